From an optimization exercise on the open Yosys and OpenROAD flow, aimed at small area; shortcuts taken in it are not production practice. Where RTL was checked, it was by simulation tests only, not by an equivalence proof against the original. Order is by start time. A run may have started before the one above it ended, and the first run may already hold edits. Not every run is shown, and edits may drop behaviour that the tests do not exercise. No functional check of the RTL was part of runs 3 and 4.

$ cat config.mk
export PLATFORM = sky130hd
export DESIGN_NAME = rob_commit
export DESIGN_NICKNAME = rob_commit
export VERILOG_FILES = /design/flow/design.v
export SDC_FILE = /design/flow/constraint.sdc
export NUM_CORES = 4
export LEC_CHECK = 0
export CAP_MARGIN = 20
export CORE_MARGIN = 2
export CORE_UTILIZATION = 35
export PLACE_DENSITY = 0.55
export SLEW_MARGIN = 20
$ cat constraint.sdc
create_clock -name core_clock -period 6.0 [get_ports {clk}]
set_input_delay 1.2000 -clock core_clock [delete_from_list [all_inputs] [get_ports {clk}]]
set_output_delay 1.2000 -clock core_clock [all_outputs]
set_load 0.01 [all_outputs]
$ cat run.sh
#!/bin/bash
# synth_recipe.tcl (not shown) runs the flow's synth.tcl, then flattens the netlist and writes it again
# the make line also repeats each setting of config.mk as NAME=value (left out here)
make -C /OpenROAD-flow-scripts/flow DESIGN_CONFIG=/design/flow/config.mk WORK_HOME=/design/flow/orfs CLKGATE_MAP_FILE= SYNTH_SCRIPT=/design/flow/synth_recipe.tcl finish
$ cat design.v
package rob_pkg;
    localparam int ROB_DEPTH = 16;
    localparam int ROB_IDX   = 4;
    localparam int RETIRE_W  = 3;
    localparam int AR_SIZE   = 7;
    localparam int DATA_W    = 32;
endpackage
module rob_retire_sel #(
    parameter int RETIRE_W = rob_pkg::RETIRE_W,
    parameter int AR_SIZE  = rob_pkg::AR_SIZE,
    parameter int DATA_W   = rob_pkg::DATA_W
) (
    input  logic [RETIRE_W-1:0]                 head_valid,
    input  logic [RETIRE_W-1:0]                 head_done,
    input  logic [RETIRE_W-1:0]                 head_dest_en,
    input  logic [RETIRE_W-1:0][AR_SIZE-1:0]    head_rd,
    input  logic [RETIRE_W-1:0][DATA_W-1:0]     head_data,
    output logic [1:0]                          ret_cnt,
    output logic [RETIRE_W-1:0]                 wr_en,
    output logic [RETIRE_W-1:0][AR_SIZE-1:0]    wr_addr,
    output logic [RETIRE_W-1:0][DATA_W-1:0]     wr_data
);
    logic [RETIRE_W-1:0] ready;
    logic [RETIRE_W-1:0] take;
    logic [RETIRE_W-1:0] raw_en;
    always_comb begin
        ready   = '0;
        take    = '0;
        raw_en  = '0;
        wr_en   = '0;
        wr_addr = '0;
        wr_data = '0;
        for (int i = 0; i < RETIRE_W; i++) begin
            ready[i] = head_valid[i] && head_done[i];
        end
        take[0] = ready[0];
        for (int i = 1; i < RETIRE_W; i++) begin
            take[i] = take[i-1] && ready[i];
        end
        ret_cnt = {1'b0, take[0]} + {1'b0, take[1]} + {1'b0, take[2]};
        for (int i = 0; i < RETIRE_W; i++) begin
            raw_en[i]  = take[i] && head_dest_en[i] && (head_rd[i] != '0);
            wr_addr[i] = head_rd[i];
            wr_data[i] = head_data[i];
        end
        for (int i = 0; i < RETIRE_W; i++) begin
            wr_en[i] = raw_en[i];
            for (int j = i + 1; j < RETIRE_W; j++) begin
                if (raw_en[j] && (head_rd[j] == head_rd[i])) begin
                    wr_en[i] = 1'b0;
                end
            end
        end
    end
endmodule
module rob_commit #(
    parameter int ROB_DEPTH = rob_pkg::ROB_DEPTH,
    parameter int ROB_IDX   = rob_pkg::ROB_IDX,
    parameter int AR_SIZE   = rob_pkg::AR_SIZE,
    parameter int DATA_W    = rob_pkg::DATA_W
) (
    input  logic                clk,
    input  logic                rstn,
    input  logic                flush,
    input  logic                alloc_valid,
    input  logic                alloc_dest_en,
    input  logic [AR_SIZE-1:0]  alloc_rd,
    output logic                alloc_ready,
    output logic [ROB_IDX-1:0]  alloc_idx,
    input  logic                cmpl0_valid,
    input  logic [ROB_IDX-1:0]  cmpl0_idx,
    input  logic [DATA_W-1:0]   cmpl0_data,
    input  logic                cmpl1_valid,
    input  logic [ROB_IDX-1:0]  cmpl1_idx,
    input  logic [DATA_W-1:0]   cmpl1_data,
    output logic                ret_wr_en1,
    output logic [AR_SIZE-1:0]  ret_wr_addr1,
    output logic [DATA_W-1:0]   ret_wr_data1,
    output logic                ret_wr_en2,
    output logic [AR_SIZE-1:0]  ret_wr_addr2,
    output logic [DATA_W-1:0]   ret_wr_data2,
    output logic                ret_wr_en3,
    output logic [AR_SIZE-1:0]  ret_wr_addr3,
    output logic [DATA_W-1:0]   ret_wr_data3,
    output logic [1:0]          retire_count,
    output logic [ROB_IDX:0]    rob_count,
    output logic                rob_empty
);
    localparam int RETIRE_W = rob_pkg::RETIRE_W;
    logic [ROB_DEPTH-1:0]                valid_q, valid_d;
    logic [ROB_DEPTH-1:0]                done_q, done_d;
    logic [ROB_DEPTH-1:0]                dest_en_q, dest_en_d;
    logic [ROB_DEPTH-1:0][AR_SIZE-1:0]   rd_q, rd_d;
    logic [ROB_DEPTH-1:0][DATA_W-1:0]    data_q, data_d;
    logic [ROB_IDX-1:0]                  head_q, head_d;
    logic [ROB_IDX-1:0]                  tail_q, tail_d;
    logic [ROB_IDX:0]                    count_q, count_d;
    logic [RETIRE_W-1:0]                 ret_en_q, ret_en_d;
    logic [RETIRE_W-1:0][AR_SIZE-1:0]    ret_addr_q, ret_addr_d;
    logic [RETIRE_W-1:0][DATA_W-1:0]     ret_data_q, ret_data_d;
    logic [1:0]                          ret_cnt_q, ret_cnt_d;
    logic [RETIRE_W-1:0]                 hv, hd, hde;
    logic [RETIRE_W-1:0][AR_SIZE-1:0]    hrd;
    logic [RETIRE_W-1:0][DATA_W-1:0]     hdata;
    logic [RETIRE_W-1:0][ROB_IDX-1:0]    hidx;
    logic [1:0]                          sel_cnt;
    logic [RETIRE_W-1:0]                 sel_en;
    logic [RETIRE_W-1:0][AR_SIZE-1:0]    sel_addr;
    logic [RETIRE_W-1:0][DATA_W-1:0]     sel_data;
    logic                                alloc_fire;
    assign alloc_ready = (count_q != ROB_DEPTH[ROB_IDX:0]);
    assign alloc_idx   = tail_q;
    assign alloc_fire  = alloc_valid && alloc_ready;
    always_comb begin
        for (int i = 0; i < RETIRE_W; i++) begin
            hidx[i]  = head_q + i[ROB_IDX-1:0];
            hv[i]    = valid_q[hidx[i]];
            hd[i]    = done_q[hidx[i]];
            hde[i]   = dest_en_q[hidx[i]];
            hrd[i]   = rd_q[hidx[i]];
            hdata[i] = data_q[hidx[i]];
        end
    end
    rob_retire_sel #(
        .RETIRE_W (RETIRE_W),
        .AR_SIZE  (AR_SIZE),
        .DATA_W   (DATA_W)
    ) u_sel (
        .head_valid   (hv),
        .head_done    (hd),
        .head_dest_en (hde),
        .head_rd      (hrd),
        .head_data    (hdata),
        .ret_cnt      (sel_cnt),
        .wr_en        (sel_en),
        .wr_addr      (sel_addr),
        .wr_data      (sel_data)
    );
    always_comb begin
        valid_d    = valid_q;
        done_d     = done_q;
        dest_en_d  = dest_en_q;
        rd_d       = rd_q;
        data_d     = data_q;
        head_d     = head_q;
        tail_d     = tail_q;
        count_d    = count_q;
        ret_en_d   = sel_en;
        ret_addr_d = sel_addr;
        ret_data_d = sel_data;
        ret_cnt_d  = sel_cnt;
        if (flush) begin
            valid_d    = '0;
            done_d     = '0;
            head_d     = '0;
            tail_d     = '0;
            count_d    = '0;
            ret_en_d   = '0;
            ret_cnt_d  = '0;
            ret_addr_d = ret_addr_q;
            ret_data_d = ret_data_q;
        end else begin
            if (cmpl0_valid && valid_q[cmpl0_idx] && !done_q[cmpl0_idx]) begin
                done_d[cmpl0_idx] = 1'b1;
                data_d[cmpl0_idx] = cmpl0_data;
            end
            if (cmpl1_valid && valid_q[cmpl1_idx] && !done_q[cmpl1_idx]) begin
                done_d[cmpl1_idx] = 1'b1;
                data_d[cmpl1_idx] = cmpl1_data;
            end
            for (int i = 0; i < RETIRE_W; i++) begin
                if (i < int'(sel_cnt)) begin
                    valid_d[hidx[i]]   = 1'b0;
                    done_d[hidx[i]]    = 1'b0;
                    dest_en_d[hidx[i]] = 1'b0;
                    rd_d[hidx[i]]      = '0;
                    data_d[hidx[i]]    = '0;
                end
            end
            head_d = head_q + {2'b00, sel_cnt};
            if (alloc_fire) begin
                valid_d[tail_q]   = 1'b1;
                done_d[tail_q]    = 1'b0;
                dest_en_d[tail_q] = alloc_dest_en;
                rd_d[tail_q]      = alloc_rd;
                data_d[tail_q]    = '0;
                tail_d = tail_q + 1'b1;
            end
            count_d = count_q + {4'd0, alloc_fire} - {3'd0, sel_cnt};
        end
    end
    always_ff @(posedge clk) begin
        if (!rstn) begin
            valid_q    <= '0;
            done_q     <= '0;
            dest_en_q  <= '0;
            rd_q       <= '0;
            data_q     <= '0;
            head_q     <= '0;
            tail_q     <= '0;
            count_q    <= '0;
            ret_en_q   <= '0;
            ret_addr_q <= '0;
            ret_data_q <= '0;
            ret_cnt_q  <= '0;
        end else begin
            valid_q    <= valid_d;
            done_q     <= done_d;
            dest_en_q  <= dest_en_d;
            rd_q       <= rd_d;
            data_q     <= data_d;
            head_q     <= head_d;
            tail_q     <= tail_d;
            count_q    <= count_d;
            ret_en_q   <= ret_en_d;
            ret_addr_q <= ret_addr_d;
            ret_data_q <= ret_data_d;
            ret_cnt_q  <= ret_cnt_d;
        end
    end
    assign ret_wr_en1   = ret_en_q[0];
    assign ret_wr_en2   = ret_en_q[1];
    assign ret_wr_en3   = ret_en_q[2];
    assign ret_wr_addr1 = ret_addr_q[0];
    assign ret_wr_addr2 = ret_addr_q[1];
    assign ret_wr_addr3 = ret_addr_q[2];
    assign ret_wr_data1 = ret_data_q[0];
    assign ret_wr_data2 = ret_data_q[1];
    assign ret_wr_data3 = ret_data_q[2];
    assign retire_count = ret_cnt_q;
    assign rob_count    = count_q;
    assign rob_empty    = (count_q == '0);
endmodule
==> impl_metrics.py, run 1 <==
metrics = {
    "place": {
        "dp_hpwl_um": 150000,
        "gp_congestion": 0.941,
        "io_buffers": 218,
    },
    "clocking": {
        "cts_tree": "built",
        "holdBufCountCts": 0,
        "htree_levels": 3,
        "clk_pin_slew_ns": 0.06,
        "cts_resized": 0,
        "clk_latency_ns": 0.75,
        "clock-sinks": 807,
        "cts_max_path_buffers": 3,
        "cts_buffers": 98,
        "clock-root-buffer": "clkbuf_16",
        "post_cts_buffers": 0,
    },
    "die": {
        "start_util": 0.352,
        "core_mm2": 0.152,
        "die_area_mm2": 0.156,
        "io_pins": 219,
        "die_h_um": 395,
        "fp-row-count": 143,
        "die_w_um": 395,
    },
    "setup_path": {
        "cpMaxStageDelayCell": "and3_2",
        "critPathMaxStageDelay_ns": 1.07,
        "r2r_start": "head_q[2]",
        "worstSetupStartpoint": "head_q[2]",
        "crit_path_start_kind": "flip-flop",
        "required_ns": 6.65,
        "critPathKind": "reg -> reg",
        "cp_cell_sequence": "inv_2 -> ha_1 -> nand4b_1 -> o311ai_0 -> a21o_1 -> a32o_1 -> and4_1 -> a32oi_1 -> and3_2 -> a21boi_0",
        "path_max_fanout": 33,
        "worstPathArrival_ns": 5.77,
        "end_kind": "flip-flop",
    },
    "yosys": {
        "synth_warnings": 2,
        "async_flop_share": 0,
        "syn_nets": 5368,
        "yosysTopAreaCellShare": 0.302,
        "synthCells": 5241,
        "yosysTopAreaCell": "dfxtp_1",
        "synthFlopType": "dfxtp_1",
        "ys_top_cells_by_area": "dfxtp_1 30%, mux4_2 24%, a22o_1 6.5%, mux2i_1 4.1%, nand2_1 3.9%",
        "synth_edf_count": 0,
        "seq_area_frac_synth": 0.302,
        "ys_types": 98,
        "ys_seq_elements": 807,
        "synth.avg_cell_area_um2": 10.2,
        "syn-cell-area_mm2": 0.0535,
    },
    "sta": {
        "post-route-min-period_ns": 5.12,
        "slew_headroom": 0.195,
        "rsz0062_at_grt": "false",
        "fin_crit_sh": 0.853,
        "fmax_mhz": 195,
        "final-hold-violation-count": 0,
        "slew_viol_final": 0,
        "tightestPinTransition_ns": 1.21,
        "setup_viol": 0,
        "clock_skew_ns": 0.0425,
        "setup_tns_ns": 0,
    },
    "hold_path": {
        "min_from": "rd_q[78]",
        "hold_class": "reg -> reg",
    },
    "global_route": {
        "grt_pass1_wl_um": 349000,
        "grt_overflow_total": 0,
        "grt_use_total": 0.302,
        "grt_pass1_vias": 47900,
        "grt_max_degree": 145,
        "grt_antenna_before_repair": 19,
    },
    "detailed_routing": {
        "vias_per_cell": 6.97,
        "via_count": 50700,
        "drtAntennaViolNets": 0,
        "wirelength_um": 244000,
        "drc": 0,
        "dr.pass1.iters": 6,
        "wire_per_inst_um": 33.6,
        "drt_first_iter_violations": 7968,
    },
    "finish": {
        "drive_above_1_share": 0.208,
        "syn_to_final_growth_pct": 14.7,
        "num-nets-final": 5290,
    },
    "flow_run": {
        "maxCapViolations": 0,
    },
    "outcome": {
        "status": "no timing/DRC/antenna violations",
    },
}
[metal layers]
layer / part of all wire / wire (um) / up-vias / global-route usage
met1: 0.38 / 92700 / 25200 / 0.394
met4: 0.059 / 14300 / 16 / 0.158
met2: 0.43 / 106000 / 3937 / 0.452
met3: 0.13 / 31000 / 826 / 0.0881
met5: 0.00051 / 124 / - / 0
li1: - / - / 20700 / -
[layout by cell type, fill, tap and decap left out, drive strengths merged, types with 73 or more instances in the layout]
cell           instances
dfxtp                807
mux4                 581
nand2                552
a22o                 395
o21ai                336
nor2                 256
mux2i                221
clkdlybuf4s50        215
o22ai                197
buf                  181
a22oi                164
clkbuf               144
a21oi                126
nor2b                 79
and2                  77
a221oi                73
[area by class of cell]
| cell class | instances | area [um2] |
|---|---|---|
| fillers | 14600 | 90600 |
| multi-input cells | 3793 | 35000 |
| flip-flops and latches | 807 | 16200 |
| repair buffers | 396 | 3930 |
| clock buffers | 144 | 2980 |
| well taps | 2030 | 2540 |
| clock inverters | 33 | 503 |
| inverters | 67 | 253 |
| diodes | 9 | 22.5 |
[final timing paths]
path,end,depth (start not counted),slack [ns]
worst max-delay path,done_q[9],10,0.88
worst min-delay path,rd_q[78],2,0.48
worst max register to register,done_q[9],10,0.88
worst min register to register,rd_q[78],2,0.48
[flip-flops by register name, summed over array words and instances, names as in the netlist]
name        cells
count_q         5
data_q        512
dest_en_q      16
done_q         16
head_q          4
rd_q          112
ret_addr_q     21
ret_cnt_q       2
ret_data_q     96
ret_en_q        3
tail_q          4
valid_q        16
[worst max-delay path, delay by kind of cell, from the launching register on]
family	cells	cell delay [ns]
flops	1	0.92
simple gates	3	1.68
compound gates	5	1.51
buf+inv	1	0.07
fa+ha+maj	1	0.83
[synthesized netlist by cell type (101+ instances only)]
cell type	n
a22oi_1	144
a22o_1	395
clkbuf_1	380
dfxtp_1	807
buf_2	101
mux4_2	581
a21oi_1	126
o22ai_1	196
nand2_1	550
o21ai_0	286
nor2_1	256
mux2i_1	221
[logic make-up after synthesis]
kind of cell,after synthesis,share of synthesized area
adders and majority gates,41,0.00987
muxes,843,0.297
buffers and inverters,641,0.0517
DFF,807,0.302
and+or+nand+nor,1227,0.107
xor gates and xnor gates,37,0.00641
AOI/OAI and AO/OA,1645,0.227
[metrics by stage]
step	setup WS, ns	instances	instance area (um2)	utilization	hold WS, ns
after floorplan	1.18	5241	53500	-	0.440
after global placement	0.742	7089	57700	0.380	0.459
after detailed placement	0.694	7093	57800	0.381	0.464
after CTS	1.06	7270	61300	0.404	0.477
after global routing	0.881	7275	61300	0.404	0.488
final	0.884	7279	61400	0.404	0.477
Power of run 1 is not shown: the default activity estimate is doubtful for this run.
==> run 2: changes to the inputs <==
==> design.v (replaced) <==
package rob_pkg;
    localparam int ROB_DEPTH = 16;
    localparam int ROB_IDX   = 4;
    localparam int RETIRE_W  = 3;
    localparam int AR_SIZE   = 7;
    localparam int DATA_W    = 32;
endpackage
module rob_retire_sel #(
    parameter int AR_SIZE = rob_pkg::AR_SIZE
) (
    input  logic [1:0]         ret_cnt,
    input  logic [AR_SIZE-1:0] rd0,
    input  logic [AR_SIZE-1:0] rd1,
    input  logic [AR_SIZE-1:0] rd2,
    output logic [2:0]         wr_en
);
    logic t0, t1, t2;
    logic nz0, nz1, nz2;
    assign t0  = (ret_cnt != 2'd0);
    assign t1  = ret_cnt[1];
    assign t2  = (ret_cnt == 2'd3);
    assign nz0 = |rd0;
    assign nz1 = |rd1;
    assign nz2 = |rd2;
    assign wr_en[2] = t2 && nz2;
    assign wr_en[1] = t1 && nz1 && !(t2 && (rd2 == rd1));
    assign wr_en[0] = t0 && nz0 && !(t1 && (rd1 == rd0)) && !(t2 && (rd2 == rd0));
endmodule
module rob_commit #(
    parameter int ROB_DEPTH = rob_pkg::ROB_DEPTH,
    parameter int ROB_IDX   = rob_pkg::ROB_IDX,
    parameter int AR_SIZE   = rob_pkg::AR_SIZE,
    parameter int DATA_W    = rob_pkg::DATA_W
) (
    input  logic                clk,
    input  logic                rstn,
    input  logic                flush,
    input  logic                alloc_valid,
    input  logic                alloc_dest_en,
    input  logic [AR_SIZE-1:0]  alloc_rd,
    output logic                alloc_ready,
    output logic [ROB_IDX-1:0]  alloc_idx,
    input  logic                cmpl0_valid,
    input  logic [ROB_IDX-1:0]  cmpl0_idx,
    input  logic [DATA_W-1:0]   cmpl0_data,
    input  logic                cmpl1_valid,
    input  logic [ROB_IDX-1:0]  cmpl1_idx,
    input  logic [DATA_W-1:0]   cmpl1_data,
    output logic                ret_wr_en1,
    output logic [AR_SIZE-1:0]  ret_wr_addr1,
    output logic [DATA_W-1:0]   ret_wr_data1,
    output logic                ret_wr_en2,
    output logic [AR_SIZE-1:0]  ret_wr_addr2,
    output logic [DATA_W-1:0]   ret_wr_data2,
    output logic                ret_wr_en3,
    output logic [AR_SIZE-1:0]  ret_wr_addr3,
    output logic [DATA_W-1:0]   ret_wr_data3,
    output logic [1:0]          retire_count,
    output logic [ROB_IDX:0]    rob_count,
    output logic                rob_empty
);
    logic [ROB_DEPTH-1:0]                done_q;
    logic [ROB_DEPTH-1:0][AR_SIZE-1:0]   rd_q;
    logic [ROB_DEPTH-1:0][DATA_W-1:0]    data_q;
    logic [ROB_IDX-1:0]                  head_q;
    logic [ROB_IDX:0]                    count_q;
    logic [1:0]                          ret_cnt_q;
    logic [ROB_IDX-1:0]                  tail, h1, h2, ph;
    logic                                rdy0, rdy1, rdy2;
    logic [1:0]                          sel_cnt;
    logic [2:0]                          wr_en;
    assign tail        = head_q + count_q[ROB_IDX-1:0];
    assign alloc_ready = !count_q[ROB_IDX];
    assign alloc_idx   = tail;
    assign h1   = head_q + 4'd1;
    assign h2   = head_q + 4'd2;
    assign rdy0 = (count_q != 5'd0) && done_q[head_q];
    assign rdy1 = (count_q > 5'd1)  && done_q[h1];
    assign rdy2 = (count_q > 5'd2)  && done_q[h2];
    assign sel_cnt = !rdy0 ? 2'd0 : !rdy1 ? 2'd1 : !rdy2 ? 2'd2 : 2'd3;
    always_ff @(posedge clk) begin
        if (!rstn || flush) begin
            head_q    <= '0;
            count_q   <= '0;
            ret_cnt_q <= '0;
        end else begin
            head_q    <= head_q + {2'b00, sel_cnt};
            count_q   <= count_q + {4'd0, alloc_valid && alloc_ready} - {3'd0, sel_cnt};
            ret_cnt_q <= sel_cnt;
        end
    end
    for (genvar i = 0; i < ROB_DEPTH; i++) begin : g_ent
        logic wr_tail, hit0, hit1;
        assign wr_tail = alloc_ready && (tail == i[ROB_IDX-1:0]);
        assign hit0    = cmpl0_valid && (cmpl0_idx == i[ROB_IDX-1:0]);
        assign hit1    = cmpl1_valid && (cmpl1_idx == i[ROB_IDX-1:0]);
        always_ff @(posedge clk) begin
            if (wr_tail) done_q[i] <= 1'b0;
            else if (hit0 || hit1) done_q[i] <= 1'b1;
            if (wr_tail) rd_q[i] <= alloc_dest_en ? alloc_rd : '0;
            data_q[i] <= (data_q[i] & {DATA_W{done_q[i]}})
                       | (cmpl1_data & {DATA_W{!done_q[i] && hit1}})
                       | (cmpl0_data & {DATA_W{!done_q[i] && !hit1}});
        end
    end
    localparam int EW = AR_SIZE + DATA_W;
    logic [ROB_DEPTH-1:0][EW-1:0] ent;
    logic [3:0][EW-1:0]           bank;
    logic [2:0][EW-1:0]           slot;
    assign ph = head_q - {2'b00, ret_cnt_q};
    for (genvar e = 0; e < ROB_DEPTH; e++) begin : g_ent_rd
        assign ent[e] = {rd_q[e], data_q[e]};
    end
    for (genvar b = 0; b < 4; b++) begin : g_bank
        logic [1:0] row;
        assign row     = ph[3:2] + {1'b0, (ph[1:0] > b[1:0])};
        assign bank[b] = ent[{row, b[1:0]}];
    end
    for (genvar k = 0; k < 3; k++) begin : g_slot
        logic [1:0] bsel;
        assign bsel    = ph[1:0] + k[1:0];
        assign slot[k] = bank[bsel];
    end
    rob_retire_sel #(.AR_SIZE(AR_SIZE)) u_sel (
        .ret_cnt (ret_cnt_q),
        .rd0     (slot[0][EW-1:DATA_W]),
        .rd1     (slot[1][EW-1:DATA_W]),
        .rd2     (slot[2][EW-1:DATA_W]),
        .wr_en   (wr_en)
    );
    assign ret_wr_en1   = wr_en[0];
    assign ret_wr_en2   = wr_en[1];
    assign ret_wr_en3   = wr_en[2];
    assign ret_wr_addr1 = slot[0][EW-1:DATA_W];
    assign ret_wr_addr2 = slot[1][EW-1:DATA_W];
    assign ret_wr_addr3 = slot[2][EW-1:DATA_W];
    assign ret_wr_data1 = slot[0][DATA_W-1:0];
    assign ret_wr_data2 = slot[1][DATA_W-1:0];
    assign ret_wr_data3 = slot[2][DATA_W-1:0];
    assign retire_count = ret_cnt_q;
    assign rob_count    = count_q;
    assign rob_empty    = (count_q == '0);
endmodule
==> impl_metrics.py, run 2 <==
metrics = {
    "global_route": {
        "grt_pass1_vias": 24900,
        "grt_overflow_total": 0,
        "grt-busiest-layer": "met2",
        "grt_use_total": 0.235,
        "grt_pass1_wl_um": 171000,
        "grt_use_met1": 0.320,
        "grt_antenna_before_repair": 12,
        "use_met2": 0.372,
        "grt_use_met3": 0.0435,
        "grt_max_degree": 69,
    },
    "sta": {
        "setup_viol": 3,
        "post-route-min-period_ns": 6.14,
        "slew_viol_final": 0,
        "final-hold-violation-count": 0,
        "tightestPinTransition_ns": 1.24,
        "clock_skew_ns": 0.0324,
        "slew_headroom": 0.171,
        "layout_setup_ws_ns": -0.136,
        "fin_crit_sh": 1.02,
        "fmax_mhz": 163,
        "rsz0062_at_grt": "true",
    },
    "clocking": {
        "cts_tree": "built",
        "clock-root-buffer": "clkbuf_16",
        "clock-sinks": 651,
        "holdBufCountCts": 0,
        "clk_latency_ns": 0.63,
        "cts_max_path_buffers": 3,
        "clk_pin_slew_ns": 0.06,
        "htree_levels": 3,
        "cts_buffers": 72,
    },
    "yosys": {
        "synthTopCellsByCount": "647 x mux2i_1, 539 x dfxtp_1, 537 x nand2_1",
        "syn-cell-area_mm2": 0.0337,
        "synth_edf_count": 112,
        "ys_types": 46,
        "synth_warnings": 1,
        "synthFlopType": "dfxtp_1",
        "yosysTopAreaCell": "dfxtp_1",
        "yosysTopAreaCellShare": 0.320,
        "seq_area_frac_synth": 0.420,
        "synth.avg_cell_area_um2": 10.2,
        "synthCells": 3304,
        "ys_top_cells_by_area": "dfxtp_1 32%, mux2i_1 19%, mux4_2 13%, edfxtp_1 10%, o21ai_0 7.8%",
        "async_flop_share": 0,
        "yosysMostFrequentCell": "mux2i_1",
        "ys_seq_elements": 651,
        "syn_nets": 3414,
    },
    "setup_path": {
        "r2r_start": "head_q[0]",
        "worstSetupStartpoint": "head_q[0]",
        "required_ns": 4.80,
        "critPathKind": "reg -> out",
        "worstPathArrival_ns": 4.94,
        "r2r_cells": 16,
        "crit_end": "ret_wr_en1",
        "path_max_fanout": 5,
        "crit_path_start_kind": "flip-flop",
        "end_kind": "output port",
        "ff2ff_setup_slack_ns": 2.06,
        "r2r-end": "count_q[4]",
    },
    "detailed_routing": {
        "wirelength_um": 119000,
        "dr.pass1.iters": 5,
        "via_count": 26100,
        "wire_per_inst_um": 25.1,
        "vias_per_cell": 5.53,
        "drc": 0,
        "drt_first_iter_violations": 2495,
        "drtAntennaViolNets": 0,
    },
    "die": {
        "core_mm2": 0.0952,
        "fp-row-count": 113,
        "die_w_um": 314,
        "die_area_mm2": 0.0988,
        "die_h_um": 314,
        "start_util": 0.354,
        "io_pins": 219,
    },
    "finish": {
        "drive_above_1_share": 0.148,
        "fillers": 9187,
        "syn_to_final_growth_pct": 19.3,
        "num-nets-final": 3504,
        "stdcell_area_mm2": 0.0402,
        "largest_register_ffs": 512,
        "final_common_cell": "mux2i_1",
        "mostFrequentLayoutCells": "628 x mux2i_1, 535 x nand2_1, 526 x o21ai_0",
        "top_register": "data_q",
        "reg_top3": "data_q x512, rd_q x112, done_q x16",
    },
    "place": {
        "gp_congestion": 0.831,
        "dp_slack_ns": 0.0555,
        "place_area_mm2": 0.0371,
        "dp_hpwl_um": 69100,
        "io_buffers": 218,
    },
    "flow_run": {
        "maxCapViolations": 0,
    },
    "outcome": {
        "so_faults": "negative setup slack",
        "status": "failed layout checks",
    },
    "hold_path": {
        "min_from": "data_q[302]",
        "hold_class": "reg -> reg",
    },
}
-- run 2: cell types whose count changed after synthesis, sizes merged, moves of 193 or more --
cell,delta
a22o,-394
dfxtp,-268
o21ai,+193
mux4,-382
mux2i,+426
o22ai,-196
-- run 2: worst max-delay path, cell delays in order (launching register included) --
cell and delay (ns):
dfxtp_2 0.32, inv_1 0.07, ha_4 0.17, fa_4 0.87, clkinv_4 0.09, ha_4 0.17, ha_4 0.17, xnor2_2 0.18
nand3_2 0.15, nand2_4 0.16, mux4_2 0.38, mux4_2 0.53, or4_4 0.56, nor4_4 0.29, nor3_2 0.08, clkbuf_2 0.13
-- run 2: repair_timing --
| action | CTS | global route |
|---|---|---|
| gates resized for setup | 45 | 119 |
| setup buffers | 21 | 10 |
| gates cloned | 3 | 1 |
| setup endpoints to repair | 108 | 55 |
| pin swaps | 6 | 9 |
-- run 2: how the worst min path moves through the flow --
stage                   to  slack, ns  cells after the start
2_1_floorplan  data_q[147]       0.42                      2
3_5_place_dp   data_q[105]       0.44                      2
4_1_cts        data_q[105]       0.46                      2
3_3_place_gp   data_q[350]       0.43                      2
5_1_grt        data_q[334]       0.47                      2
6_report       data_q[302]       0.45                      2
-- run 2: logic make-up after synthesis --
group / share of synthesized area
compound gates: 0.0973
xor+xnor: 0.0122
fa+ha+maj: 0.00980
buf+inv: 0.0371
flops: 0.420
mux: 0.325
simple gates: 0.0986
-- run 2: per-stage QoR --
step	std cells	setup TNS (ns)	util	hold WS, ns
after CTS	4702	-0.118	0.417	0.455
after global routing	4718	-1.14	0.423	0.470
after floorplan	3304	0	-	0.423
after global placement	4550	0	0.390	0.432
final	4719	-0.269	0.423	0.453
after detailed placement	4551	0	0.390	0.439
-- run 2: final cells by class --
type | instances | area [um2] | area share
multi-input cells | 2327 | 18800 | 0.468
flip-flops and latches | 651 | 14200 | 0.353
repair buffers | 320 | 3230 | 0.0803
clock buffers | 104 | 2110 | 0.0524
well taps | 1265 | 1580 | 0.0394
clock inverters | 24 | 150 | 0.00373
inverters | 22 | 90.1 | 0.00224
diodes | 6 | 15.0 | 0.000373
-- run 2: per-layer routing --
metal	part of all wire	up-vias
met5	0.00051	-
met4	0.031	10
met3	0.062	200
met2	0.46	855
met1	0.45	12900
li1	-	12100
Power of run 2 is not shown: the default activity estimate is doubtful for this run.
==> run 3: changes to the inputs <==
--- a/design.v
+++ b/design.v
@@ -27,2 +27,25 @@
     assign wr_en[0] = t0 && nz0 && !(t1 && (rd1 == rd0)) && !(t2 && (rd2 == rd0));
+endmodule
+module rob_data_next #(
+    parameter int DATA_W = rob_pkg::DATA_W
+) (
+    input  logic [DATA_W-1:0] q,
+    input  logic [DATA_W-1:0] d0,
+    input  logic [DATA_W-1:0] d1,
+    input  logic              hold,
+    input  logic              sel0,
+    input  logic              sel1,
+    output logic [DATA_W-1:0] d
+);
+    assign d = (q & {DATA_W{hold}}) | (d0 & {DATA_W{sel0}}) | (d1 & {DATA_W{sel1}});
+endmodule
+module rob_mux4oh #(
+    parameter int W = 1
+) (
+    input  logic [3:0][W-1:0] in,
+    input  logic [3:0]        sel,
+    output logic [W-1:0]      out
+);
+    assign out = (in[0] & {W{sel[0]}}) | (in[1] & {W{sel[1]}})
+               | (in[2] & {W{sel[2]}}) | (in[3] & {W{sel[3]}});
 endmodule
@@ -63,3 +86,3 @@
     logic [ROB_DEPTH-1:0][AR_SIZE-1:0]   rd_q;
-    logic [ROB_DEPTH-1:0][DATA_W-1:0]    data_q;
+    logic [ROB_DEPTH-1:0][DATA_W-1:0]    data_q, data_d;
     logic [ROB_IDX-1:0]                  head_q;
@@ -67,2 +90,3 @@
     logic [1:0]                          ret_cnt_q;
+    logic [ROB_IDX-1:0]                  ph_q;
     logic [ROB_IDX-1:0]                  tail, h1, h2, ph;
@@ -91,2 +115,3 @@
     end
+    always_ff @(posedge clk) ph_q <= head_q;
     for (genvar i = 0; i < ROB_DEPTH; i++) begin : g_ent
@@ -100,6 +125,13 @@
             if (wr_tail) rd_q[i] <= alloc_dest_en ? alloc_rd : '0;
-            data_q[i] <= (data_q[i] & {DATA_W{done_q[i]}})
-                       | (cmpl1_data & {DATA_W{!done_q[i] && hit1}})
-                       | (cmpl0_data & {DATA_W{!done_q[i] && !hit1}});
+            data_q[i] <= data_d[i];
         end
+        rob_data_next #(.DATA_W(DATA_W)) u_dn (
+            .q    (data_q[i]),
+            .d0   (cmpl0_data),
+            .d1   (cmpl1_data),
+            .hold (done_q[i]),
+            .sel0 (!done_q[i] && !hit1),
+            .sel1 (!done_q[i] && hit1),
+            .d    (data_d[i])
+        );
     end
@@ -109,3 +141,3 @@
     logic [2:0][EW-1:0]           slot;
-    assign ph = head_q - {2'b00, ret_cnt_q};
+    assign ph = ph_q;
     for (genvar e = 0; e < ROB_DEPTH; e++) begin : g_ent_rd
@@ -113,11 +145,21 @@
     end
+    logic [3:0][3:0][EW-1:0] col;        
+    logic [3:0][1:0]         row;        
+    logic [3:0][3:0]         row_oh;
+    logic [2:0][1:0]         bsel;       
+    logic [2:0][3:0]         bsel_oh;
     for (genvar b = 0; b < 4; b++) begin : g_bank
-        logic [1:0] row;
-        assign row     = ph[3:2] + {1'b0, (ph[1:0] > b[1:0])};
-        assign bank[b] = ent[{row, b[1:0]}];
+        assign row[b] = ph[3:2] + {1'b0, (ph[1:0] > b[1:0])};
+        for (genvar r = 0; r < 4; r++) begin : g_row
+            assign row_oh[b][r] = (row[b] == r[1:0]);
+            assign col[b][r]    = ent[4*r+b];
+        end
+        rob_mux4oh #(.W(EW)) u_mux (.in(col[b]), .sel(row_oh[b]), .out(bank[b]));
     end
     for (genvar k = 0; k < 3; k++) begin : g_slot
-        logic [1:0] bsel;
-        assign bsel    = ph[1:0] + k[1:0];
-        assign slot[k] = bank[bsel];
+        assign bsel[k] = ph[1:0] + k[1:0];
+        for (genvar b = 0; b < 4; b++) begin : g_b
+            assign bsel_oh[k][b] = (bsel[k] == b[1:0]);
+        end
+        rob_mux4oh #(.W(EW)) u_mux (.in(bank), .sel(bsel_oh[k]), .out(slot[k]));
     end
--- a/config.mk
+++ b/config.mk
@@ -12 +12,2 @@
 export SLEW_MARGIN = 20
+export SYNTH_HIERARCHICAL = 1
==> impl_metrics.py, run 3 <==
metrics = {
    "outcome": {
        "status": "no timing/DRC/antenna violations",
    },
    "sta": {
        "tightestPinTransition_ns": 1.13,
        "setup_tns_ns": 0,
        "rsz0062_at_grt": "false",
        "slew_headroom": 0.246,
        "fin_crit_sh": 0.904,
        "clock_skew_ns": 0.0192,
        "post-route-min-period_ns": 5.42,
        "setup_viol": 0,
        "slew_viol_final": 0,
        "hold_slack_ns": 0.492,
        "fmax_mhz": 184,
        "final-hold-violation-count": 0,
    },
    "clocking": {
        "post_cts_buffers": 0,
        "clk_pin_slew_ns": 0.06,
        "cts_tree": "built",
        "holdBufCountCts": 0,
        "cts_resized": 0,
        "htree_levels": 3,
        "cts_max_path_buffers": 3,
        "clock-root-buffer": "clkbuf_16",
        "clock-sinks": 655,
        "cts_buffers": 73,
        "clk_latency_ns": 0.63,
    },
    "yosys": {
        "ys_seq_elements": 655,
        "synthFlopType": "dfxtp_1",
        "synthCells": 3064,
        "synth_edf_count": 112,
        "yosysTopAreaCellShare": 0.345,
        "yosysMostFrequentCell": "dfxtp_1",
        "ys_types": 50,
        "synth_warnings": 7,
        "ys_top_cells_by_area": "dfxtp_1 34%, a222oi_1 16%, edfxtp_1 11%, a22oi_1 9.7%, inv_1 6.2%",
        "synthTopCellsByCount": "543 x dfxtp_1, 520 x inv_1, 512 x a222oi_1",
        "synth.avg_cell_area_um2": 10.3,
        "yosysTopAreaCell": "dfxtp_1",
        "async_flop_share": 0,
        "syn_nets": 3170,
        "seq_area_frac_synth": 0.451,
        "syn-cell-area_mm2": 0.0315,
    },
    "die": {
        "die_area_mm2": 0.0925,
        "die_w_um": 304,
        "core_mm2": 0.0896,
        "fp-row-count": 110,
        "die_h_um": 304,
        "io_pins": 219,
        "start_util": 0.352,
    },
    "global_route": {
        "grt_pass1_wl_um": 182000,
        "grt_antenna_before_repair": 9,
        "grt_max_degree": 70,
        "grt_use_total": 0.260,
        "grt_overflow_total": 0,
        "grt_pass1_vias": 26500,
    },
    "detailed_routing": {
        "drtAntennaViolNets": 0,
        "wirelength_um": 126000,
        "drt_first_iter_violations": 5270,
        "via_count": 28200,
        "wire_per_inst_um": 28.5,
        "vias_per_cell": 6.38,
        "dr.pass1.iters": 11,
        "drc": 0,
    },
    "place": {
        "io_buffers": 218,
        "gp_congestion": 0.841,
        "dpl.cell_count": 4283,
        "dp_hpwl_um": 76700,
    },
    "setup_path": {
        "critPathKind": "reg -> out",
        "path_max_fanout": 17,
        "ff2ff_setup_slack_ns": 2.14,
        "worstPathArrival_ns": 4.22,
        "r2r_start": "done_q[3]",
        "end_kind": "output port",
        "r2r_cells": 13,
        "r2r-end": "count_q[4]",
        "crit_path_start_kind": "flip-flop",
        "required_ns": 4.80,
    },
    "hold_path": {
        "min_path_cells": 2,
        "hold_path_end": "data_q[165]",
        "hold_class": "reg -> reg",
        "min_from": "data_q[165]",
    },
    "flow_run": {
        "maxCapViolations": 0,
    },
    "finish": {
        "finalNonFillerCells": 4414,
        "top_register": "data_q",
        "num-nets-final": 3288,
        "final_core_util": 0.405,
        "final_common_cell": "dfxtp_1",
        "largest_register_ffs": 512,
        "drive_above_1_share": 0.130,
        "reg_top3": "data_q x512, rd_q x112, done_q x16",
        "syn_to_final_growth_pct": 15.2,
        "mostFrequentLayoutCells": "527 x dfxtp_1, 519 x inv_1, 512 x a222oi_1",
    },
}
==> run 3: how the worst max path moves through the flow <==
stage,start,cells past startpoint,to,slack [ns]
floorplan,ph_q[1],13,ret_wr_en2,1.93
global placement,ph_q[1],12,ret_wr_en2,1.23
detailed placement,ph_q[1],12,ret_wr_en2,1.21
CTS,ph_q[1],12,ret_wr_en2,0.56
global route,ph_q[1],12,ret_wr_en2,0.34
finish,ph_q[1],12,ret_wr_en2,0.58
==> run 3: worst max-delay path: stages (launching register included) <==
cell and delay [ns]:
dfxtp_1 0.37, or2_2 0.33, ha_1 0.23, xor2_1 0.18, and2_2 0.43, a22oi_2 0.23, nand2_1 0.11, a22oi_1 0.19
nand2_1 0.16, or4_1 0.56, o41ai_2 0.23, a41oi_1 0.07, clkdlybuf4s50_1 0.51
==> run 3: logic make-up after synthesis <==
logic type | Yosys count | synth area share
AO/OA/AOI/OAI | 1120 | 0.327
buffers and inverters | 785 | 0.134
flip-flops | 655 | 0.451
AND/OR/NAND/NOR | 429 | 0.0581
XOR/XNOR | 37 | 0.0103
adder cells (fa/ha/maj) | 20 | 0.00865
multiplexers | 18 | 0.0103
==> run 3: area by class of cell <==
cell class / count / area (um2)
fill: 8691 / 53300
clock inverter: 25 / 270
tap: 1176 / 1470
inverter: 520 / 1950
antenna: 1 / 2.50
timing repair buffer: 308 / 2860
sequential: 655 / 14300
multi-input combinational: 1624 / 13400
clock buffer: 105 / 2070
==> run 3: through the flow <==
stage          setup slack (ns)  area, um2
2_1_floorplan              1.93      31500
4_1_cts                   0.556      36300
3_5_place_dp               1.21      34000
3_3_place_gp               1.23      34000
6_report                  0.578      36300
5_1_grt                   0.338      36300
==> run 3: metal layers <==
layer	global-route usage	part of all wire	up-vias
met5	0	0.00066	-
met4	0.111	0.041	14
met3	0.0552	0.11	277
met2	0.415	0.46	1705
met1	0.339	0.39	13900
li1	-	-	12200
Power of run 3 is not shown: the default activity estimate is doubtful for this run.
==> run 4: changes to the inputs <==
--- a/config.mk
+++ b/config.mk
@@ -9,4 +9,5 @@
 export CORE_MARGIN = 2
-export CORE_UTILIZATION = 35
-export PLACE_DENSITY = 0.55
+export CORE_UTILIZATION = 60
+export CTS_BUF_LIST = sky130_fd_sc_hd__clkbuf_4 sky130_fd_sc_hd__clkbuf_8
+export PLACE_DENSITY = 0.75
 export SLEW_MARGIN = 20
==> impl_metrics.py, run 4 <==
metrics = {
    "detailed_routing": {
        "vias_per_cell": 7.42,
        "drtAntennaViolNets": 0,
        "dr.pass1.iters": 17,
        "via_count": 29500,
        "wire_per_inst_um": 28.9,
        "wirelength_um": 115000,
        "drt_first_iter_violations": 6341,
        "drc": 0,
    },
    "finish": {
        "fillers": 3983,
        "largest_register_ffs": 512,
        "top_register": "data_q",
        "num-nets-final": 3308,
        "finalNonFillerCells": 3974,
        "mostFrequentLayoutCells": "527 x dfxtp_1, 519 x inv_1, 512 x a222oi_1",
        "drive_above_1_share": 0.147,
        "final_common_cell": "dfxtp_1",
        "reg_top3": "data_q x512, rd_q x112, done_q x16",
        "seqCellArea_mm2": 0.0143,
        "syn_to_final_growth_pct": 12.5,
        "multi_input_comb_area_mm2": 0.0134,
    },
    "place": {
        "dpl.cell_count": 3784,
        "dp_hpwl_um": 71100,
        "gp_congestion": 0.919,
        "io_buffers": 218,
    },
    "setup_path": {
        "path_depth": 13,
        "required_ns": 4.80,
        "crit_path_start_kind": "flip-flop",
        "path_buf_inv": 2,
        "cpMaxStageDelayCell": "or4_1",
        "end_kind": "output port",
        "worstSetupStartpoint": "ph_q[1]",
        "r2r_cells": 13,
        "path_max_fanout": 17,
        "path_common_cell": "nand2_1",
        "cp_cell_sequence": "or2_2 -> ha_1 -> xor2_1 -> and2_2 -> buf_4 -> a22oi_2 -> nand2_1 -> a22oi_1 -> nand2_1 -> or4_1 -> o41ai_2 -> a41oi_1 -> clkdlybuf4s50_1",
        "crit_end": "ret_wr_en2",
        "ff2ff_setup_slack_ns": 1.71,
        "critPathTopFamily": "simple AND/OR/NAND/NOR gates",
        "worstPathArrival_ns": 4.61,
        "critPathMaxStageDelay_ns": 0.61,
        "critPathKind": "reg -> out",
        "r2r_start": "head_q[1]",
        "r2r-end": "count_q[4]",
    },
    "global_route": {
        "grt_use_total": 0.410,
        "grt_pass1_wl_um": 171000,
        "grt_antenna_before_repair": 6,
        "grt_pass1_vias": 29200,
        "grt_max_degree": 76,
        "grt_overflow_total": 0,
    },
    "yosys": {
        "ys_types": 50,
        "synth.avg_cell_area_um2": 10.3,
        "seq_area_frac_synth": 0.451,
        "synthTopCellsByCount": "543 x dfxtp_1, 520 x inv_1, 512 x a222oi_1",
        "yosysTopAreaCellShare": 0.345,
        "syn_nets": 3170,
        "synth_warnings": 7,
        "async_flop_share": 0,
        "synthCells": 3064,
        "yosysTopAreaCell": "dfxtp_1",
        "synth_edf_count": 112,
        "yosysMostFrequentCell": "dfxtp_1",
        "ys_seq_elements": 655,
        "synthFlopType": "dfxtp_1",
        "ys_top_cells_by_area": "dfxtp_1 34%, a222oi_1 16%, edfxtp_1 11%, a22oi_1 9.7%, inv_1 6.2%",
        "syn-cell-area_mm2": 0.0315,
    },
    "outcome": {
        "status": "no timing/DRC/antenna violations",
    },
    "flow_run": {
        "maxCapViolations": 0,
    },
    "sta": {
        "final-hold-violation-count": 0,
        "post-route-min-period_ns": 5.81,
        "fin_crit_sh": 0.968,
        "rsz0062_at_grt": "false",
        "slew_viol_final": 0,
        "slew_headroom": 0.189,
        "fmax_mhz": 172,
        "setup_viol": 0,
        "clock_skew_ns": 0.0325,
        "setup_tns_ns": 0,
        "tightestPinTransition_ns": 1.22,
    },
    "die": {
        "die_w_um": 233,
        "core_mm2": 0.0522,
        "fp-row-count": 84,
        "die_h_um": 233,
        "io_pins": 219,
        "die_area_mm2": 0.0544,
        "start_util": 0.604,
    },
    "clocking": {
        "clock-root-buffer": "clkbuf_8",
        "cts_buffers": 103,
        "clk_pin_slew_ns": 0.06,
        "cts_resized": 0,
        "clk_latency_ns": 0.75,
        "htree_levels": 3,
        "cts_max_path_buffers": 3,
        "cts_tree": "built",
        "clock-sinks": 655,
    },
    "hold_path": {
        "hold_class": "reg -> reg",
    },
}
run 4: cell types whose count changed in the layout (fill, tap and decap cells not counted), moves of 7 or more:
cell,delta
clkbuf_1,-21
clkinv_1,+7
buf_4,-11
clkbuf_4,+35
clkbuf_16,-74
clkbuf_8,+114
run 4: layout make-up:
type,instances,area share
timing repair buffer,297,0.0783
clock buffer,159,0.0555
tap,688,0.0243
sequential,655,0.402
antenna,3,0.000212
clock inverter,27,0.00554
inverter,520,0.0551
multi-input combinational,1625,0.379
run 4: logic make-up after synthesis:
kind of cell,count (synthesis),share of synthesized area
xor gates and xnor gates,37,0.0103
muxes,18,0.0103
AOI/OAI and AO/OA,1120,0.327
and+or+nand+nor,429,0.0581
adders and majority gates,20,0.00865
buffers and inverters,785,0.134
DFF,655,0.451
run 4: through the flow:
stage          hold slack (ns)  utilization  area, um2  setup WS, ns
5_1_grt                  0.504        0.679      35500       0.00266
6_report                 0.492        0.679      35500         0.190
2_1_floorplan            0.329            -      31500          1.93
3_3_place_gp             0.473        0.637      33300          1.05
3_5_place_dp             0.479        0.637      33300         0.957
4_1_cts                  0.494        0.679      35400         0.162
run 4: worst reg2reg max path: cells and delay by family, from the launching register on:
kind / cells / cell delay [ns]
multiplexers: 1 / 0.36
flip-flops: 1 / 0.83
XOR/XNOR: 1 / 0.12
AO/OA/AOI/OAI: 5 / 1.14
adder cells (fa/ha/maj): 3 / 1.14
AND/OR/NAND/NOR: 3 / 0.64
run 4: layer usage:
layer / global-route usage / vias up / share of wire
met5: 0 / - / 0.00031
met2: 0.616 / 2553 / 0.44
li1: - / 12300 / -
met3: 0.119 / 580 / 0.15
met1: 0.514 / 14100 / 0.35
met4: 0.270 / 6 / 0.067
run 4: worst min path at each step:
stage          cells after the start           to   startpoint
2_1_floorplan                      0      ph_q[3]    head_q[3]
3_3_place_gp                       2  data_q[417]  data_q[417]
3_5_place_dp                       2  data_q[292]  data_q[292]
4_1_cts                            2  data_q[497]  data_q[497]
5_1_grt                            2  data_q[234]  data_q[234]
6_report                           2  data_q[497]  data_q[497]
run 4: repair_timing:
item / in CTS / in global routing
hold buffers: 0 / 0
setup endpoints to repair: 0 / 1
setup buffers: 0 / 0
Power of run 4 is not shown: the default activity estimate is doubtful for this run.
==> run 5: changes to the inputs <==
--- a/design.v
+++ b/design.v
@@ -156,3 +156,9 @@
         end
-        rob_mux4oh #(.W(EW)) u_mux (.in(col[b]), .sel(row_oh[b]), .out(bank[b]));
+        for (genvar j = 0; j < EW; j++) begin : g_bit
+            rob_mux4oh u_mux (
+                .in  ({col[b][3][j], col[b][2][j], col[b][1][j], col[b][0][j]}),
+                .sel (row_oh[b]),
+                .out (bank[b][j])
+            );
+        end
     end
@@ -163,3 +169,9 @@
         end
-        rob_mux4oh #(.W(EW)) u_mux (.in(bank), .sel(bsel_oh[k]), .out(slot[k]));
+        for (genvar j = 0; j < EW; j++) begin : g_bit
+            rob_mux4oh u_mux (
+                .in  ({bank[3][j], bank[2][j], bank[1][j], bank[0][j]}),
+                .sel (bsel_oh[k]),
+                .out (slot[k][j])
+            );
+        end
     end
==> flow/run.sh (new file) <==
#!/bin/bash
# The standard layout (standard.sh), with three changes made through ORFS
# variables: the port buffers are the smallest buffer, CTS uses small clock
# buffers and no dummy loads, and gates with spare slack are downsized after
# global routing.
set -euo pipefail
export BUFFER_PORTS_ARGS="-buffer_cell sky130_fd_sc_hd__buf_1"
export CTS_ARGS="-sink_clustering_enable -repair_clock_nets -dont_use_dummy_load -buf_list {sky130_fd_sc_hd__clkbuf_4 sky130_fd_sc_hd__clkbuf_8}"
export RECOVER_POWER=100
bash standard.sh > standard.log 2>&1
==> standard.sh (new file) <==
#!/bin/bash
# synth_recipe.tcl (not shown) runs the flow's synth.tcl, then flattens the netlist and writes it again
# the make line also repeats each setting of config.mk as NAME=value (left out here)
make -C /OpenROAD-flow-scripts/flow DESIGN_CONFIG=/design/flow/config.mk WORK_HOME=/design/flow/orfs CLKGATE_MAP_FILE= SYNTH_SCRIPT=/design/flow/synth_recipe.tcl "${@:-finish}"
--- a/config.mk
+++ b/config.mk
@@ -9,6 +9,6 @@
 export CORE_MARGIN = 2
-export CORE_UTILIZATION = 60
-export CTS_BUF_LIST = sky130_fd_sc_hd__clkbuf_4 sky130_fd_sc_hd__clkbuf_8
-export PLACE_DENSITY = 0.75
+export CORE_UTILIZATION = 35
+export PLACE_DENSITY = 0.55
 export SLEW_MARGIN = 20
 export SYNTH_HIERARCHICAL = 1
+export SYNTH_MINIMUM_KEEP_SIZE = 0
removed: run.sh
==> impl_metrics.py, run 5 <==
metrics = {
    "detailed_routing": {
        "wire_per_inst_um": 28.4,
        "dr.pass1.iters": 14,
        "drt_first_iter_violations": 5507,
        "wirelength_um": 124000,
        "drtAntennaViolNets": 0,
        "drc": 0,
        "via_count": 28100,
        "vias_per_cell": 6.46,
    },
    "die": {
        "core_mm2": 0.0849,
        "die_w_um": 296,
        "die_h_um": 296,
        "start_util": 0.352,
        "die_area_mm2": 0.0878,
        "io_pins": 219,
        "fp-row-count": 107,
    },
    "sta": {
        "fin_crit_sh": 0.889,
        "setup_viol": 0,
        "tightestPinTransition_ns": 2.82,
        "setup_tns_ns": 0,
        "post-route-min-period_ns": 5.33,
        "clock_skew_ns": 0.0515,
        "slew_viol_final": 429,
        "slew_headroom": -0.878,
        "final-hold-violation-count": 0,
        "rsz0062_at_grt": "false",
        "fmax_mhz": 188,
    },
    "yosys": {
        "async_flop_share": 0,
        "synthTopCellsByCount": "547 x a22oi_1, 543 x dfxtp_1, 519 x inv_1",
        "yosysTopAreaCellShare": 0.364,
        "ys_types": 54,
        "syn-cell-area_mm2": 0.0299,
        "ys_top_cells_by_area": "dfxtp_1 36%, a222oi_1 17%, a22oi_1 14%, edfxtp_1 11%, inv_1 6.5%",
        "syn_nets": 3056,
        "yosysTopAreaCell": "dfxtp_1",
        "seq_area_frac_synth": 0.476,
        "synth_edf_count": 112,
        "yosysMostFrequentCell": "a22oi_1",
        "synthFlopType": "dfxtp_1",
        "synth.avg_cell_area_um2": 10.1,
        "synthCells": 2950,
        "synth_warnings": 7,
        "ys_seq_elements": 655,
    },
    "finish": {
        "reg_top3": "data_q x512, rd_q x112, done_q x16",
        "drive_above_1_share": 0.0748,
        "num-nets-final": 3315,
        "top_register": "data_q",
        "syn_to_final_growth_pct": 10.5,
        "fillers": 8545,
        "final_common_cell": "a22oi_1",
        "final_core_util": 0.389,
        "mostFrequentLayoutCells": "547 x a22oi_1, 527 x dfxtp_1, 519 x inv_1",
        "largest_register_ffs": 512,
    },
    "clocking": {
        "cts_resized": 0,
        "clk_latency_ns": 0.76,
        "cts_buffers": 110,
        "post_cts_buffers": 0,
        "clk_pin_slew_ns": 0.05,
        "htree_levels": 3,
        "clock-sinks": 655,
        "cts_tree": "built",
        "clock-root-buffer": "clkbuf_8",
        "holdBufCountCts": 0,
        "cts_max_path_buffers": 3,
    },
    "setup_path": {
        "crit_path_start_kind": "flip-flop",
        "worstPathArrival_ns": 4.13,
        "end_kind": "output port",
        "critPathKind": "reg -> out",
        "path_max_fanout": 22,
        "required_ns": 4.80,
    },
    "place": {
        "io_buffers": 218,
        "gp_congestion": 0.872,
        "dp_hpwl_um": 76000,
    },
    "global_route": {
        "grt_pass1_wl_um": 178000,
        "grt_overflow_total": 0,
        "grt_antenna_before_repair": 7,
        "grt_use_total": 0.272,
        "grt_max_degree": 71,
        "grt_pass1_vias": 26200,
    },
    "hold_path": {
        "hold_class": "reg -> reg",
    },
    "flow_run": {
        "maxCapViolations": 22,
    },
    "outcome": {
        "so_faults": "max-capacitance violations, max-slew violations",
        "status": "failed layout checks",
    },
}
-- run 5: cell types whose count changed in the layout (fill, tap and decap cells not counted), sizes merged, moves of 3 or more --
cell	previous run	this run
a21oi	40	37
buf	79	275
clkdlybuf4s50	218	0
clkbuf	159	136
clkinv	18	0
inv	525	520
a21bo	3	0
-- run 5: path summary, 6_finish.rpt --
check / start / to / slack, ns / cells after the start
max: ph_q[1] / ret_wr_data1[9] / 0.67 / 10
min: data_q[494] / data_q[494] / 0.49 / 2
max reg2reg: done_q[1] / data_q[32] / 1.38 / 5
min reg2reg: data_q[494] / data_q[494] / 0.49 / 2
-- run 5: Yosys stat by module, one instance, submodules excluded, a selection --
module      flops+latches  cell area, um2  cells inside
rob_mux4oh              0            18.8             3
rob_commit            655           16100           924
-- run 5: stage by stage --
stage	setup WS (ns)	cell area [um2]	cells	hold WS, ns
CTS	0.726	33300	4350	0.492
global placement	1.56	31800	4240	0.473
global route	0.520	33000	4353	0.506
floorplan	0.225	29900	2950	0.329
finish	0.668	33000	4353	0.489
detailed placement	1.50	31800	4240	0.479
-- run 5: layout make-up --
class	instances	area, um2	share of cell area
Timing Repair Buffer	301	1360	0.0411
Clock buffer	110	1510	0.0458
Inverter	520	1950	0.0592
Multi-Input combinational cell	1621	12500	0.379
Antenna cell	2	5.00	0.000151
Sequential cell	655	14300	0.431
Tap cell	1144	1430	0.0433
-- run 5: routing by layer --
layer,part of all wire,vias up,wire length [um],global-route usage
met5,0.0013,-,161,0.00998
met4,0.035,8,4370,0.109
met3,0.12,273,14500,0.0575
met2,0.45,1816,56100,0.429
met1,0.39,13800,48500,0.362
li1,-,12200,-,-
-- run 5: worst max-delay path, stage by stage (launching register included) --
cell,delay (ns)
dfxtp_1,0.43
and2_0,0.25
ha_1,0.24
xor2_1,0.28
and2_2,0.55
clkbuf_2,0.76
a22oi_1,0.19
nand2_1,0.24
a22oi_1,0.12
nand2_1,0.16
buf_1,0.17
-- run 5: kinds of logic after synthesis --
logic type,share of synthesized area
AO/OA/AOI/OAI,0.320
XOR/XNOR,0.0114
adder cells (fa/ha/maj),0.00913
buffers and inverters,0.111
flip-flops,0.476
multiplexers,0.0110
AND/OR/NAND/NOR,0.0610
Power of run 5 is not shown: the default activity estimate is doubtful for this run.
==> run 6: changes to the inputs <==
==> flow/run.sh (replaced) <==
#!/bin/bash
# The standard layout (standard.sh), with two changes made through ORFS
# variables: the port buffers are the smallest buffer, and CTS clusters up to
# 16 flip-flops per clkbuf_8 and inserts no dummy loads.
set -euo pipefail
export BUFFER_PORTS_ARGS="-buffer_cell sky130_fd_sc_hd__buf_1"
export CTS_ARGS="-sink_clustering_enable -repair_clock_nets -dont_use_dummy_load -buf_list {sky130_fd_sc_hd__clkbuf_8} -sink_clustering_size 16 -sink_clustering_max_diameter 60"
bash standard.sh > standard.log 2>&1
==> impl_metrics.py, run 6 <==
metrics = {
    "outcome": {
        "status": "no timing/DRC/antenna violations",
    },
    "sta": {
        "tightestPinTransition_ns": 1.09,
        "fmax_mhz": 189,
        "setup_viol": 0,
        "layout_setup_ws_ns": 0.715,
        "slew_headroom": 0.270,
        "rsz0062_at_grt": "false",
        "clock_skew_ns": 0.137,
        "slew_viol_final": 0,
        "final-hold-violation-count": 0,
        "fin_crit_sh": 0.881,
        "setup_tns_ns": 0,
        "post-route-min-period_ns": 5.29,
    },
    "yosys": {
        "async_flop_share": 0,
        "ys_top_cells_by_area": "dfxtp_1 36%, a222oi_1 17%, a22oi_1 14%, edfxtp_1 11%, inv_1 6.5%",
        "synthCells": 2950,
        "ys_seq_elements": 655,
        "yosysTopAreaCellShare": 0.364,
        "synth.avg_cell_area_um2": 10.1,
        "syn-cell-area_mm2": 0.0299,
        "synthFlopType": "dfxtp_1",
        "synth_warnings": 7,
        "synthTopCellsByCount": "547 x a22oi_1, 543 x dfxtp_1, 519 x inv_1",
        "syn_nets": 3056,
        "synth_edf_count": 112,
        "yosysTopAreaCell": "dfxtp_1",
        "ys_types": 54,
        "yosysMostFrequentCell": "a22oi_1",
        "seq_area_frac_synth": 0.476,
    },
    "finish": {
        "num-nets-final": 3262,
        "mostFrequentLayoutCells": "547 x a22oi_1, 527 x dfxtp_1, 518 x inv_1",
        "reg_top3": "data_q x512, rd_q x112, done_q x16",
        "top_register": "data_q",
        "fillers": 8580,
        "largest_register_ffs": 512,
        "finalNonFillerCells": 4301,
        "syn_to_final_growth_pct": 9.02,
        "final_common_cell": "a22oi_1",
        "drive_above_1_share": 0.0729,
    },
    "clocking": {
        "cts_resized": 0,
        "cts_buffers": 57,
        "cts_tree": "built",
        "post_cts_buffers": 0,
        "clk_latency_ns": 0.77,
        "clock-sinks": 655,
        "clk_pin_slew_ns": 0.08,
        "clock-root-buffer": "clkbuf_8",
        "cts_max_path_buffers": 3,
        "htree_levels": 2,
        "holdBufCountCts": 0,
    },
    "global_route": {
        "grt_overflow_total": 0,
        "grt_antenna_before_repair": 6,
        "grt_pass1_wl_um": 177000,
        "grt_max_degree": 71,
        "grt_pass1_vias": 25600,
        "grt_use_total": 0.270,
    },
    "place": {
        "io_buffers": 218,
        "dpl.cell_count": 4240,
        "dp_slack_ns": 1.50,
        "dp_hpwl_um": 76000,
        "gp_congestion": 0.872,
    },
    "detailed_routing": {
        "wire_per_inst_um": 28.6,
        "vias_per_cell": 6.45,
        "via_count": 27700,
        "wirelength_um": 123000,
        "drt_first_iter_violations": 5451,
        "drtAntennaViolNets": 0,
        "drc": 0,
        "dr.pass1.iters": 13,
    },
    "setup_path": {
        "worstPathArrival_ns": 4.09,
        "required_ns": 4.80,
        "crit_path_start_kind": "flip-flop",
        "path_max_fanout": 21,
        "ff2ff_setup_slack_ns": 1.82,
        "end_kind": "output port",
        "critPathKind": "reg -> out",
    },
    "die": {
        "die_w_um": 296,
        "fp-row-count": 107,
        "start_util": 0.352,
        "io_pins": 219,
        "die_area_mm2": 0.0878,
        "core_mm2": 0.0849,
        "die_h_um": 296,
    },
    "hold_path": {
        "hold_class": "reg -> reg",
    },
    "flow_run": {
        "maxCapViolations": 0,
    },
}
==> run 6: per-layer routing <==
| layer | up-vias | part of all wire | wire length [um] | track usage |
|---|---|---|---|---|
| met4 | 6 | 0.032 | 3920 | 0.0935 |
| met1 | 13700 | 0.40 | 49300 | 0.362 |
| met5 | - | 0.00033 | 40 | 0.00998 |
| li1 | 12100 | - | - | - |
| met3 | 236 | 0.11 | 13600 | 0.0566 |
| met2 | 1678 | 0.46 | 55900 | 0.428 |
==> run 6: cell type report <==
cell class	instances	area (um2)	share of cell area
sequential	655	14300	0.437
antenna	3	7.51	0.000230
clock buffer	57	785	0.0241
inverter	520	1950	0.0600
timing repair buffer	301	1440	0.0442
multi-input combinational	1621	12700	0.390
tap	1144	1430	0.0439
==> run 6: stage by stage <==
stage / cell area [um2] / util / hold slack, ns
2_1_floorplan: 29900 / - / 0.329
3_3_place_gp: 31800 / 0.374 / 0.473
3_5_place_dp: 31800 / 0.374 / 0.479
4_1_cts: 32600 / 0.384 / 0.496
5_1_grt: 32600 / 0.384 / 0.512
6_report: 32600 / 0.384 / 0.493
==> run 6: cells by family after synthesis <==
kind of cell / count (synthesis) / synth area share
compound gates: 1115 / 0.320
buf+inv: 674 / 0.111
flops: 655 / 0.476
simple gates: 429 / 0.0610
xor+xnor: 38 / 0.0114
fa+ha+maj: 20 / 0.00913
mux: 19 / 0.0110
==> run 6: worst max-delay path: stages, from the launching register on <==
cell	delay (ns)
dfxtp_1	0.36
or2_2	0.35
ha_1	0.23
xnor2_1	0.17
and2_2	0.43
a22oi_1	0.22
nand2_1	0.13
a22oi_1	0.23
nand2_1	0.18
or4_1	0.58
o41ai_2	0.20
a41oi_1	0.07
buf_1	0.16
==> run 6: worst paths after layout <==
check               from          end  cells past startpoint
max              ph_q[0]   ret_wr_en2                     12
min          data_q[173]  data_q[173]                      2
max reg2reg    done_q[7]   count_q[4]                     12
min reg2reg  data_q[173]  data_q[173]                      2
==> run 6: Yosys stat by module (local to each module, per instance), excerpt <==
module      cell area [um2]  flops+latches  cells inside
rob_commit            16100            655           924
rob_mux4oh             18.8              0             3
Power of run 6 is not shown: the default activity estimate is doubtful for this run.
==> run 7: changes to the inputs <==
==> run.sh (new file) <==
#!/bin/bash
# synth_recipe.tcl (not shown) runs the flow's synth.tcl, then flattens the netlist and writes it again
# the make line also repeats each setting of config.mk as NAME=value (left out here)
make -C /OpenROAD-flow-scripts/flow DESIGN_CONFIG=/design/flow/config.mk WORK_HOME=/design/flow/orfs CLKGATE_MAP_FILE= SYNTH_SCRIPT=/design/flow/synth_recipe.tcl finish
removed: flow/run.sh
removed: standard.sh
==> impl_metrics.py, run 7 <==
metrics = {
    "setup_path": {
        "path_max_fanout": 33,
        "cpMaxStageDelayCell": "clkdlybuf4s50_1",
        "critPathMaxStageDelay_ns": 0.53,
        "cp_cell_sequence": "or2_2 -> ha_1 -> xnor2_1 -> and2_2 -> buf_4 -> a22oi_1 -> nand2_1 -> a22oi_1 -> nand2_1 -> xor2_1 -> nor4_1 -> a21oi_1 -> o21a_1 -> clkdlybuf4s50_1",
        "ff2ff_setup_slack_ns": 1.67,
        "critPathKind": "reg -> out",
        "required_ns": 4.80,
        "crit_path_start_kind": "flip-flop",
        "end_kind": "output port",
        "worstPathArrival_ns": 4.41,
        "path_buf_inv": 2,
        "critPathTopFamily": "simple AND/OR/NAND/NOR gates",
    },
    "yosys": {
        "syn-cell-area_mm2": 0.0299,
        "yosysTopAreaCellShare": 0.364,
        "synth.avg_cell_area_um2": 10.1,
        "syn_nets": 3056,
        "ys_types": 54,
        "yosysMostFrequentCell": "a22oi_1",
        "ys_top_cells_by_area": "dfxtp_1 36%, a222oi_1 17%, a22oi_1 14%, edfxtp_1 11%, inv_1 6.5%",
        "synthTopCellsByCount": "547 x a22oi_1, 543 x dfxtp_1, 519 x inv_1",
        "yosysTopAreaCell": "dfxtp_1",
        "seq_area_frac_synth": 0.476,
        "synthFlopType": "dfxtp_1",
        "synth_warnings": 7,
        "synth_edf_count": 112,
        "ys_seq_elements": 655,
        "async_flop_share": 0,
        "synthCells": 2950,
    },
    "finish": {
        "largest_register_ffs": 512,
        "multi_input_comb_area_mm2": 0.0127,
        "syn_to_final_growth_pct": 19.9,
        "mostFrequentLayoutCells": "547 x a22oi_1, 527 x dfxtp_1, 518 x inv_1",
        "fillers": 8291,
        "seqCellArea_mm2": 0.0143,
        "stdcell_area_mm2": 0.0358,
        "reg_top3": "data_q x512, rd_q x112, done_q x16",
        "num-nets-final": 3279,
        "top_register": "data_q",
        "final_common_cell": "a22oi_1",
        "drive_above_1_share": 0.0922,
    },
    "flow_run": {
        "maxCapViolations": 0,
    },
    "hold_path": {
        "hold_class": "reg -> reg",
    },
    "detailed_routing": {
        "drtAntennaViolNets": 0,
        "wire_per_inst_um": 27.5,
        "drt_first_iter_violations": 5483,
        "via_count": 27900,
        "drc": 0,
        "wirelength_um": 121000,
        "dr.pass1.iters": 14,
        "vias_per_cell": 6.38,
    },
    "die": {
        "die_w_um": 296,
        "start_util": 0.352,
        "die_h_um": 296,
        "fp-row-count": 107,
        "io_pins": 219,
        "core_mm2": 0.0849,
        "die_area_mm2": 0.0878,
    },
    "sta": {
        "fin_crit_sh": 0.935,
        "tightestPinTransition_ns": 1.18,
        "slew_headroom": 0.216,
        "post-route-min-period_ns": 5.61,
        "slew_viol_final": 0,
        "setup_viol": 0,
        "clock_skew_ns": 0.0203,
        "fmax_mhz": 178,
        "final-hold-violation-count": 0,
        "setup_tns_ns": 0,
        "rsz0062_at_grt": "false",
    },
    "place": {
        "dp_hpwl_um": 74600,
        "gp_congestion": 0.869,
        "io_buffers": 218,
        "place_area_mm2": 0.0332,
    },
    "clocking": {
        "cts_max_path_buffers": 3,
        "holdBufCountCts": 0,
        "clk_pin_slew_ns": 0.06,
        "clock-root-buffer": "clkbuf_16",
        "cts_resized": 0,
        "cts_tree": "built",
        "post_cts_buffers": 0,
        "cts_buffers": 74,
        "htree_levels": 3,
        "clk_latency_ns": 0.63,
        "clock-sinks": 655,
    },
    "global_route": {
        "grt_use_total": 0.266,
        "grt_overflow_total": 0,
        "grt_pass1_vias": 26200,
        "grt_max_degree": 71,
        "grt_antenna_before_repair": 3,
        "grt_pass1_wl_um": 176000,
    },
    "outcome": {
        "status": "no timing/DRC/antenna violations",
    },
}
[run 7: cell counts after synthesis]
No cell type changed its count.
[run 7: final timing paths]
path                                     to   startpoint  depth (start not counted)
worst max-delay path             ret_wr_en1      ph_q[1]                         14
worst max register to register   count_q[4]    done_q[7]                         11
worst min-delay path            data_q[240]  data_q[240]                          2
worst min register to register  data_q[240]  data_q[240]                          2
[run 7: area by class of cell]
class,count,share of cell area
inverter,520,0.0545
clock inverter,34,0.0131
sequential,655,0.398
timing repair buffer,301,0.0793
clock buffer,101,0.0604
antenna,1,0.0000698
multi-input combinational,1621,0.355
tap,1144,0.0399
[run 7: worst min-delay path: cells and delay by family (launching register included)]
family	cells	cell delay, ns
flip-flops	1	0.32
AO/OA/AOI/OAI	1	0.09
buffers and inverters	1	0.05
[run 7: routing by layer]
metal | GRT usage | wire length (um) | share of wire
met5 | 0 | 40 | 0.00033
met2 | 0.415 | 54100 | 0.45
met1 | 0.366 | 49500 | 0.41
met3 | 0.0493 | 12700 | 0.11
met4 | 0.102 | 4140 | 0.034
[run 7: Yosys stat by module (local to each module, per instance), excerpt]
module      area [um2]  cells inside
rob_commit       16100           924
rob_mux4oh        18.8             3
[run 7: per-stage QoR]
stage | std cells | utilization | hold slack (ns) | worst slack [ns]
CTS | 4375 | 0.422 | 0.494 | 0.376
global route | 4376 | 0.422 | 0.505 | 0.175
floorplan | 2950 | - | 0.329 | 0.225
detailed placement | 4240 | 0.391 | 0.479 | 1.09
finish | 4377 | 0.422 | 0.491 | 0.392
global placement | 4240 | 0.391 | 0.473 | 1.13
[run 7: cells by family (layout without fill, tap and decap cells)]
kind of cell,count (synthesis),in the layout,share of synthesized area
other cells,0,1,0
fa+ha+maj,20,20,0.00913
simple gates,429,429,0.0610
buf+inv,674,956,0.111
xor+xnor,38,38,0.0114
flops,655,655,0.476
mux,19,19,0.0110
compound gates,1115,1115,0.320
Power of run 7 is not shown: the default activity estimate is doubtful for this run.
==> run 8: changes to the inputs <==
--- a/design.v
+++ b/design.v
@@ -41,11 +41,37 @@
 endmodule
-module rob_mux4oh #(
-    parameter int W = 1
-) (
-    input  logic [3:0][W-1:0] in,
-    input  logic [3:0]        sel,
-    output logic [W-1:0]      out
-);
-    assign out = (in[0] & {W{sel[0]}}) | (in[1] & {W{sel[1]}})
-               | (in[2] & {W{sel[2]}}) | (in[3] & {W{sel[3]}});
+module rob_mux4oh (
+    input  logic [3:0] in,
+    input  logic [3:0] sel,
+    output logic       out
+);
+    logic n3, n4;
+    rob_aoi222 u_aoi (
+        .a0 (in[0]), .b0 (sel[0]),
+        .a1 (in[1]), .b1 (sel[1]),
+        .a2 (in[2]), .b2 (sel[2]),
+        .y  (n3)
+    );
+    rob_nand2 u_n4  (.a(in[3]), .b(sel[3]), .y(n4));
+    rob_nand2 u_out (.a(n3), .b(n4), .y(out));
+endmodule
+module rob_aoi222 (
+    input  logic a0, b0, a1, b1, a2, b2,
+    output logic y
+);
+    assign y = !((a0 && b0) || (a1 && b1) || (a2 && b2));
+endmodule
+module rob_nand2 (
+    input  logic a, b,
+    output logic y
+);
+    assign y = !(a && b);
+endmodule
+module rob_rd_next (
+    input  logic q,
+    input  logic rd,
+    input  logic wr,
+    input  logic keep,
+    output logic d
+);
+    assign d = (rd && wr) || (q && keep);
 endmodule
@@ -85,3 +111,4 @@
     logic [ROB_DEPTH-1:0]                done_q;
-    logic [ROB_DEPTH-1:0][AR_SIZE-1:0]   rd_q;
+    logic [ROB_DEPTH-1:0][AR_SIZE-1:0]   rd_q, rd_d;
+    logic [AR_SIZE-1:0]                  alloc_rd_m;
     logic [ROB_DEPTH-1:0][DATA_W-1:0]    data_q, data_d;
@@ -116,2 +143,3 @@
     always_ff @(posedge clk) ph_q <= head_q;
+    assign alloc_rd_m = alloc_dest_en ? alloc_rd : '0;
     for (genvar i = 0; i < ROB_DEPTH; i++) begin : g_ent
@@ -124,4 +152,13 @@
             else if (hit0 || hit1) done_q[i] <= 1'b1;
-            if (wr_tail) rd_q[i] <= alloc_dest_en ? alloc_rd : '0;
+            rd_q[i] <= rd_d[i];
             data_q[i] <= data_d[i];
+        end
+        for (genvar j = 0; j < AR_SIZE; j++) begin : g_rd
+            rob_rd_next u_rn (
+                .q    (rd_q[i][j]),
+                .rd   (alloc_rd_m[j]),
+                .wr   (wr_tail),
+                .keep (!wr_tail),
+                .d    (rd_d[i][j])
+            );
         end
==> flow/run.sh (new file) <==
#!/bin/bash
# The standard layout (standard.sh), with two changes made through ORFS
# variables: the port buffers are the smallest buffer, and CTS clusters up to
# 16 flip-flops per clkbuf_8 and inserts no dummy loads.
set -euo pipefail
export BUFFER_PORTS_ARGS="-buffer_cell sky130_fd_sc_hd__buf_1"
export CTS_ARGS="-sink_clustering_enable -repair_clock_nets -dont_use_dummy_load -buf_list {sky130_fd_sc_hd__clkbuf_8} -sink_clustering_size 16 -sink_clustering_max_diameter 60"
bash standard.sh > standard.log 2>&1
==> standard.sh (new file) <==
#!/bin/bash
# synth_recipe.tcl (not shown) runs the flow's synth.tcl, then flattens the netlist and writes it again
# the make line also repeats each setting of config.mk as NAME=value (left out here)
make -C /OpenROAD-flow-scripts/flow DESIGN_CONFIG=/design/flow/config.mk WORK_HOME=/design/flow/orfs CLKGATE_MAP_FILE= SYNTH_SCRIPT=/design/flow/synth_recipe.tcl "${@:-finish}"
--- a/config.mk
+++ b/config.mk
@@ -9,4 +9,4 @@
 export CORE_MARGIN = 2
-export CORE_UTILIZATION = 35
-export PLACE_DENSITY = 0.55
+export CORE_UTILIZATION = 45
+export PLACE_DENSITY = 0.6
 export SLEW_MARGIN = 20
removed: run.sh
==> impl_metrics.py, run 8 <==
metrics = {
    "outcome": {
        "status": "no timing/DRC/antenna violations",
    },
    "global_route": {
        "grt_pass1_vias": 28100,
        "grt_antenna_before_repair": 12,
        "grt-busiest-layer": "met2",
        "grt_max_degree": 76,
        "grt_overflow_total": 0,
        "grt_use_met1": 0.444,
        "grt_use_met3": 0.0869,
        "use_met2": 0.535,
        "grt_pass1_wl_um": 177000,
        "grt_use_total": 0.342,
    },
    "setup_path": {
        "critPathKind": "reg -> out",
        "cpMaxStageDelayCell": "or4_1",
        "path_buf_inv": 1,
        "worstPathArrival_ns": 4.64,
        "cp_cell_sequence": "and2_4 -> ha_1 -> xnor2_1 -> and2_4 -> a222oi_1 -> nand2_1 -> a222oi_1 -> nand2_1 -> or4_1 -> o41ai_2 -> a41oi_1 -> buf_1",
        "r2r_start": "head_q[1]",
        "r2r_cells": 13,
        "critPathMaxStageDelay_ns": 0.57,
        "ff2ff_setup_slack_ns": 1.72,
        "path_max_fanout": 39,
        "end_kind": "output port",
        "critPathTopFamily": "simple AND/OR/NAND/NOR gates",
        "crit_path_start_kind": "flip-flop",
        "r2r-end": "count_q[4]",
        "required_ns": 4.80,
    },
    "place": {
        "dpl.cell_count": 4082,
        "dp_hpwl_um": 75800,
        "gp_congestion": 0.901,
        "io_buffers": 218,
    },
    "yosys": {
        "synth_edf_count": 0,
        "ys_seq_elements": 655,
        "yosysTopAreaCellShare": 0.445,
        "syn-cell-area_mm2": 0.0295,
        "seq_area_frac_synth": 0.445,
        "ys_top_cells_by_area": "dfxtp_1 44%, a222oi_1 27%, nand2_1 7.3%, inv_1 6.8%, buf_6 3.7%",
        "syn_nets": 3189,
        "synth.avg_cell_area_um2": 9.57,
        "synth_warnings": 7,
        "synthTopCellsByCount": "785 x a222oi_1, 655 x dfxtp_1, 574 x nand2_1",
        "synthFlopType": "dfxtp_1",
        "ys_types": 47,
        "yosysMostFrequentCell": "a222oi_1",
        "synthCells": 3083,
        "async_flop_share": 0,
        "yosysTopAreaCell": "dfxtp_1",
    },
    "clocking": {
        "post_cts_buffers": 0,
        "cts_max_path_buffers": 3,
        "clk_latency_ns": 0.70,
        "clock-sinks": 655,
        "clk_pin_slew_ns": 0.09,
        "htree_levels": 2,
        "clock-root-buffer": "clkbuf_8",
        "cts_tree": "built",
        "cts_buffers": 53,
    },
    "finish": {
        "reg_top3": "data_q x512, rd_q x112, done_q x16",
        "top_register": "data_q",
        "final_common_cell": "a222oi_1",
        "largest_register_ffs": 512,
        "syn_to_final_growth_pct": 7.83,
        "mostFrequentLayoutCells": "785 x a222oi_1, 639 x dfxtp_1, 574 x nand2_1",
        "num-nets-final": 3390,
        "finalNonFillerCells": 4143,
        "drive_above_1_share": 0.0673,
    },
    "sta": {
        "setup_viol": 0,
        "rsz0062_at_grt": "false",
        "fin_crit_sh": 0.973,
        "tightestPinTransition_ns": 1.17,
        "setup_tns_ns": 0,
        "clock_skew_ns": 0.0605,
        "slew_headroom": 0.218,
        "final-hold-violation-count": 0,
        "post-route-min-period_ns": 5.84,
        "fmax_mhz": 171,
        "hold_slack_ns": 0.480,
        "slew_viol_final": 0,
    },
    "hold_path": {
        "min_from": "rd_q[105]",
        "min_path_cells": 1,
        "hold_class": "reg -> reg",
        "hold_path_end": "rd_q[105]",
    },
    "die": {
        "die_w_um": 260,
        "fp-row-count": 93,
        "die_h_um": 260,
        "start_util": 0.457,
        "die_area_mm2": 0.0676,
        "core_mm2": 0.0646,
        "io_pins": 219,
    },
    "detailed_routing": {
        "wire_per_inst_um": 29.2,
        "drtAntennaViolNets": 0,
        "via_count": 29300,
        "wirelength_um": 121000,
        "vias_per_cell": 7.06,
        "dr.pass1.iters": 20,
        "drt_first_iter_violations": 7013,
        "drc": 0,
    },
    "flow_run": {
        "maxCapViolations": 0,
    },
}
## run 8: cell types whose count changed in the layout (fill, tap and decap cells not counted), moves of 8 or more
cell | before | now
buf_1 | 0 | 218
clkbuf_16 | 76 | 0
clkdlybuf4s50_1 | 218 | 0
clkbuf_1 | 8 | 0
dfxtp_1 | 527 | 639
a22oi_1 | 547 | 0
a22o_1 | 0 | 112
bufinv_16 | 10 | 0
edfxtp_1 | 112 | 0
nand2_1 | 301 | 574
inv_1 | 518 | 536
a222oi_1 | 512 | 785
clkbuf_8 | 17 | 53
clkinv_2 | 13 | 1
## run 8: final cells by class
cell class | instances | area (um2)
fillers | 6133 | 32800
inverters | 537 | 2020
clock buffers | 53 | 729
well taps | 855 | 1070
multi-input cells | 1738 | 13400
repair buffers | 299 | 1450
flip-flops and latches | 655 | 13100
diodes | 6 | 15.0
## run 8: logic make-up after synthesis
logic type               count (synthesis)  synth area share
AO/OA/AOI/OAI                          959             0.313
AND/OR/NAND/NOR                        703            0.0970
buffers and inverters                  691             0.115
flip-flops                             655             0.445
XOR/XNOR                                37            0.0110
adder cells (fa/ha/maj)                 20           0.00925
multiplexers                            18            0.0109
## run 8: worst reg2reg max path, stage by stage, from the launching register on
cell	delay, ns
dfxtp_1	0.78
ha_1	0.45
mux4_1	0.47
a21bo_2	0.25
a2111oi_2	0.40
o221ai_1	0.21
nand2_1	0.23
xnor2_1	0.10
ha_1	0.21
fa_1	0.42
a21oi_1	0.18
nor2_1	0.07
or3_1	0.30
a21oi_1	0.14
## run 8: metrics by stage
step / setup slack (ns) / instance area, um2 / util
2_1_floorplan: 0.269 / 29500 / -
3_5_place_dp: 0.665 / 31000 / 0.480
3_3_place_gp: 0.755 / 31000 / 0.480
6_report: 0.164 / 31800 / 0.492
5_1_grt: 0.0112 / 31800 / 0.492
4_1_cts: 0.0342 / 31700 / 0.492
## run 8: how the worst max path moves through the flow
stage | start | endpoint | depth (start not counted)
after floorplan | ph_q[1] | ret_wr_en1 | 12
after global placement | ph_q[1] | ret_wr_en2 | 12
after detailed placement | ph_q[1] | ret_wr_en2 | 12
after CTS | ph_q[1] | ret_wr_en2 | 12
after global routing | ph_q[1] | ret_wr_en2 | 12
final | ph_q[1] | ret_wr_en2 | 12
## run 8: what timing repair did
item,CTS,global route
gates resized for setup,1,1
pin swaps,0,1
hold buffers,0,0
endpoints found under the setup margin,1,2
cloned,0,1
## run 8: layer usage
layer  share of wire  routed length (um)  vias to the layer above
met4           0.042                5050                       10
met1            0.38               45500                    14200
met3            0.13               16300                      314
li1                -                   -                    12600
met2            0.45               54100                     2147
met5         0.00052                  63                        -
## run 8: Yosys stat by module, one instance, submodules excluded, excerpt
| module | cell area, um2 | flops+latches |
|---|---|---|
| rob_aoi222 | 10.0 | 0 |
| rob_nand2 | 3.75 | 0 |
| rob_rd_next | 8.76 | 0 |
| rob_commit | 15100 | 655 |
Power of run 8 is not shown: the default activity estimate is doubtful for this run.
==> run 9: changes to the inputs <==
--- a/design.v
+++ b/design.v
@@ -39,3 +39,3 @@
 );
-    assign d = (q & {DATA_W{hold}}) | (d0 & {DATA_W{sel0}}) | (d1 & {DATA_W{sel1}});
+    assign d = ~((q & {DATA_W{hold}}) | (d0 & {DATA_W{sel0}}) | (d1 & {DATA_W{sel1}}));
 endmodule
@@ -111,2 +111,3 @@
     logic [ROB_DEPTH-1:0]                done_q;
+    logic [ROB_DEPTH-1:0]                pol_q;
     logic [ROB_DEPTH-1:0][AR_SIZE-1:0]   rd_q, rd_d;
@@ -153,2 +154,3 @@
             rd_q[i] <= rd_d[i];
+            pol_q[i] <= !done_q[i] || !pol_q[i];
             data_q[i] <= data_d[i];
@@ -174,3 +176,3 @@
     end
-    localparam int EW = AR_SIZE + DATA_W;
+    localparam int EW = 1 + AR_SIZE + DATA_W;
     logic [ROB_DEPTH-1:0][EW-1:0] ent;
@@ -180,3 +182,3 @@
     for (genvar e = 0; e < ROB_DEPTH; e++) begin : g_ent_rd
-        assign ent[e] = {rd_q[e], data_q[e]};
+        assign ent[e] = {pol_q[e], rd_q[e], data_q[e]};
     end
@@ -216,5 +218,5 @@
         .ret_cnt (ret_cnt_q),
-        .rd0     (slot[0][EW-1:DATA_W]),
-        .rd1     (slot[1][EW-1:DATA_W]),
-        .rd2     (slot[2][EW-1:DATA_W]),
+        .rd0     (slot[0][EW-2:DATA_W]),
+        .rd1     (slot[1][EW-2:DATA_W]),
+        .rd2     (slot[2][EW-2:DATA_W]),
         .wr_en   (wr_en)
@@ -224,8 +226,8 @@
     assign ret_wr_en3   = wr_en[2];
-    assign ret_wr_addr1 = slot[0][EW-1:DATA_W];
-    assign ret_wr_addr2 = slot[1][EW-1:DATA_W];
-    assign ret_wr_addr3 = slot[2][EW-1:DATA_W];
-    assign ret_wr_data1 = slot[0][DATA_W-1:0];
-    assign ret_wr_data2 = slot[1][DATA_W-1:0];
-    assign ret_wr_data3 = slot[2][DATA_W-1:0];
+    assign ret_wr_addr1 = slot[0][EW-2:DATA_W];
+    assign ret_wr_addr2 = slot[1][EW-2:DATA_W];
+    assign ret_wr_addr3 = slot[2][EW-2:DATA_W];
+    assign ret_wr_data1 = slot[0][DATA_W-1:0] ^ {DATA_W{slot[0][EW-1]}};
+    assign ret_wr_data2 = slot[1][DATA_W-1:0] ^ {DATA_W{slot[1][EW-1]}};
+    assign ret_wr_data3 = slot[2][DATA_W-1:0] ^ {DATA_W{slot[2][EW-1]}};
     assign retire_count = ret_cnt_q;
==> impl_metrics.py, run 9 <==
metrics = {
    "global_route": {
        "grt_overflow_total": 0,
        "grt_pass1_vias": 27700,
        "grt_use_total": 0.349,
        "grt_pass1_wl_um": 178000,
        "grt_antenna_before_repair": 7,
        "grt_max_degree": 82,
    },
    "place": {
        "dp_slack_ns": 0.905,
        "dp_hpwl_um": 74000,
        "gp_congestion": 0.883,
        "io_buffers": 218,
    },
    "finish": {
        "reg_top3": "data_q x512, rd_q x112",
        "syn_to_final_growth_pct": 7.43,
        "largest_register_ffs": 512,
        "top_register": "data_q",
        "mostFrequentLayoutCells": "792 x a222oi_1, 653 x dfxtp_1, 603 x nand2_1",
        "final_core_util": 0.487,
        "num-nets-final": 3021,
        "final_common_cell": "a222oi_1",
        "drive_above_1_share": 0.0779,
        "fillers": 6039,
    },
    "detailed_routing": {
        "dr.pass1.iters": 15,
        "vias_per_cell": 7.61,
        "wirelength_um": 123000,
        "via_count": 28700,
        "drc": 0,
        "drt_first_iter_violations": 7264,
        "drtAntennaViolNets": 0,
        "wire_per_inst_um": 32.5,
    },
    "setup_path": {
        "critPathKind": "reg -> out",
        "worstPathArrival_ns": 4.68,
        "r2r_cells": 11,
        "ff2ff_setup_slack_ns": 1.93,
        "path_max_fanout": 40,
        "crit_path_start_kind": "flip-flop",
        "end_kind": "output port",
        "r2r_start": "head_q[1]",
        "required_ns": 4.80,
        "r2r-end": "count_q[4]",
    },
    "yosys": {
        "yosysTopAreaCell": "dfxtp_1",
        "syn-cell-area_mm2": 0.0291,
        "ys_types": 50,
        "ys_seq_elements": 671,
        "synth.avg_cell_area_um2": 10.6,
        "seq_area_frac_synth": 0.462,
        "synthTopCellsByCount": "792 x a222oi_1, 671 x dfxtp_1, 606 x nand2_1",
        "synth_warnings": 7,
        "yosysMostFrequentCell": "a222oi_1",
        "yosysTopAreaCellShare": 0.462,
        "synthCells": 2746,
        "syn_nets": 2852,
        "ys_top_cells_by_area": "dfxtp_1 46%, a222oi_1 27%, nand2_1 7.8%, buf_6 3.7%, xor2_1 3.4%",
        "async_flop_share": 0,
        "synth_edf_count": 0,
        "synthFlopType": "dfxtp_1",
    },
    "die": {
        "die_w_um": 258,
        "core_mm2": 0.0642,
        "fp-row-count": 93,
        "io_pins": 219,
        "die_h_um": 258,
        "die_area_mm2": 0.0667,
        "start_util": 0.453,
    },
    "clocking": {
        "clk_pin_slew_ns": 0.08,
        "htree_levels": 2,
        "clk_latency_ns": 0.74,
        "holdBufCountCts": 0,
        "clock-sinks": 671,
        "clock-root-buffer": "clkbuf_8",
        "cts_max_path_buffers": 3,
        "cts_buffers": 55,
        "cts_tree": "built",
    },
    "sta": {
        "clock_skew_ns": 0.0723,
        "setup_viol": 0,
        "tightestPinTransition_ns": 1.21,
        "slew_viol_final": 0,
        "final-hold-violation-count": 0,
        "post-route-min-period_ns": 5.88,
        "fin_crit_sh": 0.981,
        "slew_headroom": 0.191,
        "layout_setup_ws_ns": 0.116,
        "fmax_mhz": 170,
    },
    "hold_path": {
        "min_from": "pol_q[15]",
        "hold_path_end": "pol_q[15]",
        "hold_class": "reg -> reg",
        "min_path_cells": 1,
    },
    "outcome": {
        "status": "no timing/DRC/antenna violations",
    },
    "flow_run": {
        "maxCapViolations": 0,
    },
}
run 9: cell types whose count changed in the layout (fill, tap and decap cells not counted), moves of 3 or more:
| cell | change |
|---|---|
| nor3_4 | +4 |
| a21bo_2 | -3 |
| dfxtp_1 | +14 |
| a222oi_1 | +7 |
| inv_1 | -511 |
| a21oi_1 | -6 |
| mux2_2 | +3 |
| mux2i_1 | -5 |
| nor2b_1 | -3 |
| nand2_2 | +3 |
| nor3_2 | -4 |
| nand2_1 | +29 |
| xor2_1 | +95 |
| buf_4 | -3 |
run 9: cell type report:
| class | instances | area, um2 | area share |
|---|---|---|---|
| multi-input combinational | 1864 | 14400 | 0.462 |
| sequential | 671 | 13500 | 0.430 |
| timing repair buffer | 297 | 1440 | 0.0459 |
| tap | 855 | 1070 | 0.0342 |
| clock buffer | 55 | 757 | 0.0242 |
| inverter | 26 | 98.8 | 0.00316 |
| antenna | 5 | 12.5 | 0.000400 |
run 9: critical path, stage by stage (launching register included):
cell      delay, ns
dfxtp_2        0.40
or2_2          0.35
ha_1           0.23
xor2_1         0.27
and2_2         1.02
nand2_1        0.21
nand2_1        0.21
a222oi_1       0.13
nand2_1        0.27
xor2_1         0.10
nor4_1         0.42
a21oi_1        0.12
o21a_1         0.12
buf_1          0.12
run 9: how the worst max path moves through the flow:
stage / end / cells after the start / startpoint
final: ret_wr_en1 / 13 / ph_q[0]
after global routing: ret_wr_en2 / 12 / ph_q[1]
after CTS: ret_wr_data1[25] / 12 / ph_q[1]
after detailed placement: ret_wr_data1[25] / 12 / ph_q[1]
after global placement: ret_wr_en1 / 13 / ph_q[1]
after floorplan: ret_wr_data1[10] / 11 / ph_q[1]
run 9: logic make-up (layout without fill, tap and decap cells):
group / after synthesis / in the layout / synth area share
fa+ha+maj: 20 / 20 / 0.00937
flops: 671 / 671 / 0.462
simple gates: 731 / 732 / 0.101
other cells: 0 / 5 / 0
buf+inv: 212 / 378 / 0.0571
compound gates: 960 / 960 / 0.318
xor+xnor: 134 / 134 / 0.0403
mux: 18 / 18 / 0.0120
run 9: layer usage:
metal | part of all wire | vias up | GRT usage | wire (um)
li1 | - | 12000 | - | -
met1 | 0.37 | 14100 | 0.445 | 45200
met2 | 0.44 | 2264 | 0.539 | 53900
met3 | 0.14 | 370 | 0.103 | 17200
met4 | 0.052 | 6 | 0.176 | 6340
met5 | 0.00029 | - | 0 | 35
run 9: per-module statistics from Yosys, one instance, submodules excluded, a selection:
module       flops+latches  cell area [um2]
rob_aoi222               0             10.0
rob_commit             671            16500
rob_nand2                0             3.75
rob_rd_next              0             8.76
run 9: through the flow:
stage,area [um2],hold WS [ns],std cells,TNS [ns]
6_report,31300,0.396,3773,0
3_3_place_gp,30500,0.373,3711,0
4_1_cts,31200,0.396,3766,0
5_1_grt,31300,0.406,3771,-0.00803
2_1_floorplan,29100,0.326,2746,0
3_5_place_dp,30500,0.377,3711,0
run 9: timing repair:
item | CTS | global route
gates resized for setup | 0 | 5
endpoints found under the setup margin | 0 | 98
setup buffers | 0 | 0
Power of run 9 is not shown: the default activity estimate is doubtful for this run.
==> run 10: changes to the inputs <==
--- a/design.v
+++ b/design.v
@@ -29,13 +29,38 @@
 module rob_data_next #(
-    parameter int DATA_W = rob_pkg::DATA_W
-) (
-    input  logic [DATA_W-1:0] q,
-    input  logic [DATA_W-1:0] d0,
-    input  logic [DATA_W-1:0] d1,
-    input  logic              hold,
-    input  logic              sel0,
-    input  logic              sel1,
-    output logic [DATA_W-1:0] d
-);
-    assign d = ~((q & {DATA_W{hold}}) | (d0 & {DATA_W{sel0}}) | (d1 & {DATA_W{sel1}}));
+    parameter int W = 16
+) (
+    input  logic [W-1:0] q,
+    input  logic [W-1:0] d0,
+    input  logic [W-1:0] d1,
+    input  logic         done,
+    input  logic         hit1,
+    output logic [W-1:0] d
+);
+    logic sel0, sel1;
+    rob_data_sel u_sel (.done(done), .hit1(hit1), .sel0(sel0), .sel1(sel1));
+    rob_data_mux #(.W(W)) u_mux (
+        .q(q), .d0(d0), .d1(d1), .hold(done), .sel0(sel0), .sel1(sel1), .d(d)
+    );
+endmodule
+module rob_data_sel (
+    input  logic done,
+    input  logic hit1,
+    output logic sel0,
+    output logic sel1
+);
+    assign sel0 = !done && !hit1;
+    assign sel1 = !done && hit1;
+endmodule
+module rob_data_mux #(
+    parameter int W = 16
+) (
+    input  logic [W-1:0] q,
+    input  logic [W-1:0] d0,
+    input  logic [W-1:0] d1,
+    input  logic         hold,
+    input  logic         sel0,
+    input  logic         sel1,
+    output logic [W-1:0] d
+);
+    assign d = ~((q & {W{hold}}) | (d0 & {W{sel0}}) | (d1 & {W{sel1}}));
 endmodule
@@ -166,11 +191,12 @@
         end
-        rob_data_next #(.DATA_W(DATA_W)) u_dn (
-            .q    (data_q[i]),
-            .d0   (cmpl0_data),
-            .d1   (cmpl1_data),
-            .hold (done_q[i]),
-            .sel0 (!done_q[i] && !hit1),
-            .sel1 (!done_q[i] && hit1),
-            .d    (data_d[i])
-        );
+        for (genvar p = 0; p < 2; p++) begin : g_dn
+            rob_data_next #(.W(DATA_W/2)) u_dn (
+                .q    (data_q[i][p*DATA_W/2 +: DATA_W/2]),
+                .d0   (cmpl0_data[p*DATA_W/2 +: DATA_W/2]),
+                .d1   (cmpl1_data[p*DATA_W/2 +: DATA_W/2]),
+                .done (done_q[i]),
+                .hit1 (hit1),
+                .d    (data_d[i][p*DATA_W/2 +: DATA_W/2])
+            );
+        end
     end
==> impl_metrics.py, run 10 <==
metrics = {
    "detailed_routing": {
        "drt_first_iter_violations": 6991,
        "via_count": 28700,
        "drc": 0,
        "wirelength_um": 116000,
        "dr.pass1.iters": 15,
        "vias_per_cell": 7.53,
        "wire_per_inst_um": 30.4,
        "drtAntennaViolNets": 0,
    },
    "yosys": {
        "syn_nets": 2859,
        "synth_edf_count": 0,
        "synthTopCellsByCount": "792 x a222oi_1, 671 x dfxtp_1, 606 x nand2_1",
        "syn-cell-area_mm2": 0.0290,
        "async_flop_share": 0,
        "synthCells": 2753,
        "ys_top_cells_by_area": "dfxtp_1 46%, a222oi_1 27%, nand2_1 7.8%, a22o_1 3.4%, xor2_1 3.4%",
        "ys_seq_elements": 671,
        "synth_warnings": 7,
        "yosysTopAreaCellShare": 0.463,
        "seq_area_frac_synth": 0.463,
        "synth.avg_cell_area_um2": 10.5,
        "yosysTopAreaCell": "dfxtp_1",
        "ys_types": 57,
        "synthFlopType": "dfxtp_1",
        "yosysMostFrequentCell": "a222oi_1",
    },
    "sta": {
        "fin_crit_sh": 0.927,
        "layout_setup_ws_ns": 0.441,
        "fmax_mhz": 180,
        "clock_skew_ns": 0.0603,
        "slew_viol_final": 0,
        "setup_viol": 0,
        "post-route-min-period_ns": 5.56,
        "slew_headroom": 0.192,
        "final-hold-violation-count": 0,
        "tightestPinTransition_ns": 1.21,
        "setup_tns_ns": 0,
        "rsz0062_at_grt": "false",
    },
    "setup_path": {
        "end_kind": "output port",
        "cpMaxStageDelayCell": "and2_2",
        "path_buf_inv": 1,
        "worstPathArrival_ns": 4.36,
        "crit_path_start_kind": "flip-flop",
        "ff2ff_setup_slack_ns": 2.06,
        "critPathMaxStageDelay_ns": 0.61,
        "critPathKind": "reg -> out",
        "required_ns": 4.80,
        "path_max_fanout": 40,
        "cp_cell_sequence": "ha_1 -> xnor2_1 -> and2_2 -> a222oi_1 -> nand2_1 -> a222oi_1 -> nand2_1 -> or4_1 -> o41ai_2 -> a41oi_1 -> buf_1",
        "critPathTopFamily": "simple AND/OR/NAND/NOR gates",
    },
    "global_route": {
        "grt_antenna_before_repair": 2,
        "grt_pass1_wl_um": 170000,
        "grt_pass1_vias": 27800,
        "grt_overflow_total": 0,
        "grt_use_total": 0.329,
        "grt_max_degree": 77,
    },
    "hold_path": {
        "hold_class": "reg -> reg",
    },
    "die": {
        "die_w_um": 258,
        "io_pins": 219,
        "fp-row-count": 93,
        "die_h_um": 258,
        "start_util": 0.453,
        "die_area_mm2": 0.0665,
        "core_mm2": 0.0641,
    },
    "clocking": {
        "clock-root-buffer": "clkbuf_8",
        "clk_latency_ns": 0.70,
        "cts_max_path_buffers": 3,
        "holdBufCountCts": 0,
        "cts_buffers": 54,
        "cts_tree": "built",
        "cts_resized": 0,
        "post_cts_buffers": 0,
        "clock-sinks": 671,
        "htree_levels": 2,
        "clk_pin_slew_ns": 0.10,
    },
    "finish": {
        "largest_register_ffs": 512,
        "top_register": "data_q",
        "fillers": 5946,
        "mostFrequentLayoutCells": "792 x a222oi_1, 658 x dfxtp_1, 603 x nand2_1",
        "seqCellArea_mm2": 0.0134,
        "multi_input_comb_area_mm2": 0.0145,
        "stdcell_area_mm2": 0.0312,
        "drive_above_1_share": 0.0721,
        "syn_to_final_growth_pct": 7.50,
        "reg_top3": "data_q x512, rd_q x112",
        "num-nets-final": 3063,
        "final_common_cell": "a222oi_1",
    },
    "place": {
        "dp_hpwl_um": 74400,
        "dp_slack_ns": 1.28,
        "io_buffers": 218,
        "place_area_mm2": 0.0305,
        "gp_congestion": 0.894,
    },
    "outcome": {
        "status": "no timing/DRC/antenna violations",
    },
    "flow_run": {
        "maxCapViolations": 0,
    },
}
==> run 10: kinds of logic after synthesis <==
group	synth area share
AOI/OAI and AO/OA	0.319
and+or+nand+nor	0.115
DFF	0.463
buffers and inverters	0.0422
xor gates and xnor gates	0.0410
adders and majority gates	0.00940
muxes	0.00996
==> run 10: cell type report <==
cell class / instances / area share
repair buffers: 285 / 0.0431
flip-flops and latches: 671 / 0.431
multi-input cells: 1919 / 0.464
clock buffers: 54 / 0.0238
inverters: 26 / 0.00317
well taps: 855 / 0.0343
diodes: 1 / 0.0000802
==> run 10: Yosys stat by module (local to each module, per instance), excerpt <==
module / cell area [um2] / flops+latches / copies in the design
rob_commit: 16400 / 671 / 1
rob_data_sel: 12.5 / 0 / 32
rob_aoi222: 10.0 / 0 / 280
rob_rd_next: 8.76 / 0 / 112
rob_nand2: 3.75 / 0 / 560
==> run 10: worst paths after layout <==
| path | startpoint | end | cells past startpoint |
|---|---|---|---|
| setup / recovery | ph_q[2] | ret_wr_en2 | 11 |
| hold / removal | pol_q[4] | pol_q[4] | 1 |
| setup reg to reg | head_q[0] | count_q[4] | 12 |
| hold reg to reg | pol_q[4] | pol_q[4] | 1 |
==> run 10: per-layer routing <==
layer	track usage	vias to the layer above	share of wire
li1	-	12100	-
met1	0.420	14100	0.38
met2	0.518	2131	0.45
met3	0.0693	353	0.12
met4	0.186	2	0.055
met5	0	-	0.000086
==> run 10: metrics by stage <==
stage,hold slack [ns],cells,util
after floorplan,0.326,2753,-
after global placement,0.373,3755,0.475
after detailed placement,0.377,3756,0.475
after CTS,0.399,3810,0.487
after global routing,0.414,3811,0.487
final,0.399,3811,0.487
Power of run 10 is not shown: the default activity estimate is doubtful for this run.
==> run 11: changes to the inputs <==
--- a/design.v
+++ b/design.v
@@ -144,3 +144,3 @@
     logic [ROB_IDX-1:0]                  ph_q;
-    logic [ROB_IDX-1:0]                  tail, h1, h2, ph;
+    logic [ROB_IDX-1:0]                  tail, ph;
     logic                                rdy0, rdy1, rdy2;
@@ -151,7 +151,27 @@
     assign alloc_idx   = tail;
-    assign h1   = head_q + 4'd1;
-    assign h2   = head_q + 4'd2;
-    assign rdy0 = (count_q != 5'd0) && done_q[head_q];
-    assign rdy1 = (count_q > 5'd1)  && done_q[h1];
-    assign rdy2 = (count_q > 5'd2)  && done_q[h2];
+    logic [3:0][3:0] hcol;               
+    logic [3:0][1:0] hrow;
+    logic [3:0][3:0] hrow_oh;
+    logic [3:0]      hbank;
+    logic [2:0][1:0] hbsel;
+    logic [2:0][3:0] hbsel_oh;
+    logic [2:0]      hdone;
+    for (genvar b = 0; b < 4; b++) begin : g_hbank
+        assign hrow[b] = head_q[3:2] + {1'b0, (head_q[1:0] > b[1:0])};
+        for (genvar r = 0; r < 4; r++) begin : g_row
+            assign hrow_oh[b][r] = (hrow[b] == r[1:0]);
+            assign hcol[b][r]    = done_q[4*r+b];
+        end
+        rob_mux4oh u_mux (.in(hcol[b]), .sel(hrow_oh[b]), .out(hbank[b]));
+    end
+    for (genvar k = 0; k < 3; k++) begin : g_hslot
+        assign hbsel[k] = head_q[1:0] + k[1:0];
+        for (genvar b = 0; b < 4; b++) begin : g_b
+            assign hbsel_oh[k][b] = (hbsel[k] == b[1:0]);
+        end
+        rob_mux4oh u_mux (.in(hbank), .sel(hbsel_oh[k]), .out(hdone[k]));
+    end
+    assign rdy0 = (count_q != 5'd0) && hdone[0];
+    assign rdy1 = (count_q > 5'd1)  && hdone[1];
+    assign rdy2 = (count_q > 5'd2)  && hdone[2];
     assign sel_cnt = !rdy0 ? 2'd0 : !rdy1 ? 2'd1 : !rdy2 ? 2'd2 : 2'd3;
==> impl_metrics.py, run 11 <==
metrics = {
    "yosys": {
        "synthTopCellsByCount": "799 x a222oi_1, 671 x dfxtp_1, 617 x nand2_1",
        "synth.avg_cell_area_um2": 10.4,
        "yosysTopAreaCell": "dfxtp_1",
        "syn_nets": 2891,
        "synthCells": 2782,
        "ys_types": 46,
        "synth_edf_count": 0,
        "yosysTopAreaCellShare": 0.464,
        "ys_seq_elements": 671,
        "syn-cell-area_mm2": 0.0289,
        "synth_warnings": 7,
        "yosysMostFrequentCell": "a222oi_1",
        "synthFlopType": "dfxtp_1",
        "seq_area_frac_synth": 0.464,
        "async_flop_share": 0,
        "ys_top_cells_by_area": "dfxtp_1 46%, a222oi_1 28%, nand2_1 8.0%, xor2_1 3.5%, a22o_1 3.4%",
    },
    "finish": {
        "multi_input_comb_area_mm2": 0.0144,
        "largest_register_ffs": 512,
        "mostFrequentLayoutCells": "799 x a222oi_1, 670 x dfxtp_1, 614 x nand2_1",
        "fillers": 5950,
        "top_register": "data_q",
        "final_common_cell": "a222oi_1",
        "reg_top3": "data_q x512, rd_q x112",
        "drive_above_1_share": 0.0672,
        "syn_to_final_growth_pct": 7.52,
        "num-nets-final": 3100,
        "seqCellArea_mm2": 0.0134,
    },
    "clocking": {
        "htree_levels": 2,
        "cts_tree": "built",
        "cts_max_path_buffers": 3,
        "clk_latency_ns": 0.71,
        "clock-root-buffer": "clkbuf_8",
        "clk_pin_slew_ns": 0.10,
        "holdBufCountCts": 0,
        "cts_resized": 0,
        "post_cts_buffers": 0,
        "clock-sinks": 671,
        "cts_buffers": 53,
    },
    "global_route": {
        "grt_pass1_wl_um": 167000,
        "grt_pass1_vias": 27100,
        "grt_antenna_before_repair": 4,
        "grt_overflow_total": 0,
        "grt_use_total": 0.321,
        "grt_max_degree": 73,
    },
    "setup_path": {
        "worstPathArrival_ns": 4.38,
        "path_max_fanout": 25,
        "crit_path_start_kind": "flip-flop",
        "end_kind": "output port",
        "required_ns": 4.80,
        "critPathKind": "reg -> out",
    },
    "sta": {
        "setup_tns_ns": 0,
        "rsz0062_at_grt": "false",
        "slew_headroom": 0.165,
        "setup_viol": 0,
        "tightestPinTransition_ns": 1.25,
        "final-hold-violation-count": 0,
        "fmax_mhz": 179,
        "clock_skew_ns": 0.0656,
        "post-route-min-period_ns": 5.58,
        "fin_crit_sh": 0.930,
        "slew_viol_final": 0,
    },
    "place": {
        "dp_hpwl_um": 72800,
        "io_buffers": 218,
        "gp_congestion": 0.869,
    },
    "detailed_routing": {
        "vias_per_cell": 7.44,
        "drc": 0,
        "wire_per_inst_um": 29.4,
        "drtAntennaViolNets": 0,
        "dr.pass1.iters": 15,
        "wirelength_um": 113000,
        "drt_first_iter_violations": 6689,
        "via_count": 28600,
    },
    "die": {
        "fp-row-count": 92,
        "start_util": 0.457,
        "die_h_um": 258,
        "io_pins": 219,
        "die_w_um": 258,
        "die_area_mm2": 0.0663,
        "core_mm2": 0.0633,
    },
    "hold_path": {
        "hold_class": "reg -> reg",
    },
    "flow_run": {
        "maxCapViolations": 0,
    },
    "outcome": {
        "status": "no timing/DRC/antenna violations",
    },
}
==> run 11: changes by cell type after synthesis, sizes merged, moves of 4 or more <==
cell and delta:
nor2 +22, o31a -14, nand2 +11, nor3 +14, and2 +7, mux2i -9, mux4 -8, nor2b +4
a21oi +12, inv -10, a222oi +7
==> run 11: per-stage QoR <==
stage	hold slack (ns)	setup slack (ns)	utilization	cells	instance area (um2)
after floorplan	0.366	0.251	-	2782	28900
after global placement	0.374	1.29	0.479	3781	30300
after detailed placement	0.376	1.22	0.480	3782	30400
after CTS	0.392	0.466	0.491	3835	31100
after global routing	0.398	0.284	0.491	3838	31100
final	0.391	0.422	0.491	3838	31100
==> run 11: final cells by class <==
cell class                      instances  area share
Sequential cell                       671       0.432
Timing Repair Buffer                  292      0.0446
Multi-Input combinational cell       1956       0.464
Clock buffer                           53      0.0234
Antenna cell                            3    0.000241
Inverter                               17     0.00209
Tap cell                              846      0.0340
==> run 11: modules after synthesis, one instance, submodules excluded, excerpt <==
module	cells inside	flip-flops and latches
rob_aoi222	1	0
rob_nand2	1	0
rob_data_sel	2	0
rob_commit	1098	671
rob_rd_next	1	0
==> run 11: logic make-up (layout without fill, tap and decap cells) <==
| logic type | Yosys count | after routing | share of synthesized area |
|---|---|---|---|
| AOI/OAI and AO/OA | 945 | 945 | 0.317 |
| and+or+nand+nor | 852 | 852 | 0.124 |
| DFF | 671 | 671 | 0.464 |
| buffers and inverters | 155 | 362 | 0.0415 |
| xor gates and xnor gates | 136 | 136 | 0.0421 |
| adders and majority gates | 23 | 23 | 0.0107 |
| other | 0 | 3 | 0 |
==> run 11: worst paths after layout <==
kind | start | to | slack (ns) | cells past startpoint
max reg2reg | head_q[1] | count_q[4] | 1.76 | 21
min reg2reg | pol_q[15] | pol_q[15] | 0.39 | 1
max | ph_q[1] | ret_wr_en2 | 0.42 | 12
min | pol_q[15] | pol_q[15] | 0.39 | 1
==> run 11: critical path: stages, from the launching register on <==
cell and delay (ns):
dfxtp_1 0.46, and2_4 0.19, ha_1 0.19, xor2_1 0.30, nor2_4 0.22, a222oi_1 0.57
nand2_1 0.24, a222oi_1 0.38, nand2_1 0.22, or4_1 0.48, o41ai_2 0.21, a41oi_1 0.07
buf_1 0.16
==> run 11: layer usage <==
| metal | wire length, um | up-vias | global-route usage | share of wire |
|---|---|---|---|---|
| li1 | - | 12200 | - | - |
| met1 | 44300 | 14100 | 0.424 | 0.39 |
| met2 | 52000 | 2032 | 0.512 | 0.46 |
| met3 | 13000 | 251 | 0.0636 | 0.12 |
| met4 | 3700 | 0 | 0.135 | 0.033 |
| met5 | 0 | - | 0 | 0 |
Power of run 11 is not shown: the default activity estimate is doubtful for this run.

[static timing again, ports no longer ideal]
No port has a modelled driver above. Below, the same layouts with a new extraction and two added sets of constraints.
Step 1 sets driving cells, clkbuf_16 on the clock port and buf_2 on the other inputs (assumed; they add their load-dependent delay and slew).
Step 2 times the ports against the registers' clock, not the clock port: input delays grow and output delays shrink by t, the midpoint of the rising clock arrivals with the driver on.
a / b / c = ideal ports / drivers / drivers and shift; a / b = the first two.
run	t (ns)	slack for setup (ns)	latest minus earliest clock arrival (ns)	slew at the worst register clock pin (ns)	pins driven straight from the clock port
run 1	0.825	0.884 / 0.884 / 0.384	0.045 / 0.045	0.07 / 0.07	1
run 2	0.683	-0.136 / -0.204 / 0.479	0.033 / 0.033	0.07 / 0.07	1
run 3	0.689	0.578 / 0.508 / 1.196	0.024 / 0.023	0.06 / 0.06	1
run 4	0.788	0.190 / 0.132 / 0.920	0.035 / 0.035	0.07 / 0.07	1
run 5	0.777	0.668 / 0.607 / 0.133	0.086 / 0.086	0.06 / 0.06	1
run 6	0.762	0.715 / 0.654 / 1.416	0.137 / 0.137	0.11 / 0.11	1
run 7	0.695	0.392 / 0.321 / 1.016	0.033 / 0.032	0.07 / 0.07	1
run 8	0.738	0.164 / 0.097 / 0.835	0.072 / 0.072	0.11 / 0.11	1
run 9	0.764	0.116 / 0.055 / 0.818	0.077 / 0.077	0.11 / 0.11	1
run 10	0.730	0.441 / 0.381 / 1.111	0.071 / 0.071	0.11 / 0.11	1
run 11	0.724	0.422 / 0.365 / 1.089	0.089 / 0.089	0.11 / 0.11	1
The setup slack of run 5, which loses most, moves by -0.061 ns with the drivers and by -0.535 ns with both steps.
